What follows belongs to an exercise in optimizing a design on an open flow for small area, a short achievable clock period and few clock cycles per item; a production flow would make more cautious choices. In this exercise RTL edits were held to simulation tests only and were not proved equivalent to the original. Runs are listed by start time; runs that overlapped did not see each other's results, and the first one shown may already differ from the original design. Not every run is shown, and edits may drop behaviour that the tests do not exercise. Power figures rest on the tool's default switching activity, not on a simulated workload.

==> design/flow/config.mk <==
export PLATFORM = sky130hd
export DESIGN_NAME = cpu16_mem_responder
export DESIGN_NICKNAME = cpu16_mem_responder
export VERILOG_FILES = /design/flow/design.v
export SDC_FILE = /design/flow/constraint.sdc
export NUM_CORES = 4
export LEC_CHECK = 0
export CAP_MARGIN = 20
export CORE_MARGIN = 2
export CORE_UTILIZATION = 40
export SLEW_MARGIN = 20
export SYNTH_MEMORY_MAX_BITS = 8192
==> design/flow/constraint.sdc <==
create_clock -name core_clock -period 6.0 [get_ports {clk}]
set_input_delay 1.2000 -clock core_clock [delete_from_list [all_inputs] [get_ports {clk}]]
set_output_delay 1.2000 -clock core_clock [all_outputs]
set_load 0.01 [all_outputs]
==> design/flow/design.v <==
module cpu16_mem_responder #(
  parameter int unsigned DEPTH       = 256,
  parameter int unsigned WAIT_STATES = 0
) (
  input  logic        clk,
  input  logic        reset_n,
  input  logic [15:0] ins_rd_addr,
  input  logic        ins_rd_req,
  output logic [15:0] ins_rd_data,
  output logic        ins_rd_rdy,
  input  logic [15:0] dat_rw_addr,
  input  logic [15:0] dat_wr_data,
  input  logic        dat_rd_req,
  input  logic        dat_wr_req,
  output logic [15:0] dat_rd_data,
  output logic        dat_rd_rdy,
  output logic        dat_wr_rdy
);
  localparam int unsigned AW = $clog2(DEPTH);
  logic [15:0]      mem [DEPTH];
  logic [DEPTH-1:0] iwl, dwl;        
  logic [15:0]      ins_word, dat_word;
  always_comb begin
    for (int w = 0; w < DEPTH; w++) begin
      iwl[w] = (ins_rd_addr[AW-1:0] == AW'(w));
      dwl[w] = (dat_rw_addr[AW-1:0] == AW'(w));
    end
    ins_word = '0;
    dat_word = '0;
    for (int w = 0; w < DEPTH; w++) begin
      ins_word = ins_word | ({16{iwl[w]}} & mem[w]);
      dat_word = dat_word | ({16{dwl[w]}} & mem[w]);
    end
  end
  always_ff @(posedge clk) begin
    if (!reset_n) begin
      ins_rd_rdy <= 1'b0;
      dat_rd_rdy <= 1'b0;
      dat_wr_rdy <= 1'b0;
    end else begin
      ins_rd_rdy <= ins_rd_req;
      dat_rd_rdy <= dat_rd_req & ~dat_wr_req;
      dat_wr_rdy <= dat_wr_req;
    end
  end
  always_ff @(posedge clk) begin
    ins_rd_data <= ins_word;
    dat_rd_data <= dat_word;
  end
  always_ff @(posedge clk) begin
    for (int w = 0; w < DEPTH; w++)
      if (reset_n && dat_wr_req && dwl[w]) mem[w] <= dat_wr_data;
  end
endmodule
==> design/flow/run.sh <==
#!/bin/bash
# synth_recipe.tcl (not shown) runs the flow's synth.tcl, then flattens the netlist and writes it again
# the make line also repeats each setting of config.mk as NAME=value (left out here)
make -C /OpenROAD-flow-scripts/flow DESIGN_CONFIG=/design/flow/config.mk WORK_HOME=/design/flow/orfs CLKGATE_MAP_FILE= SYNTH_SCRIPT=/design/flow/synth_recipe.tcl finish
==> results.txt, run 1 <==
- The first global-routing pass estimated between 2000 and 2500 mm of wire.
- Counting flops with a built-in enable in the synthesized netlist gives 4096.
- The post-cts resize count is 0.
- The combined global-route utilization of all metal layers is 77.3%.
- The run stopped with a tool error.
- The depth of the CTS H-tree is 5.
- The post-placement setup slack is -142 ps.
- Among all flip-flop cells after synthesis, the most frequent one is edfxtp_1.
- The number of warnings reported in the yosys synthesis log is 2.
- After global routing the overflow that remains totals 13.
- The clock drives between 4000 and 5000 sinks.
- The cell area after synthesis is 0.177 mm2.
- The total of buffers placed on input and output ports is 71.
- Counting the buffers created by CTS gives roughly 460.
- The step where the flow halted is global routing (5_1_grt).
- Sorting the synthesized cells by area gives the leading types as edfxtp_1, a22oi_1, a22o_1.
- The root buffer selected by CTS is clkbuf_16.
- Once detailed placement completed, the half-perimeter wirelength came to 1270 mm.
- Of all flip-flops after synthesis, the portion carrying an async set or reset was 0%.
- The number of library cell types mapped by synthesis is 61.
- The biggest area contributor in the post-synthesis netlist is edfxtp_1.
- The cell count after synthesis came out at about 12000.
- The top-level I/O count is slightly below 90.
- The first error in the log reads "[ERROR GRT-0116] Global routing finished with congestion. Check the congestion regions in the DRC Viewer".
- The post-synthesis register bit count is just over 4000.
- Once the clock tree was built, the setup fixing pass inserted 0 buffers.
- The overall die width is around 670 um.
- The starting density of the core is around two fifths.
- The mean area per synthesized cell is roughly 14 um2.
- Measured along the y axis, the die boundary spans ~670 um.
- The routability congestion estimate is about 1.5.
- The share of the yosys chip area belonging to registers is a little over two thirds.
- The synthesized design devotes to its leading area cell type between 60% and 70% of total area.
- The maximum buffer depth of the clock tree is 4.
- The pin count of the biggest net entering global routing is 145.
- The number of rows created at floorplan is between 200 and 250.
- Hold repair after CTS inserted 0 buffers.
- The number of global-route vias before repair is between 150k and 200k.
cells in the mapped netlist, types with 284 or more instances:
library cell,n
a22o_1,428
nor2_1,478
nand3_1,626
a22oi_1,2123
a32oi_1,357
nand2_1,353
and3_1,284
clkbuf_1,728
edfxtp_1,4096
a221oi_1,288
o22ai_1,289
nand4_1,345
cells by family after synthesis:
kind of cell,Yosys count,synth area share [%]
buf+inv,1099,2.57
flops,4131,69.9
compound gates,4308,19.1
simple gates,2780,8.45
per-layer routing:
| metal | GRT overflow | GRT usage, % |
|---|---|---|
| met5 | 0 | 61.8 |
| met4 | 5 | 65.3 |
| met3 | 4 | 72.9 |
| met2 | 0 | 85.4 |
| met1 | 4 | 79.3 |
metrics by stage:
step	hold WS [ps]	cells	TNS [ps]	area, um2
global placement	753	19300	-28.9	202000
CTS	530	20100	0	217000
floorplan	570	12300	0	177000
detailed placement	728	19300	-142	202000
worst max path at each step:
stage | from | to | cells past startpoint
after global placement | ins_rd_addr[0] | ins_rd_data[4] | 13
after floorplan | dat_rw_addr[1] | mem[1][0] | 8
after CTS | ins_rd_addr[0] | ins_rd_data[4] | 13
after detailed placement | ins_rd_addr[0] | ins_rd_data[4] | 13
power by group through the flow:
stage	Combinational (W)	Clock (W)	Sequential, W
after floorplan	0.000882	0	0.0325
after global placement	0.00355	0	0.0325
after detailed placement	0.00359	0	0.0325
after CTS	0.00360	0.0295	0.0319
Testbench counts, summed over its fixed seeds: cycles 3,200, items 6,400.
==> run 2: changes to the inputs <==
--- a/design/flow/design.v
+++ b/design/flow/design.v
@@ -1,3 +1,10 @@
+module cpu16_mem_rd3 (
+  input  logic [2:0] wl,
+  input  logic [2:0] d,
+  output logic       y_n
+);
+  assign y_n = ~|(wl & d);
+endmodule
 module cpu16_mem_responder #(
   parameter int unsigned DEPTH       = 256,
   parameter int unsigned WAIT_STATES = 0
@@ -17,20 +24,35 @@
   output logic        dat_wr_rdy
 );
   localparam int unsigned AW = $clog2(DEPTH);
+  localparam int unsigned NG = (DEPTH + 2) / 3;    
   logic [15:0]      mem [DEPTH];
-  logic [DEPTH-1:0] iwl, dwl;        
+  logic [3*NG-1:0]  iwl, dwl;        
   logic [15:0]      ins_word, dat_word;
+  logic [NG-1:0]    ig_n [16];
+  logic [NG-1:0]    dg_n [16];
   always_comb begin
+    iwl = '0;
+    dwl = '0;
     for (int w = 0; w < DEPTH; w++) begin
       iwl[w] = (ins_rd_addr[AW-1:0] == AW'(w));
       dwl[w] = (dat_rw_addr[AW-1:0] == AW'(w));
     end
-    ins_word = '0;
-    dat_word = '0;
-    for (int w = 0; w < DEPTH; w++) begin
-      ins_word = ins_word | ({16{iwl[w]}} & mem[w]);
-      dat_word = dat_word | ({16{dwl[w]}} & mem[w]);
+  end
+  for (genvar b = 0; b < 16; b++) begin : g_bit
+    for (genvar g = 0; g < NG; g++) begin : g_grp
+      logic [2:0] d;
+      for (genvar k = 0; k < 3; k++) begin : g_k
+        if (3*g + k < DEPTH) begin : g_w
+          assign d[k] = mem[3*g+k][b];
+        end else begin : g_pad
+          assign d[k] = 1'b0;
+        end
+      end
+      cpu16_mem_rd3 u_i (.wl(iwl[3*g +: 3]), .d(d), .y_n(ig_n[b][g]));
+      cpu16_mem_rd3 u_d (.wl(dwl[3*g +: 3]), .d(d), .y_n(dg_n[b][g]));
     end
+    assign ins_word[b] = ~&ig_n[b];
+    assign dat_word[b] = ~&dg_n[b];
   end
   always_ff @(posedge clk) begin
     if (!reset_n) begin
--- a/design/flow/config.mk
+++ b/design/flow/config.mk
@@ -7,6 +7,8 @@
 export LEC_CHECK = 0
 export CAP_MARGIN = 20
 export CORE_MARGIN = 2
-export CORE_UTILIZATION = 40
+export CORE_UTILIZATION = 60
+export SETUP_SLACK_MARGIN = 3.2
 export SLEW_MARGIN = 20
+export SYNTH_HIERARCHICAL = 1
 export SYNTH_MEMORY_MAX_BITS = 8192
==> results.txt, run 2 <==
- Counting distinct cell types in the post-synthesis netlist gives 17.
- Summed over all layers, the global routing overflow is 0.
- In the final layout, the registers with the most flip-flops are mem (4096), dat_rd_data (16), ins_rd_data (16).
- The launching element type of the critical path is an input port.
- The number of slew-limit violations in the final report is 0.
- The finished layout holds about 15000 standard cells, fillers aside.
- The commonest non-fill, non-tap cell in the layout is edfxtp_1.
- Sequential cells were found to cover 76.8% of the synthesized design area.
- The cell count after synthesis came out at between 8000 and 9000.
- The final layout net count is ~11000.
- By count the netlist is led by edfxtp_1, a222oi_1, nor2_1.
- The worst clock skew is roughly 38 ps.
- The clock tree from TritonCTS is built.
- With fillers left out, the area of the finished cells amounts to ~0.20 mm2.
- The number of global-route vias before repair was around 120k.
- In this run the count of I/O pins placed on the die edge is between 80 and 90.
- The wire length per cell after detailed routing is roughly 46 um.
- The die is roughly 520 um tall.
- The largest voltage drop on the vdd net is 346 uV.
- The clock transition at the register clock pins on the worst setup and hold paths after CTS is roughly 70 ps.
- Clock tree synthesis inserted a total of between 400 and 500 buffers.
- The worst-case hold slack is 631 ps.
- The fraction of post-synthesis cell area in the top cell type by area is between 70% and 80%.
- The filler cells instantiated in the layout total 15400.
- The class of the tightest hold or removal check is flop to flop.
- The combined global-route utilization of all metal layers is approximately half.
- In this run the worst path has a maximum fanout of 16.
- The mean area per synthesized cell is 18.3 um2.
- The pre-antenna-repair detailed-routing pass consisted of 17 iterations.
- Once detail routing completed, the nets flagged for antenna violations numbered 0.
- The number of flip-flops under the largest register name is between 4000 and 5000.
- The number of warnings reported in the yosys synthesis log is 11.
- Buffers placed on the I/O ports in this run total 71.
- At the later pin of the worst-skew pair, clock insertion delay measures 1000 ps.
- Across the run, the number of max-cap violations was 0.
- The largest total area in the synthesized netlist belongs to edfxtp_1.
- The final critical path takes up 68.1% of the cycle.
- Buffers inserted to repair hold after CTS numbered 0.
- The region available for standard cell placement spans around 0.27 mm2.
- The number of antenna violations at the first check in global routing is 43.
- The register with the most flip-flops is mem.
- For the pin with the worst max-slew slack, the measured transition is around 1400 ps.
- Setup total negative slack on the finished layout was measured at 0 ps.
- The die is 522 um wide.
- The number of rows created at floorplan is 190.
- The cell area reported after detailed placement is roughly 0.18 mm2.
- Setup repair after global routing could not meet its margin everywhere.
- The root buffer selected by CTS is clkbuf_16.
- The overall power of the completed layout is slightly above 0.06 W.
- The power density of the placed cells is between 200 and 300 mW/mm2.
- For this run, the leading register cell type out of synthesis is edfxtp_1.
- Headroom to the max-slew limit came out at under 10%.
- The total count of hold-check failures in the final report is 0.
- After synthesis, the cell types taking the most area are edfxtp_1, a222oi_1, nand4_1.
- The post-synthesis register bit count is between 4000 and 5000.
- Leaving out fill and tap cells, the most frequent cells in the layout are edfxtp_1, a222oi_1, buf_4.
- The clock passes through at most 4 buffers.
- The post-route netlist has approximately 28% of its cells at a drive strength greater than 1.
- The global-route wire length before repair is between 900 and 1000 mm.
- The pin count of the biggest net entering global routing is roughly 160.
- In this run, placement finished with an instance count of roughly 13000.
- The full die area is around 0.27 mm2.
- The delay of the slowest cell on the worst path is between 600 and 700 ps.
- The run finished with no timing, DRC or antenna violations.
- The total leakage power is ~64 nW.
- The number of enable-type register cells in the synthesized netlist is between 4000 and 5000.
- Setup violations remaining at the end of the flow were counted as 0.
- The setup path with the least slack is of type input port to flop.
- The largest individual stage delay along the critical path comes from the cell nand4_1.
- The post-layout minimum cycle time is roughly 4000 ps.
- Static timing analysis puts the maximum clock frequency at between 200 and 250 MHz.
- The critical path required time is a little under 7000 ps.
- The most repeated cell in the gate-level netlist after synthesis is edfxtp_1.
- The area taken by flip-flops and latches is between 0.1 and 0.15 mm2.
- The multi-input combinational cells in the finished layout cover a total of between 0.04 and 0.05 mm2.
- The H-tree was split into 5 levels.
- The starting density of the core is 60.2%.
- The routability congestion estimate is roughly 1.0.
- The area overhead of the layout relative to synthesis is 26.2%.
- The total wire length after detailed routing is 689 mm.
- Detailed routing inserted a total of between 100k and 150k vias.
- The clock drives around 4100 sinks.
- Using the TritonRoute via totals, the vias-per-cell ratio works out to approximately 8.6.
- The detailed router finished its first iteration with approximately 38000 violations.
- STA classifies the critical path endpoint as a flop.
- Among cell families on the critical path, the largest total delay comes from simple AND/OR/NAND/NOR gates.
- The half-perimeter wire length after placement is roughly 420 mm.
- Of all flip-flops after synthesis, the portion carrying an async set or reset was 0%.
- The signal on the critical path passes through buf_6 > nor2b_4 > nand2_8 > buf_4 > buf_8 > nor2_4 > a222oi_1 > nand4_1 > nor4_1 > buf_4 > nand4_1 > or4_4.
- Summing every instance area after synthesis gives 0.161 mm2.
- In the routed design, unresolved DRC markers number 0.
- The combined buffer and inverter count along the critical path is 4.
- The endpoint arrival time on the critical path is between 4000 and 5000 ps.
## run 2: cell types whose count changed after synthesis, sizes merged, moves of 289 or more
cell    change
a22oi    -2123
nand4     +368
a32oi     -357
nand3     -596
o22ai     -289
a222oi   +2475
nor2      +298
a22o      -428
clkbuf    -634
buf       -340
## run 2: worst paths after layout
path / start / to / slack, ps / cells after the start
hold reg to reg: mem[49][14] / dat_rd_data[14] / 630 / 3
setup reg to reg: mem[117][2] / ins_rd_data[2] / 2530 / 6
setup / recovery: ins_rd_addr[2] / ins_rd_data[2] / 1910 / 12
hold / removal: mem[49][14] / dat_rd_data[14] / 630 / 3
## run 2: cells by family (layout without fill, tap and decap cells)
logic type	count (synthesis)	after routing	share of synthesized area [%]
other	1	153	0.00233
AOI/OAI and AO/OA	2752	2752	17.1
buffers and inverters	123	2496	0.309
and+or+nand+nor	1804	1821	5.73
DFF	4131	4131	76.8
## run 2: per-stage QoR
step           utilization, %  worst slack, ps
2_1_floorplan               -             2490
3_3_place_gp             65.8             67.5
3_5_place_dp             65.9             10.2
4_1_cts                  75.0             2340
5_1_grt                  76.0             2110
6_report                 76.0             1910
## run 2: metal layers
metal / vias up / track usage, % / wire (um)
met2: 14000 / 69.0 / 286000
li1: 48300 / - / -
met3: 2690 / 19.3 / 126000
met4: 30 / 36.6 / 67700
met5: - / 0 / 409
met1: 63100 / 61.4 / 208000
## run 2: per-module statistics from Yosys (local to each module, per instance)
module               times used  flip-flops and latches  cell area (um2)  cells
cpu16_mem_rd3              2752                       0             10.0      1
cpu16_mem_responder           1                    4131           133000   6059
## run 2: report_power, final
group          switching (W)  leakage [nW]  internal (W)
Sequential          0.000108          37.1        0.0318
Combinational        0.00195          20.3      0.000778
Clock                 0.0112          6.54        0.0149
Total                 0.0132          64.0        0.0474
## run 2: worst register-to-register path: stages (launching register included)
cell and delay, ps:
edfxtp_1 420, a222oi_1 700, nand4_1 670, nor4_1 440, buf_4 230, nand4_1 270, or4_4 620
## run 2: area by class of cell
class	count	area share [%]
sequential	4131	60.9
multi-input combinational	4701	21.2
timing repair buffer	1734	9.10
clock buffer	496	5.35
tap	3552	2.19
clock inverter	266	1.26
antenna	25	0.0308
## run 2: timing repair
action,in CTS,in global routing
cloned,54,0
pin swaps,832,286
setup endpoints to repair,4132,886
setup buffers,614,206
resized for setup,1041,131
Testbench counts for the RTL of run 2, summed over its fixed seeds: cycles 3,200, items 6,400.
==> run 3: changes to the inputs <==
==> design/flow/design.v (replaced) <==
module cpu16_mem_nand3 (
  input  logic [2:0] a,
  output logic       y
);
  assign y = ~&a;
endmodule
module cpu16_mem_nand4 (
  input  logic [3:0] a,
  output logic       y
);
  assign y = ~&a;
endmodule
module cpu16_mem_nor3 (
  input  logic [2:0] a,
  output logic       y
);
  assign y = ~|a;
endmodule
module cpu16_mem_nor4 (
  input  logic [3:0] a,
  output logic       y
);
  assign y = ~|a;
endmodule
module cpu16_mem_or2 (
  input  logic [1:0] a,
  output logic       y
);
  assign y = |a;
endmodule
module cpu16_mem_inv (
  input  logic a,
  output logic y
);
  assign y = ~a;
endmodule
module cpu16_mem_rd1 (
  input  logic [0:0] wl,
  input  logic [0:0] d,
  output logic       y_n
);
  assign y_n = ~|(wl & d);
endmodule
module cpu16_mem_rd3 (
  input  logic [2:0] wl,
  input  logic [2:0] d,
  output logic       y_n
);
  assign y_n = ~|(wl & d);
endmodule
module cpu16_mem_responder #(
  parameter int unsigned DEPTH       = 256,
  parameter int unsigned WAIT_STATES = 0
) (
  input  logic        clk,
  input  logic        reset_n,
  input  logic [15:0] ins_rd_addr,
  input  logic        ins_rd_req,
  output logic [15:0] ins_rd_data,
  output logic        ins_rd_rdy,
  input  logic [15:0] dat_rw_addr,
  input  logic [15:0] dat_wr_data,
  input  logic        dat_rd_req,
  input  logic        dat_wr_req,
  output logic [15:0] dat_rd_data,
  output logic        dat_rd_rdy,
  output logic        dat_wr_rdy
);
  localparam int unsigned AW = $clog2(DEPTH);
  logic [15:0]      mem [DEPTH];
  logic [DEPTH-1:0] iwl, dwl;        
  logic [15:0][6-1:0] ip_d, dp_d, ip_q, dp_q;
  logic [85:0]  ig_n [16];        
  logic [85:0]  dg_n [16];
  always_comb begin
    for (int w = 0; w < DEPTH; w++) begin
      iwl[w] = (ins_rd_addr[AW-1:0] == AW'(w));
      dwl[w] = (dat_rw_addr[AW-1:0] == AW'(w));
    end
  end
  for (genvar b = 0; b < 16; b++) begin : g_bit
    cpu16_mem_rd3 u_i0 (.wl(iwl[2:0]), .d({mem[2][b], mem[1][b], mem[0][b]}), .y_n(ig_n[b][0]));
    cpu16_mem_rd3 u_d0 (.wl(dwl[2:0]), .d({mem[2][b], mem[1][b], mem[0][b]}), .y_n(dg_n[b][0]));
    cpu16_mem_rd3 u_i1 (.wl(iwl[5:3]), .d({mem[5][b], mem[4][b], mem[3][b]}), .y_n(ig_n[b][1]));
    cpu16_mem_rd3 u_d1 (.wl(dwl[5:3]), .d({mem[5][b], mem[4][b], mem[3][b]}), .y_n(dg_n[b][1]));
    cpu16_mem_rd3 u_i2 (.wl(iwl[8:6]), .d({mem[8][b], mem[7][b], mem[6][b]}), .y_n(ig_n[b][2]));
    cpu16_mem_rd3 u_d2 (.wl(dwl[8:6]), .d({mem[8][b], mem[7][b], mem[6][b]}), .y_n(dg_n[b][2]));
    cpu16_mem_rd3 u_i3 (.wl(iwl[11:9]), .d({mem[11][b], mem[10][b], mem[9][b]}), .y_n(ig_n[b][3]));
    cpu16_mem_rd3 u_d3 (.wl(dwl[11:9]), .d({mem[11][b], mem[10][b], mem[9][b]}), .y_n(dg_n[b][3]));
    cpu16_mem_rd3 u_i4 (.wl(iwl[14:12]), .d({mem[14][b], mem[13][b], mem[12][b]}), .y_n(ig_n[b][4]));
    cpu16_mem_rd3 u_d4 (.wl(dwl[14:12]), .d({mem[14][b], mem[13][b], mem[12][b]}), .y_n(dg_n[b][4]));
    cpu16_mem_rd3 u_i5 (.wl(iwl[17:15]), .d({mem[17][b], mem[16][b], mem[15][b]}), .y_n(ig_n[b][5]));
    cpu16_mem_rd3 u_d5 (.wl(dwl[17:15]), .d({mem[17][b], mem[16][b], mem[15][b]}), .y_n(dg_n[b][5]));
    cpu16_mem_rd3 u_i6 (.wl(iwl[20:18]), .d({mem[20][b], mem[19][b], mem[18][b]}), .y_n(ig_n[b][6]));
    cpu16_mem_rd3 u_d6 (.wl(dwl[20:18]), .d({mem[20][b], mem[19][b], mem[18][b]}), .y_n(dg_n[b][6]));
    cpu16_mem_rd3 u_i7 (.wl(iwl[23:21]), .d({mem[23][b], mem[22][b], mem[21][b]}), .y_n(ig_n[b][7]));
    cpu16_mem_rd3 u_d7 (.wl(dwl[23:21]), .d({mem[23][b], mem[22][b], mem[21][b]}), .y_n(dg_n[b][7]));
    cpu16_mem_rd3 u_i8 (.wl(iwl[26:24]), .d({mem[26][b], mem[25][b], mem[24][b]}), .y_n(ig_n[b][8]));
    cpu16_mem_rd3 u_d8 (.wl(dwl[26:24]), .d({mem[26][b], mem[25][b], mem[24][b]}), .y_n(dg_n[b][8]));
    cpu16_mem_rd3 u_i9 (.wl(iwl[29:27]), .d({mem[29][b], mem[28][b], mem[27][b]}), .y_n(ig_n[b][9]));
    cpu16_mem_rd3 u_d9 (.wl(dwl[29:27]), .d({mem[29][b], mem[28][b], mem[27][b]}), .y_n(dg_n[b][9]));
    cpu16_mem_rd3 u_i10 (.wl(iwl[32:30]), .d({mem[32][b], mem[31][b], mem[30][b]}), .y_n(ig_n[b][10]));
    cpu16_mem_rd3 u_d10 (.wl(dwl[32:30]), .d({mem[32][b], mem[31][b], mem[30][b]}), .y_n(dg_n[b][10]));
    cpu16_mem_rd3 u_i11 (.wl(iwl[35:33]), .d({mem[35][b], mem[34][b], mem[33][b]}), .y_n(ig_n[b][11]));
    cpu16_mem_rd3 u_d11 (.wl(dwl[35:33]), .d({mem[35][b], mem[34][b], mem[33][b]}), .y_n(dg_n[b][11]));
    cpu16_mem_rd3 u_i12 (.wl(iwl[38:36]), .d({mem[38][b], mem[37][b], mem[36][b]}), .y_n(ig_n[b][12]));
    cpu16_mem_rd3 u_d12 (.wl(dwl[38:36]), .d({mem[38][b], mem[37][b], mem[36][b]}), .y_n(dg_n[b][12]));
    cpu16_mem_rd3 u_i13 (.wl(iwl[41:39]), .d({mem[41][b], mem[40][b], mem[39][b]}), .y_n(ig_n[b][13]));
    cpu16_mem_rd3 u_d13 (.wl(dwl[41:39]), .d({mem[41][b], mem[40][b], mem[39][b]}), .y_n(dg_n[b][13]));
    cpu16_mem_rd3 u_i14 (.wl(iwl[44:42]), .d({mem[44][b], mem[43][b], mem[42][b]}), .y_n(ig_n[b][14]));
    cpu16_mem_rd3 u_d14 (.wl(dwl[44:42]), .d({mem[44][b], mem[43][b], mem[42][b]}), .y_n(dg_n[b][14]));
    cpu16_mem_rd3 u_i15 (.wl(iwl[47:45]), .d({mem[47][b], mem[46][b], mem[45][b]}), .y_n(ig_n[b][15]));
    cpu16_mem_rd3 u_d15 (.wl(dwl[47:45]), .d({mem[47][b], mem[46][b], mem[45][b]}), .y_n(dg_n[b][15]));
    cpu16_mem_rd3 u_i16 (.wl(iwl[50:48]), .d({mem[50][b], mem[49][b], mem[48][b]}), .y_n(ig_n[b][16]));
    cpu16_mem_rd3 u_d16 (.wl(dwl[50:48]), .d({mem[50][b], mem[49][b], mem[48][b]}), .y_n(dg_n[b][16]));
    cpu16_mem_rd3 u_i17 (.wl(iwl[53:51]), .d({mem[53][b], mem[52][b], mem[51][b]}), .y_n(ig_n[b][17]));
    cpu16_mem_rd3 u_d17 (.wl(dwl[53:51]), .d({mem[53][b], mem[52][b], mem[51][b]}), .y_n(dg_n[b][17]));
    cpu16_mem_rd3 u_i18 (.wl(iwl[56:54]), .d({mem[56][b], mem[55][b], mem[54][b]}), .y_n(ig_n[b][18]));
    cpu16_mem_rd3 u_d18 (.wl(dwl[56:54]), .d({mem[56][b], mem[55][b], mem[54][b]}), .y_n(dg_n[b][18]));
    cpu16_mem_rd3 u_i19 (.wl(iwl[59:57]), .d({mem[59][b], mem[58][b], mem[57][b]}), .y_n(ig_n[b][19]));
    cpu16_mem_rd3 u_d19 (.wl(dwl[59:57]), .d({mem[59][b], mem[58][b], mem[57][b]}), .y_n(dg_n[b][19]));
    cpu16_mem_rd3 u_i20 (.wl(iwl[62:60]), .d({mem[62][b], mem[61][b], mem[60][b]}), .y_n(ig_n[b][20]));
    cpu16_mem_rd3 u_d20 (.wl(dwl[62:60]), .d({mem[62][b], mem[61][b], mem[60][b]}), .y_n(dg_n[b][20]));
    cpu16_mem_rd3 u_i21 (.wl(iwl[65:63]), .d({mem[65][b], mem[64][b], mem[63][b]}), .y_n(ig_n[b][21]));
    cpu16_mem_rd3 u_d21 (.wl(dwl[65:63]), .d({mem[65][b], mem[64][b], mem[63][b]}), .y_n(dg_n[b][21]));
    cpu16_mem_rd3 u_i22 (.wl(iwl[68:66]), .d({mem[68][b], mem[67][b], mem[66][b]}), .y_n(ig_n[b][22]));
    cpu16_mem_rd3 u_d22 (.wl(dwl[68:66]), .d({mem[68][b], mem[67][b], mem[66][b]}), .y_n(dg_n[b][22]));
    cpu16_mem_rd3 u_i23 (.wl(iwl[71:69]), .d({mem[71][b], mem[70][b], mem[69][b]}), .y_n(ig_n[b][23]));
    cpu16_mem_rd3 u_d23 (.wl(dwl[71:69]), .d({mem[71][b], mem[70][b], mem[69][b]}), .y_n(dg_n[b][23]));
    cpu16_mem_rd3 u_i24 (.wl(iwl[74:72]), .d({mem[74][b], mem[73][b], mem[72][b]}), .y_n(ig_n[b][24]));
    cpu16_mem_rd3 u_d24 (.wl(dwl[74:72]), .d({mem[74][b], mem[73][b], mem[72][b]}), .y_n(dg_n[b][24]));
    cpu16_mem_rd3 u_i25 (.wl(iwl[77:75]), .d({mem[77][b], mem[76][b], mem[75][b]}), .y_n(ig_n[b][25]));
    cpu16_mem_rd3 u_d25 (.wl(dwl[77:75]), .d({mem[77][b], mem[76][b], mem[75][b]}), .y_n(dg_n[b][25]));
    cpu16_mem_rd3 u_i26 (.wl(iwl[80:78]), .d({mem[80][b], mem[79][b], mem[78][b]}), .y_n(ig_n[b][26]));
    cpu16_mem_rd3 u_d26 (.wl(dwl[80:78]), .d({mem[80][b], mem[79][b], mem[78][b]}), .y_n(dg_n[b][26]));
    cpu16_mem_rd3 u_i27 (.wl(iwl[83:81]), .d({mem[83][b], mem[82][b], mem[81][b]}), .y_n(ig_n[b][27]));
    cpu16_mem_rd3 u_d27 (.wl(dwl[83:81]), .d({mem[83][b], mem[82][b], mem[81][b]}), .y_n(dg_n[b][27]));
    cpu16_mem_rd3 u_i28 (.wl(iwl[86:84]), .d({mem[86][b], mem[85][b], mem[84][b]}), .y_n(ig_n[b][28]));
    cpu16_mem_rd3 u_d28 (.wl(dwl[86:84]), .d({mem[86][b], mem[85][b], mem[84][b]}), .y_n(dg_n[b][28]));
    cpu16_mem_rd3 u_i29 (.wl(iwl[89:87]), .d({mem[89][b], mem[88][b], mem[87][b]}), .y_n(ig_n[b][29]));
    cpu16_mem_rd3 u_d29 (.wl(dwl[89:87]), .d({mem[89][b], mem[88][b], mem[87][b]}), .y_n(dg_n[b][29]));
    cpu16_mem_rd3 u_i30 (.wl(iwl[92:90]), .d({mem[92][b], mem[91][b], mem[90][b]}), .y_n(ig_n[b][30]));
    cpu16_mem_rd3 u_d30 (.wl(dwl[92:90]), .d({mem[92][b], mem[91][b], mem[90][b]}), .y_n(dg_n[b][30]));
    cpu16_mem_rd3 u_i31 (.wl(iwl[95:93]), .d({mem[95][b], mem[94][b], mem[93][b]}), .y_n(ig_n[b][31]));
    cpu16_mem_rd3 u_d31 (.wl(dwl[95:93]), .d({mem[95][b], mem[94][b], mem[93][b]}), .y_n(dg_n[b][31]));
    cpu16_mem_rd3 u_i32 (.wl(iwl[98:96]), .d({mem[98][b], mem[97][b], mem[96][b]}), .y_n(ig_n[b][32]));
    cpu16_mem_rd3 u_d32 (.wl(dwl[98:96]), .d({mem[98][b], mem[97][b], mem[96][b]}), .y_n(dg_n[b][32]));
    cpu16_mem_rd3 u_i33 (.wl(iwl[101:99]), .d({mem[101][b], mem[100][b], mem[99][b]}), .y_n(ig_n[b][33]));
    cpu16_mem_rd3 u_d33 (.wl(dwl[101:99]), .d({mem[101][b], mem[100][b], mem[99][b]}), .y_n(dg_n[b][33]));
    cpu16_mem_rd3 u_i34 (.wl(iwl[104:102]), .d({mem[104][b], mem[103][b], mem[102][b]}), .y_n(ig_n[b][34]));
    cpu16_mem_rd3 u_d34 (.wl(dwl[104:102]), .d({mem[104][b], mem[103][b], mem[102][b]}), .y_n(dg_n[b][34]));
    cpu16_mem_rd3 u_i35 (.wl(iwl[107:105]), .d({mem[107][b], mem[106][b], mem[105][b]}), .y_n(ig_n[b][35]));
    cpu16_mem_rd3 u_d35 (.wl(dwl[107:105]), .d({mem[107][b], mem[106][b], mem[105][b]}), .y_n(dg_n[b][35]));
    cpu16_mem_rd3 u_i36 (.wl(iwl[110:108]), .d({mem[110][b], mem[109][b], mem[108][b]}), .y_n(ig_n[b][36]));
    cpu16_mem_rd3 u_d36 (.wl(dwl[110:108]), .d({mem[110][b], mem[109][b], mem[108][b]}), .y_n(dg_n[b][36]));
    cpu16_mem_rd3 u_i37 (.wl(iwl[113:111]), .d({mem[113][b], mem[112][b], mem[111][b]}), .y_n(ig_n[b][37]));
    cpu16_mem_rd3 u_d37 (.wl(dwl[113:111]), .d({mem[113][b], mem[112][b], mem[111][b]}), .y_n(dg_n[b][37]));
    cpu16_mem_rd3 u_i38 (.wl(iwl[116:114]), .d({mem[116][b], mem[115][b], mem[114][b]}), .y_n(ig_n[b][38]));
    cpu16_mem_rd3 u_d38 (.wl(dwl[116:114]), .d({mem[116][b], mem[115][b], mem[114][b]}), .y_n(dg_n[b][38]));
    cpu16_mem_rd3 u_i39 (.wl(iwl[119:117]), .d({mem[119][b], mem[118][b], mem[117][b]}), .y_n(ig_n[b][39]));
    cpu16_mem_rd3 u_d39 (.wl(dwl[119:117]), .d({mem[119][b], mem[118][b], mem[117][b]}), .y_n(dg_n[b][39]));
    cpu16_mem_rd3 u_i40 (.wl(iwl[122:120]), .d({mem[122][b], mem[121][b], mem[120][b]}), .y_n(ig_n[b][40]));
    cpu16_mem_rd3 u_d40 (.wl(dwl[122:120]), .d({mem[122][b], mem[121][b], mem[120][b]}), .y_n(dg_n[b][40]));
    cpu16_mem_rd3 u_i41 (.wl(iwl[125:123]), .d({mem[125][b], mem[124][b], mem[123][b]}), .y_n(ig_n[b][41]));
    cpu16_mem_rd3 u_d41 (.wl(dwl[125:123]), .d({mem[125][b], mem[124][b], mem[123][b]}), .y_n(dg_n[b][41]));
    cpu16_mem_rd3 u_i42 (.wl(iwl[128:126]), .d({mem[128][b], mem[127][b], mem[126][b]}), .y_n(ig_n[b][42]));
    cpu16_mem_rd3 u_d42 (.wl(dwl[128:126]), .d({mem[128][b], mem[127][b], mem[126][b]}), .y_n(dg_n[b][42]));
    cpu16_mem_rd3 u_i43 (.wl(iwl[131:129]), .d({mem[131][b], mem[130][b], mem[129][b]}), .y_n(ig_n[b][43]));
    cpu16_mem_rd3 u_d43 (.wl(dwl[131:129]), .d({mem[131][b], mem[130][b], mem[129][b]}), .y_n(dg_n[b][43]));
    cpu16_mem_rd3 u_i44 (.wl(iwl[134:132]), .d({mem[134][b], mem[133][b], mem[132][b]}), .y_n(ig_n[b][44]));
    cpu16_mem_rd3 u_d44 (.wl(dwl[134:132]), .d({mem[134][b], mem[133][b], mem[132][b]}), .y_n(dg_n[b][44]));
    cpu16_mem_rd3 u_i45 (.wl(iwl[137:135]), .d({mem[137][b], mem[136][b], mem[135][b]}), .y_n(ig_n[b][45]));
    cpu16_mem_rd3 u_d45 (.wl(dwl[137:135]), .d({mem[137][b], mem[136][b], mem[135][b]}), .y_n(dg_n[b][45]));
    cpu16_mem_rd3 u_i46 (.wl(iwl[140:138]), .d({mem[140][b], mem[139][b], mem[138][b]}), .y_n(ig_n[b][46]));
    cpu16_mem_rd3 u_d46 (.wl(dwl[140:138]), .d({mem[140][b], mem[139][b], mem[138][b]}), .y_n(dg_n[b][46]));
    cpu16_mem_rd3 u_i47 (.wl(iwl[143:141]), .d({mem[143][b], mem[142][b], mem[141][b]}), .y_n(ig_n[b][47]));
    cpu16_mem_rd3 u_d47 (.wl(dwl[143:141]), .d({mem[143][b], mem[142][b], mem[141][b]}), .y_n(dg_n[b][47]));
    cpu16_mem_rd3 u_i48 (.wl(iwl[146:144]), .d({mem[146][b], mem[145][b], mem[144][b]}), .y_n(ig_n[b][48]));
    cpu16_mem_rd3 u_d48 (.wl(dwl[146:144]), .d({mem[146][b], mem[145][b], mem[144][b]}), .y_n(dg_n[b][48]));
    cpu16_mem_rd3 u_i49 (.wl(iwl[149:147]), .d({mem[149][b], mem[148][b], mem[147][b]}), .y_n(ig_n[b][49]));
    cpu16_mem_rd3 u_d49 (.wl(dwl[149:147]), .d({mem[149][b], mem[148][b], mem[147][b]}), .y_n(dg_n[b][49]));
    cpu16_mem_rd3 u_i50 (.wl(iwl[152:150]), .d({mem[152][b], mem[151][b], mem[150][b]}), .y_n(ig_n[b][50]));
    cpu16_mem_rd3 u_d50 (.wl(dwl[152:150]), .d({mem[152][b], mem[151][b], mem[150][b]}), .y_n(dg_n[b][50]));
    cpu16_mem_rd3 u_i51 (.wl(iwl[155:153]), .d({mem[155][b], mem[154][b], mem[153][b]}), .y_n(ig_n[b][51]));
    cpu16_mem_rd3 u_d51 (.wl(dwl[155:153]), .d({mem[155][b], mem[154][b], mem[153][b]}), .y_n(dg_n[b][51]));
    cpu16_mem_rd3 u_i52 (.wl(iwl[158:156]), .d({mem[158][b], mem[157][b], mem[156][b]}), .y_n(ig_n[b][52]));
    cpu16_mem_rd3 u_d52 (.wl(dwl[158:156]), .d({mem[158][b], mem[157][b], mem[156][b]}), .y_n(dg_n[b][52]));
    cpu16_mem_rd3 u_i53 (.wl(iwl[161:159]), .d({mem[161][b], mem[160][b], mem[159][b]}), .y_n(ig_n[b][53]));
    cpu16_mem_rd3 u_d53 (.wl(dwl[161:159]), .d({mem[161][b], mem[160][b], mem[159][b]}), .y_n(dg_n[b][53]));
    cpu16_mem_rd3 u_i54 (.wl(iwl[164:162]), .d({mem[164][b], mem[163][b], mem[162][b]}), .y_n(ig_n[b][54]));
    cpu16_mem_rd3 u_d54 (.wl(dwl[164:162]), .d({mem[164][b], mem[163][b], mem[162][b]}), .y_n(dg_n[b][54]));
    cpu16_mem_rd3 u_i55 (.wl(iwl[167:165]), .d({mem[167][b], mem[166][b], mem[165][b]}), .y_n(ig_n[b][55]));
    cpu16_mem_rd3 u_d55 (.wl(dwl[167:165]), .d({mem[167][b], mem[166][b], mem[165][b]}), .y_n(dg_n[b][55]));
    cpu16_mem_rd3 u_i56 (.wl(iwl[170:168]), .d({mem[170][b], mem[169][b], mem[168][b]}), .y_n(ig_n[b][56]));
    cpu16_mem_rd3 u_d56 (.wl(dwl[170:168]), .d({mem[170][b], mem[169][b], mem[168][b]}), .y_n(dg_n[b][56]));
    cpu16_mem_rd3 u_i57 (.wl(iwl[173:171]), .d({mem[173][b], mem[172][b], mem[171][b]}), .y_n(ig_n[b][57]));
    cpu16_mem_rd3 u_d57 (.wl(dwl[173:171]), .d({mem[173][b], mem[172][b], mem[171][b]}), .y_n(dg_n[b][57]));
    cpu16_mem_rd3 u_i58 (.wl(iwl[176:174]), .d({mem[176][b], mem[175][b], mem[174][b]}), .y_n(ig_n[b][58]));
    cpu16_mem_rd3 u_d58 (.wl(dwl[176:174]), .d({mem[176][b], mem[175][b], mem[174][b]}), .y_n(dg_n[b][58]));
    cpu16_mem_rd3 u_i59 (.wl(iwl[179:177]), .d({mem[179][b], mem[178][b], mem[177][b]}), .y_n(ig_n[b][59]));
    cpu16_mem_rd3 u_d59 (.wl(dwl[179:177]), .d({mem[179][b], mem[178][b], mem[177][b]}), .y_n(dg_n[b][59]));
    cpu16_mem_rd3 u_i60 (.wl(iwl[182:180]), .d({mem[182][b], mem[181][b], mem[180][b]}), .y_n(ig_n[b][60]));
    cpu16_mem_rd3 u_d60 (.wl(dwl[182:180]), .d({mem[182][b], mem[181][b], mem[180][b]}), .y_n(dg_n[b][60]));
    cpu16_mem_rd3 u_i61 (.wl(iwl[185:183]), .d({mem[185][b], mem[184][b], mem[183][b]}), .y_n(ig_n[b][61]));
    cpu16_mem_rd3 u_d61 (.wl(dwl[185:183]), .d({mem[185][b], mem[184][b], mem[183][b]}), .y_n(dg_n[b][61]));
    cpu16_mem_rd3 u_i62 (.wl(iwl[188:186]), .d({mem[188][b], mem[187][b], mem[186][b]}), .y_n(ig_n[b][62]));
    cpu16_mem_rd3 u_d62 (.wl(dwl[188:186]), .d({mem[188][b], mem[187][b], mem[186][b]}), .y_n(dg_n[b][62]));
    cpu16_mem_rd3 u_i63 (.wl(iwl[191:189]), .d({mem[191][b], mem[190][b], mem[189][b]}), .y_n(ig_n[b][63]));
    cpu16_mem_rd3 u_d63 (.wl(dwl[191:189]), .d({mem[191][b], mem[190][b], mem[189][b]}), .y_n(dg_n[b][63]));
    cpu16_mem_rd3 u_i64 (.wl(iwl[194:192]), .d({mem[194][b], mem[193][b], mem[192][b]}), .y_n(ig_n[b][64]));
    cpu16_mem_rd3 u_d64 (.wl(dwl[194:192]), .d({mem[194][b], mem[193][b], mem[192][b]}), .y_n(dg_n[b][64]));
    cpu16_mem_rd3 u_i65 (.wl(iwl[197:195]), .d({mem[197][b], mem[196][b], mem[195][b]}), .y_n(ig_n[b][65]));
    cpu16_mem_rd3 u_d65 (.wl(dwl[197:195]), .d({mem[197][b], mem[196][b], mem[195][b]}), .y_n(dg_n[b][65]));
    cpu16_mem_rd3 u_i66 (.wl(iwl[200:198]), .d({mem[200][b], mem[199][b], mem[198][b]}), .y_n(ig_n[b][66]));
    cpu16_mem_rd3 u_d66 (.wl(dwl[200:198]), .d({mem[200][b], mem[199][b], mem[198][b]}), .y_n(dg_n[b][66]));
    cpu16_mem_rd3 u_i67 (.wl(iwl[203:201]), .d({mem[203][b], mem[202][b], mem[201][b]}), .y_n(ig_n[b][67]));
    cpu16_mem_rd3 u_d67 (.wl(dwl[203:201]), .d({mem[203][b], mem[202][b], mem[201][b]}), .y_n(dg_n[b][67]));
    cpu16_mem_rd3 u_i68 (.wl(iwl[206:204]), .d({mem[206][b], mem[205][b], mem[204][b]}), .y_n(ig_n[b][68]));
    cpu16_mem_rd3 u_d68 (.wl(dwl[206:204]), .d({mem[206][b], mem[205][b], mem[204][b]}), .y_n(dg_n[b][68]));
    cpu16_mem_rd3 u_i69 (.wl(iwl[209:207]), .d({mem[209][b], mem[208][b], mem[207][b]}), .y_n(ig_n[b][69]));
    cpu16_mem_rd3 u_d69 (.wl(dwl[209:207]), .d({mem[209][b], mem[208][b], mem[207][b]}), .y_n(dg_n[b][69]));
    cpu16_mem_rd3 u_i70 (.wl(iwl[212:210]), .d({mem[212][b], mem[211][b], mem[210][b]}), .y_n(ig_n[b][70]));
    cpu16_mem_rd3 u_d70 (.wl(dwl[212:210]), .d({mem[212][b], mem[211][b], mem[210][b]}), .y_n(dg_n[b][70]));
    cpu16_mem_rd3 u_i71 (.wl(iwl[215:213]), .d({mem[215][b], mem[214][b], mem[213][b]}), .y_n(ig_n[b][71]));
    cpu16_mem_rd3 u_d71 (.wl(dwl[215:213]), .d({mem[215][b], mem[214][b], mem[213][b]}), .y_n(dg_n[b][71]));
    cpu16_mem_rd3 u_i72 (.wl(iwl[218:216]), .d({mem[218][b], mem[217][b], mem[216][b]}), .y_n(ig_n[b][72]));
    cpu16_mem_rd3 u_d72 (.wl(dwl[218:216]), .d({mem[218][b], mem[217][b], mem[216][b]}), .y_n(dg_n[b][72]));
    cpu16_mem_rd3 u_i73 (.wl(iwl[221:219]), .d({mem[221][b], mem[220][b], mem[219][b]}), .y_n(ig_n[b][73]));
    cpu16_mem_rd3 u_d73 (.wl(dwl[221:219]), .d({mem[221][b], mem[220][b], mem[219][b]}), .y_n(dg_n[b][73]));
    cpu16_mem_rd3 u_i74 (.wl(iwl[224:222]), .d({mem[224][b], mem[223][b], mem[222][b]}), .y_n(ig_n[b][74]));
    cpu16_mem_rd3 u_d74 (.wl(dwl[224:222]), .d({mem[224][b], mem[223][b], mem[222][b]}), .y_n(dg_n[b][74]));
    cpu16_mem_rd3 u_i75 (.wl(iwl[227:225]), .d({mem[227][b], mem[226][b], mem[225][b]}), .y_n(ig_n[b][75]));
    cpu16_mem_rd3 u_d75 (.wl(dwl[227:225]), .d({mem[227][b], mem[226][b], mem[225][b]}), .y_n(dg_n[b][75]));
    cpu16_mem_rd3 u_i76 (.wl(iwl[230:228]), .d({mem[230][b], mem[229][b], mem[228][b]}), .y_n(ig_n[b][76]));
    cpu16_mem_rd3 u_d76 (.wl(dwl[230:228]), .d({mem[230][b], mem[229][b], mem[228][b]}), .y_n(dg_n[b][76]));
    cpu16_mem_rd3 u_i77 (.wl(iwl[233:231]), .d({mem[233][b], mem[232][b], mem[231][b]}), .y_n(ig_n[b][77]));
    cpu16_mem_rd3 u_d77 (.wl(dwl[233:231]), .d({mem[233][b], mem[232][b], mem[231][b]}), .y_n(dg_n[b][77]));
    cpu16_mem_rd3 u_i78 (.wl(iwl[236:234]), .d({mem[236][b], mem[235][b], mem[234][b]}), .y_n(ig_n[b][78]));
    cpu16_mem_rd3 u_d78 (.wl(dwl[236:234]), .d({mem[236][b], mem[235][b], mem[234][b]}), .y_n(dg_n[b][78]));
    cpu16_mem_rd3 u_i79 (.wl(iwl[239:237]), .d({mem[239][b], mem[238][b], mem[237][b]}), .y_n(ig_n[b][79]));
    cpu16_mem_rd3 u_d79 (.wl(dwl[239:237]), .d({mem[239][b], mem[238][b], mem[237][b]}), .y_n(dg_n[b][79]));
    cpu16_mem_rd3 u_i80 (.wl(iwl[242:240]), .d({mem[242][b], mem[241][b], mem[240][b]}), .y_n(ig_n[b][80]));
    cpu16_mem_rd3 u_d80 (.wl(dwl[242:240]), .d({mem[242][b], mem[241][b], mem[240][b]}), .y_n(dg_n[b][80]));
    cpu16_mem_rd3 u_i81 (.wl(iwl[245:243]), .d({mem[245][b], mem[244][b], mem[243][b]}), .y_n(ig_n[b][81]));
    cpu16_mem_rd3 u_d81 (.wl(dwl[245:243]), .d({mem[245][b], mem[244][b], mem[243][b]}), .y_n(dg_n[b][81]));
    cpu16_mem_rd3 u_i82 (.wl(iwl[248:246]), .d({mem[248][b], mem[247][b], mem[246][b]}), .y_n(ig_n[b][82]));
    cpu16_mem_rd3 u_d82 (.wl(dwl[248:246]), .d({mem[248][b], mem[247][b], mem[246][b]}), .y_n(dg_n[b][82]));
    cpu16_mem_rd3 u_i83 (.wl(iwl[251:249]), .d({mem[251][b], mem[250][b], mem[249][b]}), .y_n(ig_n[b][83]));
    cpu16_mem_rd3 u_d83 (.wl(dwl[251:249]), .d({mem[251][b], mem[250][b], mem[249][b]}), .y_n(dg_n[b][83]));
    cpu16_mem_rd3 u_i84 (.wl(iwl[254:252]), .d({mem[254][b], mem[253][b], mem[252][b]}), .y_n(ig_n[b][84]));
    cpu16_mem_rd3 u_d84 (.wl(dwl[254:252]), .d({mem[254][b], mem[253][b], mem[252][b]}), .y_n(dg_n[b][84]));
    cpu16_mem_rd1 u_i85 (.wl(iwl[255:255]), .d({mem[255][b]}), .y_n(ig_n[b][85]));
    cpu16_mem_rd1 u_d85 (.wl(dwl[255:255]), .d({mem[255][b]}), .y_n(dg_n[b][85]));
    logic ti0_0_0;
    cpu16_mem_nand4 u_ti0_0_0 (.a({ig_n[b][0], ig_n[b][1], ig_n[b][2], ig_n[b][3]}), .y(ti0_0_0));
    logic ti0_0_1;
    cpu16_mem_nand4 u_ti0_0_1 (.a({ig_n[b][4], ig_n[b][5], ig_n[b][6], ig_n[b][7]}), .y(ti0_0_1));
    logic ti0_0_2;
    cpu16_mem_nand4 u_ti0_0_2 (.a({ig_n[b][8], ig_n[b][9], ig_n[b][10], ig_n[b][11]}), .y(ti0_0_2));
    logic ti0_0_3;
    cpu16_mem_nand4 u_ti0_0_3 (.a({ig_n[b][12], ig_n[b][13], ig_n[b][14], ig_n[b][15]}), .y(ti0_0_3));
    logic ti0_0_4;
    cpu16_mem_nand4 u_ti0_0_4 (.a({ig_n[b][16], ig_n[b][17], ig_n[b][18], ig_n[b][19]}), .y(ti0_0_4));
    logic ti0_0_5;
    cpu16_mem_nand4 u_ti0_0_5 (.a({ig_n[b][20], ig_n[b][21], ig_n[b][22], ig_n[b][23]}), .y(ti0_0_5));
    logic ti0_0_6;
    cpu16_mem_nand4 u_ti0_0_6 (.a({ig_n[b][24], ig_n[b][25], ig_n[b][26], ig_n[b][27]}), .y(ti0_0_6));
    logic ti0_0_7;
    cpu16_mem_nand4 u_ti0_0_7 (.a({ig_n[b][28], ig_n[b][29], ig_n[b][30], ig_n[b][31]}), .y(ti0_0_7));
    logic ti0_0_8;
    cpu16_mem_nand4 u_ti0_0_8 (.a({ig_n[b][32], ig_n[b][33], ig_n[b][34], ig_n[b][35]}), .y(ti0_0_8));
    logic ti0_0_9;
    cpu16_mem_nand4 u_ti0_0_9 (.a({ig_n[b][36], ig_n[b][37], ig_n[b][38], ig_n[b][39]}), .y(ti0_0_9));
    logic ti0_0_10;
    cpu16_mem_nand3 u_ti0_0_10 (.a({ig_n[b][40], ig_n[b][41], ig_n[b][42]}), .y(ti0_0_10));
    logic ti0_1_0;
    cpu16_mem_nor4 u_ti0_1_0 (.a({ti0_0_0, ti0_0_1, ti0_0_2, ti0_0_3}), .y(ti0_1_0));
    logic ti0_1_1;
    cpu16_mem_nor4 u_ti0_1_1 (.a({ti0_0_4, ti0_0_5, ti0_0_6, ti0_0_7}), .y(ti0_1_1));
    logic ti0_1_2;
    cpu16_mem_nor3 u_ti0_1_2 (.a({ti0_0_8, ti0_0_9, ti0_0_10}), .y(ti0_1_2));
    logic ti1_0_0;
    cpu16_mem_nand4 u_ti1_0_0 (.a({ig_n[b][43], ig_n[b][44], ig_n[b][45], ig_n[b][46]}), .y(ti1_0_0));
    logic ti1_0_1;
    cpu16_mem_nand4 u_ti1_0_1 (.a({ig_n[b][47], ig_n[b][48], ig_n[b][49], ig_n[b][50]}), .y(ti1_0_1));
    logic ti1_0_2;
    cpu16_mem_nand4 u_ti1_0_2 (.a({ig_n[b][51], ig_n[b][52], ig_n[b][53], ig_n[b][54]}), .y(ti1_0_2));
    logic ti1_0_3;
    cpu16_mem_nand4 u_ti1_0_3 (.a({ig_n[b][55], ig_n[b][56], ig_n[b][57], ig_n[b][58]}), .y(ti1_0_3));
    logic ti1_0_4;
    cpu16_mem_nand4 u_ti1_0_4 (.a({ig_n[b][59], ig_n[b][60], ig_n[b][61], ig_n[b][62]}), .y(ti1_0_4));
    logic ti1_0_5;
    cpu16_mem_nand4 u_ti1_0_5 (.a({ig_n[b][63], ig_n[b][64], ig_n[b][65], ig_n[b][66]}), .y(ti1_0_5));
    logic ti1_0_6;
    cpu16_mem_nand4 u_ti1_0_6 (.a({ig_n[b][67], ig_n[b][68], ig_n[b][69], ig_n[b][70]}), .y(ti1_0_6));
    logic ti1_0_7;
    cpu16_mem_nand4 u_ti1_0_7 (.a({ig_n[b][71], ig_n[b][72], ig_n[b][73], ig_n[b][74]}), .y(ti1_0_7));
    logic ti1_0_8;
    cpu16_mem_nand4 u_ti1_0_8 (.a({ig_n[b][75], ig_n[b][76], ig_n[b][77], ig_n[b][78]}), .y(ti1_0_8));
    logic ti1_0_9;
    cpu16_mem_nand4 u_ti1_0_9 (.a({ig_n[b][79], ig_n[b][80], ig_n[b][81], ig_n[b][82]}), .y(ti1_0_9));
    logic ti1_0_10;
    cpu16_mem_nand3 u_ti1_0_10 (.a({ig_n[b][83], ig_n[b][84], ig_n[b][85]}), .y(ti1_0_10));
    logic ti1_1_0;
    cpu16_mem_nor4 u_ti1_1_0 (.a({ti1_0_0, ti1_0_1, ti1_0_2, ti1_0_3}), .y(ti1_1_0));
    logic ti1_1_1;
    cpu16_mem_nor4 u_ti1_1_1 (.a({ti1_0_4, ti1_0_5, ti1_0_6, ti1_0_7}), .y(ti1_1_1));
    logic ti1_1_2;
    cpu16_mem_nor3 u_ti1_1_2 (.a({ti1_0_8, ti1_0_9, ti1_0_10}), .y(ti1_1_2));
    assign ip_d[b] = {ti1_1_2, ti1_1_1, ti1_1_0, ti0_1_2, ti0_1_1, ti0_1_0};
    logic td0_0_0;
    cpu16_mem_nand4 u_td0_0_0 (.a({dg_n[b][0], dg_n[b][1], dg_n[b][2], dg_n[b][3]}), .y(td0_0_0));
    logic td0_0_1;
    cpu16_mem_nand4 u_td0_0_1 (.a({dg_n[b][4], dg_n[b][5], dg_n[b][6], dg_n[b][7]}), .y(td0_0_1));
    logic td0_0_2;
    cpu16_mem_nand4 u_td0_0_2 (.a({dg_n[b][8], dg_n[b][9], dg_n[b][10], dg_n[b][11]}), .y(td0_0_2));
    logic td0_0_3;
    cpu16_mem_nand4 u_td0_0_3 (.a({dg_n[b][12], dg_n[b][13], dg_n[b][14], dg_n[b][15]}), .y(td0_0_3));
    logic td0_0_4;
    cpu16_mem_nand4 u_td0_0_4 (.a({dg_n[b][16], dg_n[b][17], dg_n[b][18], dg_n[b][19]}), .y(td0_0_4));
    logic td0_0_5;
    cpu16_mem_nand4 u_td0_0_5 (.a({dg_n[b][20], dg_n[b][21], dg_n[b][22], dg_n[b][23]}), .y(td0_0_5));
    logic td0_0_6;
    cpu16_mem_nand4 u_td0_0_6 (.a({dg_n[b][24], dg_n[b][25], dg_n[b][26], dg_n[b][27]}), .y(td0_0_6));
    logic td0_0_7;
    cpu16_mem_nand4 u_td0_0_7 (.a({dg_n[b][28], dg_n[b][29], dg_n[b][30], dg_n[b][31]}), .y(td0_0_7));
    logic td0_0_8;
    cpu16_mem_nand4 u_td0_0_8 (.a({dg_n[b][32], dg_n[b][33], dg_n[b][34], dg_n[b][35]}), .y(td0_0_8));
    logic td0_0_9;
    cpu16_mem_nand4 u_td0_0_9 (.a({dg_n[b][36], dg_n[b][37], dg_n[b][38], dg_n[b][39]}), .y(td0_0_9));
    logic td0_0_10;
    cpu16_mem_nand3 u_td0_0_10 (.a({dg_n[b][40], dg_n[b][41], dg_n[b][42]}), .y(td0_0_10));
    logic td0_1_0;
    cpu16_mem_nor4 u_td0_1_0 (.a({td0_0_0, td0_0_1, td0_0_2, td0_0_3}), .y(td0_1_0));
    logic td0_1_1;
    cpu16_mem_nor4 u_td0_1_1 (.a({td0_0_4, td0_0_5, td0_0_6, td0_0_7}), .y(td0_1_1));
    logic td0_1_2;
    cpu16_mem_nor3 u_td0_1_2 (.a({td0_0_8, td0_0_9, td0_0_10}), .y(td0_1_2));
    logic td1_0_0;
    cpu16_mem_nand4 u_td1_0_0 (.a({dg_n[b][43], dg_n[b][44], dg_n[b][45], dg_n[b][46]}), .y(td1_0_0));
    logic td1_0_1;
    cpu16_mem_nand4 u_td1_0_1 (.a({dg_n[b][47], dg_n[b][48], dg_n[b][49], dg_n[b][50]}), .y(td1_0_1));
    logic td1_0_2;
    cpu16_mem_nand4 u_td1_0_2 (.a({dg_n[b][51], dg_n[b][52], dg_n[b][53], dg_n[b][54]}), .y(td1_0_2));
    logic td1_0_3;
    cpu16_mem_nand4 u_td1_0_3 (.a({dg_n[b][55], dg_n[b][56], dg_n[b][57], dg_n[b][58]}), .y(td1_0_3));
    logic td1_0_4;
    cpu16_mem_nand4 u_td1_0_4 (.a({dg_n[b][59], dg_n[b][60], dg_n[b][61], dg_n[b][62]}), .y(td1_0_4));
    logic td1_0_5;
    cpu16_mem_nand4 u_td1_0_5 (.a({dg_n[b][63], dg_n[b][64], dg_n[b][65], dg_n[b][66]}), .y(td1_0_5));
    logic td1_0_6;
    cpu16_mem_nand4 u_td1_0_6 (.a({dg_n[b][67], dg_n[b][68], dg_n[b][69], dg_n[b][70]}), .y(td1_0_6));
    logic td1_0_7;
    cpu16_mem_nand4 u_td1_0_7 (.a({dg_n[b][71], dg_n[b][72], dg_n[b][73], dg_n[b][74]}), .y(td1_0_7));
    logic td1_0_8;
    cpu16_mem_nand4 u_td1_0_8 (.a({dg_n[b][75], dg_n[b][76], dg_n[b][77], dg_n[b][78]}), .y(td1_0_8));
    logic td1_0_9;
    cpu16_mem_nand4 u_td1_0_9 (.a({dg_n[b][79], dg_n[b][80], dg_n[b][81], dg_n[b][82]}), .y(td1_0_9));
    logic td1_0_10;
    cpu16_mem_nand3 u_td1_0_10 (.a({dg_n[b][83], dg_n[b][84], dg_n[b][85]}), .y(td1_0_10));
    logic td1_1_0;
    cpu16_mem_nor4 u_td1_1_0 (.a({td1_0_0, td1_0_1, td1_0_2, td1_0_3}), .y(td1_1_0));
    logic td1_1_1;
    cpu16_mem_nor4 u_td1_1_1 (.a({td1_0_4, td1_0_5, td1_0_6, td1_0_7}), .y(td1_1_1));
    logic td1_1_2;
    cpu16_mem_nor3 u_td1_1_2 (.a({td1_0_8, td1_0_9, td1_0_10}), .y(td1_1_2));
    assign dp_d[b] = {td1_1_2, td1_1_1, td1_1_0, td0_1_2, td0_1_1, td0_1_0};
  end
  always_ff @(posedge clk) begin
    if (!reset_n) begin
      ins_rd_rdy <= 1'b0;
      dat_rd_rdy <= 1'b0;
      dat_wr_rdy <= 1'b0;
    end else begin
      ins_rd_rdy <= ins_rd_req;
      dat_rd_rdy <= dat_rd_req & ~dat_wr_req;
      dat_wr_rdy <= dat_wr_req;
    end
  end
  always_ff @(posedge clk) begin
    ip_q <= ip_d;
    dp_q <= dp_d;
  end
  for (genvar b = 0; b < 16; b++) begin : g_out
    assign ins_rd_data[b] = ~&ip_q[b];
    assign dat_rd_data[b] = ~&dp_q[b];
  end
  always_ff @(posedge clk) begin
    for (int w = 0; w < DEPTH; w++)
      if (reset_n && dat_wr_req && dwl[w]) mem[w] <= dat_wr_data;
  end
endmodule
--- a/design/flow/config.mk
+++ b/design/flow/config.mk
@@ -8,6 +8,8 @@
 export CAP_MARGIN = 20
 export CORE_MARGIN = 2
 export CORE_UTILIZATION = 60
+export CTS_CLUSTER_DIAMETER = 100
+export CTS_CLUSTER_SIZE = 30
 export SETUP_SLACK_MARGIN = 3.2
 export SLEW_MARGIN = 20
 export SYNTH_HIERARCHICAL = 1
==> results.txt, run 3 <==
- Setup repair after global routing could not meet its margin everywhere.
- The highest fanout seen on the critical path is 1.
- The post-synthesis register bit count is around 4300.
- For hold timing, the worst endpoint is ip_q[44].
- The worst register-to-register path begins at mem[33][2].
- Entering global routing, the biggest net connects around 190 pins.
- After detailed routing, the average wire length per cell comes to 46.4 um.
- The most repeated cell in the gate-level netlist after synthesis is edfxtp_1.
- Of the post-synthesis cell area, the dominant cell type holds about three quarters.
- The clock reaches the later pin of the worst-skew pair after between 900 and 1000 ps.
- The endpoint arrival time on the critical path is between 2000 and 2500 ps.
- The slowest stage cell on the critical path is dfxtp_1.
- TritonCTS created between 150 and 200 clock buffers.
- Of all flip-flops after synthesis, the portion carrying an async set or reset was 0%.
- The critical path is of the flop to primary output type.
- For this run, the register share of the synthesized area comes to about three quarters.
- The count of nets left with antenna violations once routing finished came out at 0.
- The post-synthesis cell type with the largest combined area is edfxtp_1.
- The critical path required time is between 4000 and 5000 ps.
- The power density of the placed cells is 253 mW/mm2.
- By area the synthesized netlist is led by edfxtp_1, a222oi_1, nand4_1.
- At the end of routability-driven placement, the weighted congestion stood at 1.02.
- The number of slew-limit violations in the final report is 0.
- In the routed design, unresolved DRC markers number 0.
- The area overhead of the layout relative to synthesis is 18.5%.
- The number of antenna violations at the first check in global routing is 24.
- The Yosys step of the flow raised 11 warnings.
- After the last flow step, the layout net total stands at 10400.
- Input and output buffers added on the ports amount to just over 70.
- The largest voltage drop on the vdd net is 299 uV.
- Counting along the longest clock path gives a buffer depth of 4.
- In this run the worst hold path is classified as flop to flop.
- The library cell used most frequently in the layout, excluding fill and tap cells, is edfxtp_1.
- For flop-to-flop paths, the worst setup slack is roughly 3500 ps.
- After the first detailed-routing iteration, the DRC count stood at between 30000 and 40000.
- The number of enable-type register cells in the synthesized netlist is approximately 4100.
- The number of global-route vias before repair is between 100k and 150k.
- The top achievable clock speed is roughly 300 MHz.
- The run finished with no timing, DRC or antenna violations.
- 88 I/O pins were placed.
- In the final timing run, aggregate negative setup slack is 0 ps.
- The reported max-cap violation count is 0.
- The delay of the slowest cell on the worst path is between 500 and 600 ps.
- The cell area after synthesis is ~0.17 mm2.
- The final instance count without filler cells is about 14000.
- For this run the aggregate overflow at the end of global routing stands at 0.
- The full die area is 0.281 mm2.
- The critical hold path startpoint is mem[124][7].
- For this block, the routed nets add up to 660 mm of wire.
- After synthesis, the most frequently instantiated cells are edfxtp_1, a222oi_1, nand4_1.
- The register with the most flip-flops is mem.
- Summing over every cut layer, the via total after detailed routing is ~120k.
- The floorplan has between 150 and 200 rows.
- In the synthesized netlist, the number of instances is 9061.
- The register with the most flip-flops in the layout has ~4100 of them.
- The start point of the critical path is dp_q[33].
- The clock tree from TritonCTS is built.
- The endpoint of the lowest-slack register-to-register path is dp_q[12].
- The type of element capturing the critical path is a primary output.
- The top cell types in the final layout, fill and taps aside, are edfxtp_1, a222oi_1, buf_4.
- Setup violations remaining at the end of the flow were counted as 0.
- The largest registers in the layout are mem (4096), dp_q (96), ip_q (96).
- At the pin with the least slew margin, the transition time is approximately 1400 ps.
- A synthesized cell averages between 15 and 20 um2.
- Clock-pin slew was measured on the worst setup and hold paths at between 100 and 150 ps.
- The die is ~530 um wide.
- The depth of the CTS H-tree is 4.
- After filler insertion, the fill cell instance count of the layout stands at 17100.
- The cell total after placement is between 10000 and 15000.
- The area inside the core boundary is ~0.28 mm2.
- The y dimension of the die is around 530 um.
- The worst clock skew is about 37 ps.
- The wire-length estimate of the detail-placed layout is around 400 mm.
- The number of cells traversed by the worst register-to-register path is 3.
- The signal on the critical path passes through and4_4 > nand3_4 > buf_6.
- The total count of hold-check failures in the final report is 0.
- The worst-case hold slack is 603 ps.
- The cell type group with the largest total delay on the critical path is flip-flops.
- For this run, the leading register cell type out of synthesis is edfxtp_1.
- Counting instances, the worst hold path has a depth of 3.
- The analysis attributes to cell leakage a power of slightly above 60 nW.
- The global-route wire length before repair is around 870 mm.
- The number of library cell types mapped by synthesis is 23.
- The post-layout minimum cycle time is 3330 ps.
- The number of hold buffers added after CTS is 0.
- The worst relative slew slack is under 10%.
- The initial utilization of the core area, before any placement, comes to roughly 60%.
- Across every metal layer, demand over resource in global routing totals 44.6%.
- The combined buffer and inverter count along the critical path is 1.
- The root buffer selected by CTS is clkbuf_16.
- The first-pass detailed-route iteration total is 17.
- Of the cells placed in the final design, the portion with a size suffix greater than 1 is between 20 and 30%.
- After detailed routing, the number of vias per cell comes to between 8 and 9.
- The launching element type of the critical path is a flop.
- The tree built by TritonCTS fans out to around 4300 sinks.
- Of the available clock period, the critical path in the final layout requires about 55%.
[run 3: what timing repair did]
item / CTS / global route
gates resized for setup: 715 / 245
gates cloned: 5 / 30
setup buffers: 258 / 508
pin swaps: 336 / 402
endpoints found under the setup margin: 4323 / 817
[run 3: cell families (layout without fill, tap and decap cells)]
| group | Yosys count | count (layout) | share of synthesized area, % |
|---|---|---|---|
| other cells | 0 | 13 | 0 |
| simple gates | 1836 | 1849 | 6.72 |
| compound gates | 2720 | 2720 | 16.4 |
| buf+inv | 214 | 1622 | 0.558 |
| flops | 4291 | 4291 | 76.3 |
[run 3: area by class of cell]
class                      instances  area, um2  share of cell area [%]
antenna                           13       32.5                  0.0165
multi-input combinational       4569      44700                    22.7
timing repair buffer            1360      15800                    8.04
sequential                      4291     127000                    64.5
clock buffer                     252       4630                    2.35
clock inverter                    10       58.8                  0.0299
tap                             3705       4640                    2.35
[run 3: worst max path at each step]
stage                                 end  cells past startpoint  slack, ps
final                      dat_rd_data[5]                      3       2670
after global placement           ip_q[63]                      7        470
after CTS                 dat_rd_data[13]                      3       2720
after detailed placement         ip_q[34]                      9        570
after global routing      ins_rd_data[11]                      3       2730
after floorplan               mem[232][0]                      3       2500
[run 3: through the flow]
| step | cell area (um2) | utilization (%) | setup WS [ps] | total power (W) |
|---|---|---|---|---|
| after floorplan | 171000 | - | 2500 | 0.0342 |
| after global placement | 180000 | 65.1 | 466 | 0.0356 |
| after detailed placement | 180000 | 65.1 | 565 | 0.0356 |
| after CTS | 190000 | 68.8 | 2720 | 0.0494 |
| after global routing | 197000 | 71.3 | 2730 | 0.0507 |
| final | 197000 | 71.3 | 2670 | 0.0499 |
[run 3: worst reg2reg max path: cells and delay by family (launching register included)]
kind               cells  cell delay (ps)
and+or+nand+nor        2             1020
AOI/OAI and AO/OA      1              940
DFF                    1              410
[run 3: Yosys stat by module, one instance, submodules excluded, a selection]
module / copies in the design / cells inside
cpu16_mem_nand4: 640 / 1
cpu16_mem_nor3: 64 / 1
cpu16_mem_nor4: 128 / 1
cpu16_mem_rd1: 32 / 1
cpu16_mem_rd3: 2720 / 1
cpu16_mem_responder: 1 / 5413
[run 3: per-layer routing]
metal	track usage [%]	routed length, um
met2	64.1	282000
met4	26.6	49900
met3	14.7	117000
met5	0.667	238
met1	59.4	210000
[run 3: power by group]
| part | switching (W) | internal, W |
|---|---|---|
| combinational | 0.00178 | 0.000734 |
| sequential | 0.000155 | 0.0328 |
| clock | 0.00894 | 0.00543 |
Testbench counts for the RTL of run 3, summed over its fixed seeds: cycles 3,200, items 6,400.
==> run 4: changes to the inputs <==
==> design/flow/config.mk (replaced) <==
export PLATFORM = sky130hd
export DESIGN_NAME = cpu16_mem_responder
export DESIGN_NICKNAME = cpu16_mem_responder
export VERILOG_FILES = /design/flow/design.v
export SDC_FILE = /design/flow/constraint.sdc
export NUM_CORES = 4
export LEC_CHECK = 0
export CAP_MARGIN = 10
export CORE_MARGIN = 2
export CORE_UTILIZATION = 65
export CTS_CLUSTER_DIAMETER = 80
export CTS_CLUSTER_SIZE = 25
export SETUP_SLACK_MARGIN = 2.9
export SLEW_MARGIN = 10
export SYNTH_HIERARCHICAL = 1
export SYNTH_MEMORY_MAX_BITS = 8192
==> results.txt, run 4 <==
- The flow ran to the end and the layout has no timing, DRC or antenna violations.
- For this design the total switching power over the nets is ~0.011 W.
- Ranked by instance count, the synthesized netlist is headed by edfxtp_1, a222oi_1, nand4_1.
- The critical path goes through and4_4 > nand3_4 > buf_6.
- After detailed placement, the total cell area comes to roughly 0.18 mm2.
- The clock network fraction of design power is a little under a third.
- The via count of the routed design is 123000.
- The global routing met3 resource utilization is between 15 and 20%.
- For this design the static power due to leakage is just under 60 nW.
- Among all flip-flop cells after synthesis, the most frequent one is edfxtp_1.
- The post-route fraction of the period consumed by the critical path is between 50 and 60%.
- The global routing stage identified its most utilized layer as met2.
- The number of global-route vias before repair is 113000.
- Clock tree synthesis inserted a total of approximately 190 buffers.
- The reported max-cap violation count is 0.
- The critical path runs through a total of 3 cells.
- After routing the design area is approximately 0.19 mm2.
- The number of warnings reported in the yosys synthesis log is 11.
- The total count of hold-check failures in the final report is 0.
- The largest registers in the layout are mem (4096), dp_q (96), ip_q (96).
- The overall die width is between 500 and 600 um.
- The number of rows created at floorplan is 185.
- Global routing consumed, over all layers together, roughly half of the routing resources.
- The remaining design rule violation count is 0.
- In this run, flip-flops and latches consume about 65% of the power.
- The post-synthesis register bit count is 4291.
- The area overhead of the layout relative to synthesis is 14.1%.
- STA classifies the critical path startpoint as a flop.
- The clock transition at the register clock pins on the worst setup and hold paths after CTS is 100 ps.
- The endpoint arrival time on the critical path is 2140 ps.
- edfxtp_1 is the most common cell in the netlist.
- Dividing the detail-routed wire length by the instance count gives between 40 and 50 um.
- The worst clock skew is 42.1 ps.
- The y dimension of the die is just over 500 um.
- For this block, the routed nets add up to roughly 640 mm of wire.
- For this run, the slowest stage of the critical path takes roughly 500 ps.
- The area inside the core boundary is between 0.2 and 0.3 mm2.
- In this run the biggest area consumer among cell types represents between 70% and 80% of the synthesized area.
- In this run the power density over the cells is around 270 mW/mm2.
- The share of total power dissipated in combinational logic is ~4.6%.
- The register with the most flip-flops is mem.
- The die covers around 0.26 mm2.
- The end-of-flow core utilization is roughly 75%.
- The top cell types in the final layout, fill and taps aside, are edfxtp_1, a222oi_1, buf_4.
- In the synthesized netlist, the number of instances is just over 9000.
- The maximum buffer depth of the clock tree is 3.
- The first detailed-routing pass ran for 14 iterations.
- The worst relative slew slack is 13.4%.
- The reg2reg setup slack is ~3300 ps.
- The clock tree from TritonCTS is built.
- Once detail routing completed, the nets flagged for antenna violations numbered 0.
- The register with the most flip-flops in the layout has ~4100 of them.
- The largest voltage drop on the vdd net is 351 uV.
- The overall power of the completed layout is around 0.051 W.
- The commonest non-fill, non-tap cell in the layout is edfxtp_1.
- The slowest stage cell on the critical path is dfxtp_4.
- The first global-routing pass estimated slightly below 900 mm of wire.
- Of all nets on the critical path, the largest fanout is 1.
- Once layout is complete, the cells apart from fillers number roughly 14000.
- The summed negative setup slack over all endpoints is 0 ps.
- By area the synthesized netlist is led by edfxtp_1, a222oi_1, nand4_1.
- The number of cells traversed by the worst register-to-register path is 4.
- The synthesized design contains roughly 4000 enable-type register cells.
- The type of element capturing the critical path is a primary output.
- The number of library cell types mapped by synthesis is 23.
- The critical path is of the flop to primary output type.
- Cells with a size suffix above 1 make up 21.4% of the layout.
- The root buffer selected by CTS is clkbuf_16.
- The worst path needs ~3300 ps of the cycle, external delays included.
- At the pin with the least slew margin, the transition time is around 1300 ps.
- The half-perimeter wire length after placement is 410 mm.
- After the last flow step, the layout net total stands at between 10000 and 15000.
- Setup repair after global routing could not meet its margin everywhere.
- The worst register-to-register path begins at mem[192][7].
- For this run, global-route usage on met2 was measured as about 69%.
- The total of buffers placed on input and output ports is 71.
- The async set-or-reset flop fraction in the synthesized netlist is 0%.
- Internal power comes to ~0.04 W.
- The post-detailed-route via-to-cell ratio is about 9.
- The critical hold path startpoint is mem[255][2].
- The pin count of the biggest net entering global routing is 167.
- The post-synthesis cell type with the largest combined area is edfxtp_1.
- The routability congestion estimate is around 1.1.
- Together, buffers and inverters on the worst path number 1.
- The number of antenna violations at the first check in global routing came to 30.
- STA puts the critical path data required time at ~4800 ps.
- The class of the tightest hold or removal check is flop to flop.
- The number of hold buffers added after CTS is 0.
- Clock latency on the worst-skew pair, taken at its later pin, is about 930 ps.
- The cell area after synthesis is about 0.17 mm2.
- A synthesized cell averages 18.3 um2.
- After detailed placement, the design holds a cell count of between 10000 and 15000.
- The tree built by TritonCTS fans out to 4291 sinks.
- The detailed router finished its first iteration with approximately 39000 violations.
- Net switching is a little over a fifth of the power.
- The worst hold path was traced through 3 stages.
- The share of the yosys chip area belonging to registers is 76.3%.
- The remaining global-route overflow is 0.
- Setup violations remaining at the end of the flow were counted as 0.
- The sink of the worst hold path is dp_q[17].
- The starting density of the core is approximately two thirds.
- Global routing consumed, on the met1 layer, 61.3% of the routing resources.
- Timing would allow up to ~300 MHz.
- The clock tree synthesis step divided the H-tree into 4 levels.
- The cell type group with the largest total delay on the critical path is simple AND/OR/NAND/NOR gates.
- The number of slew-limit violations in the final report was 0.
- 88 I/O pins were placed.
- The endpoint of the lowest-slack register-to-register path is ip_q[46].
## run 4: per-module statistics from Yosys (local to each module, per instance)
module	times used	flip-flops and latches	cells inside	area, um2
cpu16_mem_nand3	64	0	1	5.00
cpu16_mem_nand4	640	0	1	6.26
cpu16_mem_nor3	64	0	1	10.0
cpu16_mem_nor4	128	0	1	12.5
cpu16_mem_rd1	32	0	1	3.75
cpu16_mem_rd3	2720	0	1	10.0
cpu16_mem_responder	1	4291	5413	132000
## run 4: power groups by stage
stage	sequential [W]	combinational, W	clock, W
after floorplan	0.0336	0.000503	0
final	0.0330	0.00236	0.0157
after global placement	0.0337	0.00187	0
after CTS	0.0330	0.00212	0.0156
after detailed placement	0.0337	0.00191	0
after global routing	0.0330	0.00230	0.0166
## run 4: layout make-up
type	count	area, um2
flip-flops and latches	4291	127000
fillers	14900	64500
multi-input cells	4557	42100
repair buffers	1125	10500
clock buffers	313	5450
well taps	3366	4210
clock inverters	25	379
diodes	18	45.0
## run 4: worst register-to-register path: stages (launching register included)
cell	delay (ps)
edfxtp_1	430
a222oi_1	900
nand4_1	610
nor4_2	440
buf_4	210
## run 4: worst max path at each step
stage	start	to
after floorplan	dat_rw_addr[7]	mem[83][0]
after global placement	ins_rd_addr[4]	ip_q[25]
after detailed placement	dat_rw_addr[3]	dp_q[2]
after CTS	dp_q[64]	dat_rd_data[10]
after global routing	ins_rd_addr[5]	ip_q[46]
final	dp_q[64]	dat_rd_data[10]
## run 4: layer usage
layer | vias up | routed length [um]
met5 | - | 456
met4 | 35 | 58000
met3 | 2374 | 117000
met2 | 13600 | 272000
met1 | 60700 | 192000
li1 | 46700 | -
## run 4: cells by family (layout without fill, tap and decap cells)
group / Yosys count / in the layout / share of synthesized area (%)
simple gates: 1836 / 1837 / 6.72
compound gates: 2720 / 2720 / 16.4
other cells: 0 / 18 / 0
flops: 4291 / 4291 / 76.3
buf+inv: 214 / 1463 / 0.558
## run 4: what timing repair did
item,in CTS,in global routing
pin swaps,151,122
gates resized for setup,730,164
setup endpoints to repair,2784,262
setup buffers,118,118
gates cloned,3,2
## run 4: per-stage QoR
stage / hold slack (ps) / setup WS, ps
after floorplan: 538 / 2440
after global placement: 555 / 629
after detailed placement: 559 / 552
after CTS: 571 / 2680
after global routing: 606 / 2680
final: 569 / 2660
==> run 5: changes to the inputs <==
==> design/flow/config.mk (replaced) <==
export PLATFORM = sky130hd
export DESIGN_NAME = cpu16_mem_responder
export DESIGN_NICKNAME = cpu16_mem_responder
export VERILOG_FILES = /design/flow/design.v
export SDC_FILE = /design/flow/constraint.sdc
export NUM_CORES = 4
export LEC_CHECK = 0
export CAP_MARGIN = 15
export CORE_MARGIN = 2
export CORE_UTILIZATION = 60
export CTS_CLUSTER_DIAMETER = 100
export CTS_CLUSTER_SIZE = 30
export SETUP_SLACK_MARGIN = 3.2
export SLEW_MARGIN = 15
export SYNTH_HIERARCHICAL = 1
export SYNTH_MEMORY_MAX_BITS = 8192
==> results.txt, run 5 <==
- In this run the static leakage power is between 60 and 70 nW.
- Adding up every negative setup slack in the final design gives 0 ps.
- Dividing the detail-routed via count by the number of cells gives between 8 and 9.
- The post-layout minimum cycle time is approximately 3300 ps.
- The switching power summed over all nets is 0.0109 W.
- The async set-or-reset flop fraction in the synthesized netlist is 0%.
- The launching element type of the critical path is a flop.
- The reported max-cap violation count is 0.
- The overall die width is roughly 530 um.
- The clock sink count is 4291.
- The cell-internal power is just under 0.04 W.
- The first-pass detailed-route iteration total is 14.
- The number of DRC violations after detailed-routing iteration 0 is 37900.
- For this block, the routed nets add up to around 660 mm of wire.
- The core region is 0.276 mm2.
- The post-synthesis register bit count is 4291.
- At the pin with the least slew margin, the transition time is approximately 1200 ps.
- The routing usage on met2 is between 60% and 70%.
- The depth of the CTS H-tree is 4.
- The area taken by flip-flops and latches is 0.127 mm2.
- The number of rows created at floorplan is 193.
- TritonCTS built the clock tree.
- The full die area is roughly 0.28 mm2.
- Along the worst hold path, the cell count comes to 3.
- The total of buffers placed on input and output ports is 71.
- The number of flip-flops under the largest register name is ~4100.
- Global routing used between 40 and 50% of the available tracks across all layers.
- Of the total power, the share spent switching nets is between 20% and 30%.
- Setup violations remaining at the end of the flow were counted as 0.
- The cell area after synthesis is ~0.17 mm2.
- The most frequently used flop master after synthesis is edfxtp_1.
- By area the synthesized netlist is led by edfxtp_1, a222oi_1, nand4_1.
- Data on the critical path arrives at its endpoint at approximately 2100 ps.
- The critical path required time is ~4800 ps.
- The clock network latency to the later pin of the worst-skew pair is 960 ps.
- The number of antenna violations at the first check in global routing is 14.
- The post-synthesis cell count is roughly 9100.
- The worst clock skew is slightly below 40 ps.
- After synthesis, the most frequently instantiated cells are edfxtp_1, a222oi_1, nand4_1.
- The starting density of the core is around three fifths.
- Clock tree synthesis selected as its root buffer the cell clkbuf_16.
- The routability congestion estimate is just over 1.
- The proportion of power drawn by flip-flops and latches is between 60% and 70%.
- The total of fill cells in the finished design is 17000.
- Counting flops with a built-in enable in the synthesized netlist gives 4096.
- The multi-input combinational cells in the finished layout cover a total of 0.0448 mm2.
- The clock passes through at most 4 buffers.
- Dividing the synthesized area by the synthesized cell count gives around 18 um2.
- The global routing met3 resource utilization is 14.4%.
- The global-route wire length before repair is 873 mm.
- The total count of hold-check failures in the final report came to 0.
- Timing would allow up to approximately 300 MHz.
- The area overhead of the layout relative to synthesis is 18.6%.
- The summed area of non-filler cells in the final layout is about 0.2 mm2.
- In this run the most used layer during global routing was met2.
- The final layout net count is 10500.
- The number of library cell types mapped by synthesis is 23.
- The path class of the tightest hold or removal check is flop to flop.
- In the global route stage, met1 resource usage came out at 60.0%.
- The total clock buffers created by CTS is ~170.
- The post-synthesis cell type with the largest combined area is edfxtp_1.
- In this run the tightest slew margin relative to its limit is ~18%.
- In this run, the combinational gates consume 5.1% of the power.
- The post-route fraction of the period consumed by the critical path is around 55%.
- After detailed placement, the total cell area comes to 0.180 mm2.
- Entering global routing, the biggest net connects approximately 190 pins.
- The number of global-route vias before repair is around 110k.
- The startpoint identified for the worst hold timing path is mem[255][14].
- The power density of the placed cells is between 200 and 300 mW/mm2.
- The half-perimeter wire length after placement is 410 mm.
- The die is between 500 and 600 um tall.
- The type of element capturing the critical path is a primary output.
- In this run the critical register-to-register path is captured at ip_q[10].
- Setup repair after global routing could not meet its margin everywhere.
- The reg2reg setup slack is ~3600 ps.
- The largest voltage drop on the vdd net is 255 uV.
- Of all nets on the critical path, the largest fanout is 1.
- Dividing the detail-routed wire length by the instance count gives 46.4 um.
- The clock transition at the register clock pins on the worst setup and hold paths after CTS is approximately 110 ps.
- Sequential elements use about 76% of the synthesized area.
- The top cell types in the final layout, fill and taps aside, are edfxtp_1, a222oi_1, buf_4.
- The remaining global-route overflow is 0.
- In this run the biggest area consumer among cell types represents between 70% and 80% of the synthesized area.
- The reg-to-reg critical path startpoint is mem[210][1].
- The number of slew-limit violations in the final report is 0.
- The share of layout cells above drive strength 1 is ~25%.
- In this run the count of I/O pins placed on the die edge is 88.
- The kind of critical path is flop to primary output.
- edfxtp_1 is the most common cell in the netlist.
- Leaving out fill and tap cells, the most frequent cell in the layout is edfxtp_1.
- The remaining design rule violation count is 0.
- The largest registers in the layout are mem (4096), dp_q (96), ip_q (96).
- The number of hold buffers added after CTS is 0.
- The clock network burns roughly 29% of the power.
- Once detail routing completed, the nets flagged for antenna violations numbered 0.
- The number of warnings reported in the yosys synthesis log is 11.
- The sink of the worst hold path is ip_q[89].
- The number of cells traversed by the worst register-to-register path is 4.
- The via count of the routed design is between 100k and 150k.
- The register with the most flip-flops in the final layout is mem.
- The run finished with no timing, DRC or antenna violations.
[run 5: cell counts after synthesis]
Identical to the previous run, type by type.
[run 5: timing repair]
item                                    in CTS  in global routing
resized for setup                          726                251
endpoints found under the setup margin    4323                808
pin swaps                                  354                399
setup buffers                              325                483
cloned                                       6                 31
[run 5: per-module statistics from Yosys, one instance, submodules excluded]
| module | cells inside | flip-flops and latches | cell area, um2 | copies in the design |
|---|---|---|---|---|
| cpu16_mem_responder | 5413 | 4291 | 132000 | 1 |
| cpu16_mem_nor3 | 1 | 0 | 10.0 | 64 |
| cpu16_mem_rd1 | 1 | 0 | 3.75 | 32 |
| cpu16_mem_rd3 | 1 | 0 | 10.0 | 2720 |
| cpu16_mem_nand4 | 1 | 0 | 6.26 | 640 |
| cpu16_mem_nand3 | 1 | 0 | 5.00 | 64 |
| cpu16_mem_nor4 | 1 | 0 | 12.5 | 128 |
[run 5: area by class of cell]
type / count / area share, %
diodes: 6 / 0.00761
clock buffers: 257 / 2.31
clock inverters: 5 / 0.0298
multi-input cells: 4571 / 22.7
flip-flops and latches: 4291 / 64.4
well taps: 3705 / 2.35
repair buffers: 1398 / 8.18
[run 5: worst max path at each step]
| stage | startpoint | to | slack (ps) | cells after the start |
|---|---|---|---|---|
| after CTS | dp_q[32] | dat_rd_data[5] | 2720 | 3 |
| after global placement | ins_rd_addr[7] | ip_q[63] | 470 | 7 |
| final | ip_q[2] | ins_rd_data[0] | 2670 | 3 |
| after floorplan | dat_rw_addr[0] | mem[232][0] | 2500 | 3 |
| after global routing | ip_q[62] | ins_rd_data[10] | 2690 | 3 |
| after detailed placement | ins_rd_addr[7] | ip_q[75] | 450 | 7 |
[run 5: critical path, cell delays in order (launching register included)]
cell	delay, ps
dfxtp_4	490
and4_4	390
nand3_4	140
buf_6	150
[run 5: per-layer routing]
| layer | vias up | wire length [um] | share of wire, % |
|---|---|---|---|
| li1 | 47300 | - | - |
| met1 | 61900 | 210000 | 32 |
| met2 | 12800 | 279000 | 42 |
| met3 | 2047 | 118000 | 18 |
| met4 | 18 | 53900 | 8.1 |
| met5 | - | 214 | 0.032 |
[run 5: metrics by stage]
stage	total power [W]	worst slack, ps	hold WS, ps	utilization (%)	std cells
after floorplan	0.0342	2500	538	-	9061
after global placement	0.0356	466	572	65.1	13100
after detailed placement	0.0356	452	577	65.1	13100
after CTS	0.0494	2720	596	69.1	13700
after global routing	0.0506	2690	629	71.4	14200
final	0.0498	2670	599	71.5	14200
[run 5: power by group through the flow]
stage	clock, W	combinational (W)	sequential, W
after floorplan	0	0.000627	0.0336
after global placement	0	0.00193	0.0337
after detailed placement	0	0.00197	0.0337
after CTS	0.0142	0.00221	0.0330
after global routing	0.0151	0.00251	0.0330
final	0.0143	0.00252	0.0330
[run 5: cells by family after synthesis]
group / share of synthesized area [%]
buf+inv: 0.558
simple gates: 6.72
flops: 76.3
compound gates: 16.4

==> re-timing with driven ports <==
How much do the figures lean on ideal ports? The routed layouts below were timed once more, with nothing changed but the port constraints. Step 1 sets driving cells, clkbuf_16 on the clock port and buf_2 on the other inputs (assumed; they add their load-dependent delay and slew). Step 2 adds t to the input delays and takes it off the output delays; t is the mean of the earliest and latest rising clock arrival at the registers after step 1. Input paths then give back, and output paths get back, about the clock's delay inside the block. Slacks: no drivers / after step 1 / after step 2; pairs: no drivers / after step 1.
run | shift t [ns] | slack for setup (ns) | hold slack, ns | worst setup path at the end | worst data-port slew with drivers (ns)
run 2 | 1.098 | 1.912 / 1.944 / 0.846 | 0.631 / 0.566 / 0.631 | input to register | 0.22
run 3 | 1.052 | 2.672 / 2.556 / 1.845 | 0.603 / 0.578 / 0.603 | input to register | 0.29
run 4 | 1.022 | 2.657 / 2.545 / 1.581 | 0.569 / 0.569 / 0.569 | input to register | 0.18
run 5 | 1.043 | 2.671 / 2.563 / 1.780 | 0.599 / 0.577 / 0.599 | input to register | 0.29
After both steps setup and hold are still met in every run listed. The setup slack of run 4, which loses most, moves by -0.112 ns with the drivers and by -1.076 ns with both steps.
